This design comes from an exercise in tuning for small area on the open sky130 flow, not from production work. The RTL was checked by simulation tests, not by an equivalence proof against the original design. The runs stand in the order in which they began. Some may have run side by side, so a run need not build on the results above it, and the first need not be the original design. Some runs may be left out. An edit can pass the tests and still lose a function that they never use. Power figures rest on the tool's default switching activity, not on a simulated workload.

**flow/design.v**
```verilog
module alu_issue_stage #(
  parameter int NREG  = 16,
  parameter int IMM_W = 14
) (
  input  logic               Clk,
  input  logic               Rst,
  input  logic               In_Valid,
  output logic               In_Ready,
  input  logic [31:0]        Instr,
  input  logic               Hold,
  output logic signed [31:0] Reg1,
  output logic signed [31:0] Reg2,
  output logic [15:0]        IV,
  output logic [3:0]         OpCode,
  output logic [3:0]         Cond,
  output logic               S,
  output logic [3:0]         Flag,
  input  logic [31:0]        Result,
  input  logic [3:0]         New_Flag,
  output logic               Retire_Valid,
  output logic [3:0]         Retire_Rd,
  output logic [31:0]        Retire_Data,
  output logic               Retire_Pass,
  input  logic [3:0]         Dbg_Addr,
  output logic [31:0]        Dbg_Data
);
  logic [31:0] rf [NREG];
  logic [3:0]  flag_q;
  logic        ex_valid;
  logic [31:0] ex_reg1;
  logic [31:0] ex_reg2;
  logic [15:0] ex_iv;
  logic [3:0]  ex_op;
  logic [3:0]  ex_cond;
  logic        ex_s;
  logic [3:0]  ex_rd;
  logic [3:0]       d_cond;
  logic [3:0]       d_op;
  logic             d_s;
  logic             d_i;
  logic [3:0]       d_rd;
  logic [3:0]       d_rn;
  logic [3:0]       d_rm;
  logic [IMM_W-1:0] d_imm;
  assign d_cond = Instr[31:28];
  assign d_op   = Instr[27:24];
  assign d_s    = Instr[23];
  assign d_i    = Instr[22];
  assign d_rd   = Instr[21:18];
  assign d_rn   = Instr[17:14];
  assign d_rm   = Instr[13:10];
  assign d_imm  = Instr[IMM_W-1:0];
  logic cond_pass;
  logic fn, fz, fc, fv;
  assign {fn, fz, fc, fv} = flag_q;
  always_comb begin
    cond_pass = 1'b0;
    case (ex_cond)
      4'h0: cond_pass = fz;
      4'h1: cond_pass = !fz;
      4'h2: cond_pass = fc;
      4'h3: cond_pass = !fc;
      4'h4: cond_pass = fn;
      4'h5: cond_pass = !fn;
      4'h6: cond_pass = fv;
      4'h7: cond_pass = !fv;
      4'h8: cond_pass = fc && !fz;
      4'h9: cond_pass = !fc || fz;
      4'hA: cond_pass = (fn == fv);
      4'hB: cond_pass = (fn != fv);
      4'hC: cond_pass = !fz && (fn == fv);
      4'hD: cond_pass = fz || (fn != fv);
      4'hE: cond_pass = 1'b1;
      default: cond_pass = 1'b0;
    endcase
  end
  logic        fwd_en;
  logic [31:0] rn_val;
  logic [31:0] rm_val;
  assign fwd_en = ex_valid && cond_pass;
  assign rn_val = (fwd_en && (ex_rd == d_rn)) ? Result : rf[d_rn];
  assign rm_val = (fwd_en && (ex_rd == d_rm)) ? Result : rf[d_rm];
  always_ff @(posedge Clk or posedge Rst) begin
    if (Rst) begin
      for (int k = 0; k < NREG; k++) rf[k] <= '0;
      flag_q       <= '0;
      ex_valid     <= 1'b0;
      ex_reg1      <= '0;
      ex_reg2      <= '0;
      ex_iv        <= '0;
      ex_op        <= '0;
      ex_cond      <= '0;
      ex_s         <= 1'b0;
      ex_rd        <= '0;
      Retire_Valid <= 1'b0;
      Retire_Rd    <= '0;
      Retire_Data  <= '0;
      Retire_Pass  <= 1'b0;
    end else if (Hold) begin
      Retire_Valid <= 1'b0;
    end else begin
      Retire_Valid <= ex_valid;
      Retire_Rd    <= ex_rd;
      Retire_Data  <= Result;
      Retire_Pass  <= ex_valid && cond_pass;
      if (ex_valid && cond_pass) begin
        rf[ex_rd] <= Result;
        if (ex_s) flag_q <= New_Flag;
      end
      ex_valid <= In_Valid;
      if (In_Valid) begin
        ex_reg1 <= rn_val;
        ex_reg2 <= d_i ? 32'd0 : rm_val;
        ex_iv   <= d_i ? {{(16-IMM_W){1'b0}}, d_imm} : 16'd0;
        ex_op   <= d_op;
        ex_cond <= d_cond;
        ex_s    <= d_s;
        ex_rd   <= d_rd;
      end
    end
  end
  assign In_Ready = ~Hold;
  assign Reg1     = ex_reg1;
  assign Reg2     = ex_reg2;
  assign IV       = ex_iv;
  assign OpCode   = ex_op;
  assign Cond     = ex_cond;
  assign S        = ex_s;
  assign Flag     = flag_q;
  assign Dbg_Data = rf[Dbg_Addr];
endmodule
```
**flow/run.sh**
```bash
#!/bin/bash
# synth_recipe.tcl (not shown) runs the flow's synth.tcl, then flattens the netlist and writes it again
# the make line also repeats each setting of config.mk as NAME=value (left out here)
make -C /OpenROAD-flow-scripts/flow DESIGN_CONFIG=/design/flow/config.mk WORK_HOME=/design/flow/orfs CLKGATE_MAP_FILE= SYNTH_SCRIPT=/design/flow/synth_recipe.tcl finish
```
**flow/config.mk**
```make
export PLATFORM = sky130hd
export DESIGN_NAME = alu_issue_stage
export DESIGN_NICKNAME = alu_issue_stage
export VERILOG_FILES = /design/flow/design.v
export SDC_FILE = /design/flow/constraint.sdc
export NUM_CORES = 4
export LEC_CHECK = 0
export CAP_MARGIN = 20
export CORE_MARGIN = 2
export CORE_UTILIZATION = 30
export SETUP_SLACK_MARGIN = 0.3
export SLEW_MARGIN = 20
```
**flow/constraint.sdc**
```tcl
create_clock -name core_clock -period 4.5 [get_ports {Clk}]
set_input_delay 0.9000 -clock core_clock [delete_from_list [all_inputs] [get_ports {Clk}]]
set_output_delay 0.9000 -clock core_clock [all_outputs]
set_load 0.01 [all_outputs]
```
==> flow_metrics.tcl, run 1 <==
set metrics [dict create \
    status "finished clean" \
    max_clock_freq_mhz 234.8 \
    dp_cells 5287 \
    p_leak_nw 19.51 \
    grt_max_degree 132 \
    clk_pin_slew_ns 0.05 \
    grt_pass1_wl_mm 303.2 \
    place.gp.congestion 1.060 \
    antenna_found_initial 19 \
    setup_violations 0 \
    crit_fanout 16 \
    p_int_mw 14.00 \
    power.density_cell_area_nw_per_um2 468.3 \
    cts_tree "built" \
    cpMaxStageDelayCell "clkdlybuf4s50_1" \
    row_count 129 \
    dp_slack_ns -0.1751 \
    max_cap_viol_count 0 \
    p_clk_share_pct 31.9 \
    wl_met1_mm 87.11 \
    crit_start "Dbg_Addr[2]" \
    period_share_pct 94.63 \
    drc_errors 0 \
    fin_cells 5436 \
    synth-seq-area-share_pct 43.58 \
    end_kind "output pin" \
    boundaryPins 240 \
    die_area_um2 126500 \
    clock_latency_ns 0.70 \
    regArea_um2 16170 \
    wire_per_inst_um 41.15 \
    synthArstFlopShare_pct 100.0 \
    slew_headroom_pct 15.29 \
    vias 36370 \
    cpMostUsedCell "buf_4" \
    max-vdd-ir-drop_mv 0.3070 \
    layout.cells.most_common "dfrtp_1" \
    grt-ovfl-total 0 \
    fin_crit_ns 4.258 \
    whs_ns 0.4621 \
    grt_pass1_vias 34810 \
    max_slew.worst_pin.slew_ns 1.261 \
    core_um2 123200 \
    finalHoldViolCount 0 \
    cts_hold_buf 0 \
    drive_gt1_share_pct 25.49 \
    netlist_area_um2 37090 \
    nets 3807 \
    synth.avg_cell_area_um2 10.78 \
    gr-usage-all-layers_pct 34.52 \
    cts_made_buffers 79 \
    rsz0062_at_grt "true" \
    synth_enable_flop_cells 0 \
    portBuffers 237 \
    crit_required_ns 3.60 \
    route.met2.wl_mm 91.47 \
    critical_path_class "in2out" \
    r2r-start "ex_cond[0]" \
    routed_wl_mm 223.7 \
    final_area_um2 46230 \
    path_cells "clkbuf_4 -> buf_4 -> nor4b_4 -> buf_4 -> buf_12 -> a22oi_1 -> nand2_1 -> a21oi_1 -> a41oi_2 -> buf_4 -> clkdlybuf4s50_1" \
    start_kind "primary input" \
    power_switching_mw 7.654 \
    drt_iter0_drc 6022 \
    cts_root_buffer "clkbuf_16" \
    dp_hpwl_mm 151.2 \
    clock_skew_ns 0.05644 \
    wl_met3_mm 26.86 \
    synthToLayoutAreaGrowth_pct 24.63 \
    post-route-util_pct 37.54 \
    die_w_um 355.6 \
    drt_pass1_iterations 10 \
    finalSetupTns_ns 0 \
    synth_seq_cells 646 \
    slew_violations 0 \
    synthFlopType "dfrtp_1" \
    place_area_um2 43270 \
    nFillCells 12230 \
    multi_input_area_um2 19750 \
    cp_slowest_stage_delay_ns 0.52 \
    combPwrFrac_pct 24.4 \
    die_y_um 355.6 \
    hold_path.class "reg2reg" \
    start_util_pct 30.12 \
    pwr-share-seq_pct 43.6 \
    detail-route-antenna-nets 0 \
    finalWorstSetupSlack_ns 0.2418 \
    cts_setup_buffers 0 \
    sw_frac_of_total_pct 35.35 \
    synthDistinctLibCells 77 \
    highest_layer "met5" \
    syn_inst 3442 \
    h-tree-depth 3 \
    routed_via_density 6.690 \
    cp_data_arrival_time_ns 3.36 \
    finalPower_mw 21.65 \
    final_cell_mix "646 x dfrtp_1, 363 x mux2_2, 318 x buf_4, 259 x mux2_1, 237 x a22oi_1" \
    clockBufferDepth 3 \
    cts.sinks 646 \
    yosys_warnings 2 \
    min-delay-start "ex_iv[0]" \
]
[Yosys cell counts, drive strengths merged, types with 43 or more instances]
library cell,number,area share (%)
clkbuf,256,2.6
a32oi,60,1.4
a222oi,43,1.2
a221oi,74,1.7
nand2,176,1.8
o21ai,99,1.3
a22o,112,2.6
mux2i,84,2.3
a21oi,157,2.1
buf,119,1.5
a22oi,237,4.8
mux2,622,19
nand3,59,0.80
dfrtp,646,44
nor2,151,1.5
[path summary, 6_finish.rpt]
| check | depth (start not counted) | slack, ns | endpoint |
|---|---|---|---|
| max reg2reg | 8 | 0.94 | rf[6][15] |
| min | 2 | 0.46 | ex_iv[0] |
| min in group asynchronous | 2 | 0.69 | ex_reg1[26] |
| min reg2reg | 2 | 0.46 | ex_iv[0] |
| max in group asynchronous | 3 | 2.59 | ex_op[0] |
| max | 11 | 0.24 | Dbg_Data[0] |
[worst max-delay path: cells and delay by family]
kind	cells	cell delay, ns
AND/OR/NAND/NOR	2	0.36
buffers and inverters	6	1.51
AO/OA/AOI/OAI	3	0.57
[routing by layer]
metal	track usage, %	vias up
met5	0	-
met4	22.07	20
met3	11.50	955
met2	49.26	3029
met1	44.55	18390
li1	-	13970
[power by group through the flow]
stage / Clock [mW] / Combinational, mW / Sequential (mW)
floorplan: 0 / 3.10 / 8.41
global placement: 0 / 5.08 / 9.40
detailed placement: 0 / 5.14 / 9.37
CTS: 7.01 / 5.18 / 9.28
global route: 7.26 / 5.57 / 9.48
finish: 6.91 / 5.29 / 9.45
[state kept, by name, indices dropped and copies added, names as in the netlist]
register	flops
Retire_Rd	4
ex_s	1
flag_q	4
ex_valid	1
Retire_Valid	1
ex_reg2	32
ex_iv	14
Retire_Pass	1
ex_op	4
ex_cond	4
rf	512
ex_reg1	32
ex_rd	4
Retire_Data	32
[final cells by class]
class,instances,share of cell area [%]
multi-input cells,2397,42.72
flip-flops and latches,646,34.97
repair buffers,582,11.62
clock buffers,106,4.872
well taps,1637,4.430
clock inverters,38,1.153
inverters,25,0.2111
diodes,5,0.02706
[logic make-up (layout without fill, tap and decap cells)]
logic type / after synthesis / after routing / share of synthesized area, %
compound gates: 1088 / 1088 / 22.07
mux: 720 / 720 / 22.00
flops: 646 / 646 / 43.58
simple gates: 578 / 578 / 7.748
buf+inv: 400 / 751 / 4.378
xor+xnor: 9 / 9 / 0.2125
other cells: 1 / 7 / 0.01011
[timing repair]
item | 4_1_cts | 5_1_grt
endpoints found under the hold margin | 0 | 0
endpoints found under the setup margin | 24 | 24
pin swaps | 1 | 4
gates resized for setup | 20 | 20
==> inputs of run 2 (changes only) <==
==> flow/design.v (replaced) <==
module alu_issue_stage #(
  parameter int NREG  = 16,
  parameter int IMM_W = 14
) (
  input  logic               Clk,
  input  logic               Rst,
  input  logic               In_Valid,
  output logic               In_Ready,
  input  logic [31:0]        Instr,
  input  logic               Hold,
  output logic signed [31:0] Reg1,
  output logic signed [31:0] Reg2,
  output logic [15:0]        IV,
  output logic [3:0]         OpCode,
  output logic [3:0]         Cond,
  output logic               S,
  output logic [3:0]         Flag,
  input  logic [31:0]        Result,
  input  logic [3:0]         New_Flag,
  output logic               Retire_Valid,
  output logic [3:0]         Retire_Rd,
  output logic [31:0]        Retire_Data,
  output logic               Retire_Pass,
  input  logic [3:0]         Dbg_Addr,
  output logic [31:0]        Dbg_Data
);
  logic [31:0]     rf [NREG];
  logic [NREG-1:0] rf_vld;
  logic [3:0]      flag_q;
  logic        ex_valid;
  logic [3:0]  ex_rn;
  logic [13:0] ex_lo;     
  logic        ex_i;
  logic [3:0]  ex_op;
  logic [3:0]  ex_cond;
  logic        ex_s;
  logic [3:0]  ex_rd;
  logic cond_pass;
  logic fn, fz, fc, fv;
  assign {fn, fz, fc, fv} = flag_q;
  always_comb begin
    cond_pass = 1'b0;
    case (ex_cond)
      4'h0: cond_pass = fz;
      4'h1: cond_pass = !fz;
      4'h2: cond_pass = fc;
      4'h3: cond_pass = !fc;
      4'h4: cond_pass = fn;
      4'h5: cond_pass = !fn;
      4'h6: cond_pass = fv;
      4'h7: cond_pass = !fv;
      4'h8: cond_pass = fc && !fz;
      4'h9: cond_pass = !fc || fz;
      4'hA: cond_pass = (fn == fv);
      4'hB: cond_pass = (fn != fv);
      4'hC: cond_pass = !fz && (fn == fv);
      4'hD: cond_pass = fz || (fn != fv);
      4'hE: cond_pass = 1'b1;
      default: cond_pass = 1'b0;
    endcase
  end
  logic commit;
  assign commit = ex_valid && cond_pass;
  always_ff @(posedge Clk) begin
    if (!Hold && commit) rf[ex_rd] <= Result;
  end
  always_ff @(posedge Clk or posedge Rst) begin
    if (Rst) begin
      rf_vld       <= '0;
      flag_q       <= '0;
      ex_valid     <= 1'b0;
      Retire_Valid <= 1'b0;
    end else if (Hold) begin
      Retire_Valid <= 1'b0;
    end else begin
      Retire_Valid <= ex_valid;
      if (commit) begin
        rf_vld[ex_rd] <= 1'b1;
        if (ex_s) flag_q <= New_Flag;
      end
      ex_valid <= In_Valid;
    end
  end
  always_ff @(posedge Clk) begin
    if (!Hold) begin
      ex_rn   <= Instr[17:14];
      ex_lo   <= Instr[13:0];
      ex_i    <= Instr[22];
      ex_op   <= Instr[27:24];
      ex_cond <= Instr[31:28];
      ex_s    <= Instr[23];
      ex_rd   <= Instr[21:18];
    end
  end
  always_ff @(posedge Clk) begin
    Retire_Rd   <= ex_rd;
    Retire_Data <= Result;
    Retire_Pass <= cond_pass;
  end
  logic [NREG-1:0] sel1, sel2, seld;
  always_comb begin
    for (int k = 0; k < NREG; k++) begin
      sel1[k] = rf_vld[k] && (ex_rn == k);
      sel2[k] = rf_vld[k] && !ex_i && (ex_lo[13:10] == k);
      seld[k] = rf_vld[k] && (Dbg_Addr == k);
    end
  end
  always_comb begin
    Reg1     = '0;
    Reg2     = '0;
    Dbg_Data = '0;
    for (int k = 0; k < NREG; k++) begin
      Reg1     = Reg1     | ({32{sel1[k]}} & rf[k]);
      Reg2     = Reg2     | ({32{sel2[k]}} & rf[k]);
      Dbg_Data = Dbg_Data | ({32{seld[k]}} & rf[k]);
    end
  end
  assign IV       = ex_i ? {{(16-IMM_W){1'b0}}, ex_lo} : 16'd0;
  assign In_Ready = ~Hold;
  assign OpCode   = ex_op;
  assign Cond     = ex_cond;
  assign S        = ex_s;
  assign Flag     = flag_q;
endmodule
==> flow_metrics.tcl, run 2 <==
set metrics [dict create \
    synth.avg_cell_area_um2 14.59 \
    routed_wl_mm 131.4 \
    h-tree-depth 3 \
    detail-route-antenna-nets 0 \
    hold_path.class "reg2reg" \
    synthArstFlopShare_pct 3.648 \
    worst-path-buf-inv 2 \
    hold_path_end "ex_valid" \
    synth-seq-area-share_pct 65.18 \
    max-vdd-ir-drop_mv 0.2581 \
    layout.cells.most_common "edfxtp_1" \
    crit_required_ns 3.60 \
    p_clk_share_pct 42.5 \
    largest_register_ffs 512 \
    final_cell_mix "544 x edfxtp_1, 386 x a22o_1, 380 x a221oi_1, 190 x clkdlybuf4s50_1, 96 x nand4_1" \
    core_um2 89740 \
    ff2ff_setup_slack_ns 1.10 \
    fin_cells 3312 \
    cp_top_family "simple AND/OR/NAND/NOR gates" \
    regMostFlops "rf" \
    routed_via_density 7.153 \
    start_kind "flop" \
    drive_gt1_share_pct 13.83 \
    boundaryPins 240 \
    portBuffers 237 \
    cts_tree "built" \
    finalWorstSetupSlack_ns 0.2552 \
    whs_path_depth 1 \
    rsz0062_at_grt "true" \
    clk_pin_slew_ns 0.05 \
    yosys-top-cells-area "edfxtp_1 60%, a22o_1 13%, a221oi_1 12%, dfxtp_1 2.7%, clkbuf_1 2.4%" \
    p_int_mw 10.89 \
    worstReg2RegEnd "rf[7][2]" \
    netlist_area_um2 27040 \
    die_y_um 304.2 \
    setup_violations 0 \
    slew_headroom_pct 32.98 \
    combPwrFrac_pct 13.4 \
    place_area_um2 31590 \
    fin_crit_ns 4.245 \
    yosysTopAreaCellShare_pct 60.41 \
    yosys_warnings 1 \
    power_switching_mw 3.827 \
    wire_per_inst_um 39.66 \
    pwr-share-seq_pct 44.1 \
    period_share_pct 94.33 \
    nFillCells 8272 \
    synth_seq_cells 603 \
    cts_made_buffers 73 \
    power.density_cell_area_nw_per_um2 428.1 \
    clock_latency_ns 0.64 \
    rr_worst_depth 7 \
    vias 23690 \
    start_util_pct 30.14 \
    die_area_um2 92560 \
    synthFlopType "edfxtp_1" \
    finalSetupTns_ns 0 \
    whs_ns 0.5286 \
    synthDistinctLibCells 47 \
    place.gp.congestion 0.9718 \
    max_cap_viol_count 0 \
    synthToLayoutAreaGrowth_pct 27.12 \
    end_kind "output pin" \
    critical_path_class "reg2out" \
    synth_common_cells "544 x edfxtp_1, 386 x a22o_1, 384 x a221oi_1, 176 x clkbuf_1, 96 x nand4_1" \
    die_w_um 304.2 \
    drt_iter0_drc 5655 \
    synth_enable_flop_cells 544 \
    status "finished clean" \
    grt-ovfl-total 0 \
    cpMaxStageDelayCell "clkdlybuf4s50_1" \
    grt_pass1_wl_mm 178.9 \
    cp_slowest_stage_delay_ns 0.57 \
    crit_fanout 27 \
    yosysTopAreaCell "edfxtp_1" \
    cts_hold_buf 0 \
    grt_max_degree 33 \
    final_area_um2 34380 \
    min-delay-start "ex_valid" \
    yosysMostFrequentCell "edfxtp_1" \
    dp_hpwl_mm 70.20 \
    antenna_found_initial 7 \
    gr-usage-all-layers_pct 27.11 \
    cts_root_buffer "clkbuf_16" \
    clock_skew_ns 0.03979 \
    slew_violations 0 \
    nets 2154 \
    dp_cells 3161 \
    largestRegisters "rf: 512 flops, Retire_Data: 32 flops, rf_vld: 16 flops" \
    dp_slack_ns 0.1204 \
    cp_data_arrival_time_ns 3.34 \
    finalHoldViolCount 0 \
    sw_frac_of_total_pct 26.00 \
    r2r-start "ex_cond[0]" \
    drt_pass1_iterations 10 \
    path_cells "and2_1 -> and3_2 -> buf_12 -> a22o_1 -> a221oi_1 -> nand4_1 -> clkdlybuf4s50_1" \
    syn_inst 1854 \
    grt_pass1_vias 22940 \
    p_leak_nw 11.49 \
    drc_errors 0 \
    max_clock_freq_mhz 235.6 \
    clockBufferDepth 3 \
    row_count 110 \
    cts.sinks 603 \
    max_slew.worst_pin.slew_ns 1.002 \
]
==> run 2: layout make-up <==
class	instances	area (um2)	area share, %
Antenna cell	3	7.507	0.02184
Clock buffer	83	1907	5.547
Clock inverter	52	619.3	1.802
Inverter	6	22.52	0.06551
Multi-Input combinational cell	1044	8766	25.50
Sequential cell	603	17630	51.28
Tap cell	1176	1471	4.280
Timing Repair Buffer	345	3956	11.51
==> run 2: cell families (layout without fill, tap and decap cells) <==
kind of cell / after synthesis / after routing / synth area share, %
compound gates: 798 / 798 / 25.77
xor+xnor: 5 / 5 / 0.1619
fa+ha+maj: 5 / 5 / 0.2313
buf+inv: 208 / 486 / 3.123
flops: 603 / 603 / 65.18
mux: 6 / 6 / 0.2498
other cells: 1 / 5 / 0.01387
simple gates: 228 / 228 / 5.265
==> run 2: power groups by stage <==
stage	Clock (mW)	Combinational, mW	Sequential (mW)
2_1_floorplan	0	0.818	6.51
5_1_grt	6.55	2.03	6.49
3_5_place_dp	0	1.96	6.58
4_1_cts	6.32	1.92	6.47
3_3_place_gp	0	1.94	6.58
6_report	6.26	1.97	6.49
==> run 2: per-layer routing <==
layer	GRT usage, %	vias to the layer above	routed length [um]
li1	-	8724	-
met1	33.92	11350	45130
met2	40.75	2775	56420
met3	8.907	835	19820
met4	16.33	4	9945
met5	0	-	34
==> run 2: how the worst max path moves through the flow <==
stage / from / to / slack, ns / cells after the start
after CTS: ex_lo[13] / Reg2[27] / 0.30 / 7
after detailed placement: Dbg_Addr[2] / Dbg_Data[14] / 0.12 / 8
after floorplan: Dbg_Addr[0] / Dbg_Data[0] / 1.34 / 7
after global placement: Dbg_Addr[3] / Dbg_Data[15] / 0.12 / 8
after global routing: Dbg_Addr[0] / Dbg_Data[15] / 0.21 / 8
final: ex_rn[2] / Reg1[25] / 0.26 / 7
==> run 2: stage by stage <==
stage          util (%)  total power [mW]
4_1_cts           38.06             14.71
3_5_place_dp      35.21             8.539
3_3_place_gp      35.21             8.520
5_1_grt           38.31             15.07
6_report          38.31             14.72
2_1_floorplan         -             7.325
==> run 2: timing repair <==
action,4_1_cts,5_1_grt
pin swaps,19,26
resized for setup,42,37
gates cloned,0,2
setup buffers,5,6
endpoints found under the setup margin,61,54
==> inputs of run 3 (changes only) <==
--- a/flow/config.mk
+++ b/flow/config.mk
@@ -7,6 +7,7 @@
 export LEC_CHECK = 0
 export CAP_MARGIN = 20
 export CORE_MARGIN = 2
-export CORE_UTILIZATION = 30
-export SETUP_SLACK_MARGIN = 0.3
+export CORE_UTILIZATION = 55
+export CTS_BUF_LIST = sky130_fd_sc_hd__clkbuf_4 sky130_fd_sc_hd__clkbuf_8
+export SETUP_SLACK_MARGIN = 0
 export SLEW_MARGIN = 20
==> flow_metrics.tcl, run 3 <==
set metrics [dict create \
    cts_tree "built" \
    max_clock_freq_mhz 221.7 \
    max_slew.worst_pin.slew_ns 1.009 \
    grt-ovfl-total 0 \
    p_leak_nw 11.02 \
    max-vdd-ir-drop_mv 0.2609 \
    clockBufferDepth 3 \
    place.gp.congestion 1.009 \
    synth_enable_flop_cells 544 \
    cts_hold_buf 0 \
    syn_inst 1854 \
    routed_wl_mm 119.4 \
    drive_gt1_share_pct 16.32 \
    finalSetupTns_ns -0.02050 \
    routed_via_density 8.415 \
    boundaryPins 240 \
    synth-seq-area-share_pct 65.18 \
    max_cap_viol_count 0 \
    rsz0062_at_grt "false" \
    die_area_um2 50960 \
    gr-usage-all-layers_pct 46.32 \
    finalHoldViolCount 0 \
    drc_errors 0 \
    yosysMostFrequentCell "edfxtp_1" \
    slew_violations 0 \
    final_cell_mix "544 x edfxtp_1, 386 x a22o_1, 384 x a221oi_1, 237 x clkdlybuf4s50_1, 114 x clkbuf_8" \
    yosysTopAreaCellShare_pct 60.41 \
    rr_worst_depth 7 \
    cts_made_buffers 97 \
    crit_fanout 15 \
    post-route-util_pct 68.08 \
    synth_seq_cells 603 \
    antenna_found_initial 2 \
    power.density_cell_area_nw_per_um2 407.3 \
    cts.sinks 603 \
    start_kind "flop" \
    start_util_pct 55.48 \
    vias 24030 \
    clk_pin_slew_ns 0.06 \
    grt_pass1_vias 22590 \
    dp_hpwl_mm 64.34 \
    finalPower_mw 13.52 \
    drt_iter0_drc 6433 \
    core_um2 48750 \
    dp_slack_ns 0.08054 \
    setup_violations 4 \
    die_w_um 225.7 \
    cpMaxStageDelayCell "and3_2" \
    cp_top_family "simple AND/OR/NAND/NOR gates" \
    synthArstFlopShare_pct 3.648 \
    fin_crit_ns 4.511 \
    yosysTopAreaCell "edfxtp_1" \
    synthToLayoutAreaGrowth_pct 22.72 \
    cp_slowest_stage_delay_ns 0.69 \
    detail-route-antenna-nets 0 \
    portBuffers 237 \
    wire_per_inst_um 41.83 \
    slew_headroom_pct 32.74 \
    cp_data_arrival_time_ns 3.61 \
    regMostFlops "rf" \
    layout.cells.most_common "edfxtp_1" \
    row_count 81 \
    period_share_pct 100.2 \
    synth_common_cells "544 x edfxtp_1, 386 x a22o_1, 384 x a221oi_1, 176 x clkbuf_1, 96 x nand4_1" \
    die_y_um 225.7 \
    end_kind "output pin" \
    worst-path-stages 7 \
    netlist_area_um2 27040 \
    largestRegisters "rf: 512 flops, Retire_Data: 32 flops, rf_vld: 16 flops" \
    whs_path_depth 1 \
    failed_checks "negative setup slack" \
    crit_required_ns 3.60 \
    yosys-top-cells-area "edfxtp_1 60%, a22o_1 13%, a221oi_1 12%, dfxtp_1 2.7%, clkbuf_1 2.4%" \
    h-tree-depth 3 \
    critical_path_class "reg2out" \
    nFillCells 3424 \
    yosys_warnings 1 \
    synthFlopType "edfxtp_1" \
    hold_path.class "reg2reg" \
    worst-path-buf-inv 2 \
    nets 2185 \
    clock_skew_ns 0.04652 \
    grt_max_degree 33 \
    drt_pass1_iterations 13 \
    clock_latency_ns 0.73 \
    grt_pass1_wl_mm 164.6 \
    path_cells "nor3b_1 -> and3_2 -> buf_12 -> a22o_1 -> a221oi_1 -> nand4_1 -> clkdlybuf4s50_1" \
    synth.avg_cell_area_um2 14.59 \
    synthDistinctLibCells 47 \
    largest_register_ffs 512 \
    finalWorstSetupSlack_ns -0.01050 \
    status "failed layout checks" \
    cts_root_buffer "clkbuf_8" \
]
==> run 3: cell counts after synthesis <==
Identical to the previous run, type by type.
==> run 3: path summary, 6_finish.rpt <==
| check | start | end | slack, ns |
|---|---|---|---|
| min in group asynchronous | Rst | rf_vld[1] | 0.67 |
| worst max-delay path | ex_i | Reg2[31] | -0.01 |
| worst min-delay path | ex_valid | ex_valid | 0.51 |
| worst max register to register | ex_cond[0] | rf[14][3] | 0.96 |
| max in group asynchronous | Rst | flag_q[2] | 3.24 |
| worst min register to register | ex_valid | ex_valid | 0.51 |
==> run 3: layout make-up <==
cell class / count / area (um2) / area share [%]
sequential: 603 / 17630 / 53.11
multi-input combinational: 1044 / 8717 / 26.27
timing repair buffer: 352 / 3861 / 11.63
clock buffer: 149 / 1832 / 5.520
tap: 664 / 830.8 / 2.503
clock inverter: 34 / 289.0 / 0.8709
inverter: 6 / 22.52 / 0.06786
antenna: 3 / 7.507 / 0.02262
==> run 3: what timing repair did <==
item	CTS	global route
gates resized for setup	1	11
setup buffers	0	0
setup endpoints to repair	1	34
pin swaps	0	0
==> run 3: cell families (layout without fill, tap and decap cells) <==
group                    count (synthesis)  after routing  share of synthesized area (%)
AND/OR/NAND/NOR                        228            228                          5.265
flip-flops                             603            603                          65.18
XOR/XNOR                                 5              5                         0.1619
other                                    1              5                        0.01387
buffers and inverters                  208            541                          3.123
multiplexers                             6              6                         0.2498
AO/OA/AOI/OAI                          798            798                          25.77
adder cells (fa/ha/maj)                  5              5                         0.2313
==> run 3: through the flow <==
stage / hold slack, ns / std cells / instance area (um2)
2_1_floorplan: 0.3462 / 1855 / 27050
3_3_place_gp: 0.4825 / 2669 / 31010
3_5_place_dp: 0.5027 / 2669 / 31010
4_1_cts: 0.5154 / 2852 / 33140
5_1_grt: 0.5210 / 2852 / 33180
6_report: 0.5110 / 2855 / 33190
==> run 3: worst register-to-register path, cell delays in order (launching register included) <==
cell	delay, ns
edfxtp_1	0.52
or4b_1	0.56
a21oi_1	0.16
nor4_1	0.09
o2111ai_2	0.31
and2_4	0.38
and3_2	0.82
buf_4	0.38
==> run 3: power breakdown <==
group | leakage, nW | internal (mW) | switching (mW)
Combinational | 4.39 | 0.893 | 1.05
Clock | 1.13 | 2.88 | 2.22
Sequential | 5.51 | 6.28 | 0.197
==> run 3: per-layer routing <==
metal  part of all wire (%)  vias to the layer above  wire, um  global-route usage [%]
li1                       -                     8797         -                       -
met2                     41                     2962     49170                   66.17
met1                     33                    11310     39490                   58.50
met3                     17                      956     20840                   19.69
met5                  0.076                        -        91                       0
met4                    8.2                        4      9820                   28.11
==> inputs of run 4 (changes only) <==
==> flow/flow/run.sh (new file) <==
#!/bin/bash
# Standard ORFS layout with two changes: port buffers use the smallest
# buffer cell, and CTS uses small clock buffers without dummy loads.
set -euo pipefail
export BUFFER_PORTS_ARGS="-buffer_cell sky130_fd_sc_hd__buf_1"
export CTS_ARGS="-sink_clustering_enable -repair_clock_nets -dont_use_dummy_load -buf_list {sky130_fd_sc_hd__clkbuf_4 sky130_fd_sc_hd__clkbuf_8}"
bash standard.sh > flow_make.log 2>&1
==> flow/standard.sh (new file) <==
#!/bin/bash
# synth_recipe.tcl (not shown) runs the flow's synth.tcl, then flattens the netlist and writes it again
# the make line also repeats each setting of config.mk as NAME=value (left out here)
make -C /OpenROAD-flow-scripts/flow DESIGN_CONFIG=/design/flow/config.mk WORK_HOME=/design/flow/orfs CLKGATE_MAP_FILE= SYNTH_SCRIPT=/design/flow/synth_recipe.tcl "${@:-finish}"
removed: flow/run.sh
==> flow_metrics.tcl, run 4 <==
set metrics [dict create \
    status "finished clean" \
    setup_violations 0 \
    r2r-start "ex_cond[0]" \
    cts_tree "built" \
    finalSetupTns_ns 0 \
    largestRegisters "rf: 512 flops, Retire_Data: 32 flops, rf_vld: 16 flops" \
    slew_violations 0 \
    synthFlopType "edfxtp_1" \
    synthToLayoutAreaGrowth_pct 12.78 \
    portBuffers 237 \
    max-vdd-ir-drop_mv 0.3052 \
    max_slew.worst_pin.slew_ns 1.119 \
    drive_gt1_share_pct 12.42 \
    fin_crit_ns 4.355 \
    drc_errors 0 \
    die_w_um 225.7 \
    dp_hpwl_mm 64.58 \
    largest_register_ffs 512 \
    start_util_pct 55.48 \
    clock_skew_ns 0.03464 \
    cts_made_buffers 96 \
    grt_pass1_vias 22370 \
    drt_pass1_iterations 9 \
    clock_latency_ns 0.71 \
    start_kind "flop" \
    nFillCells 3713 \
    rsz0062_at_grt "false" \
    yosysMostFrequentCell "edfxtp_1" \
    wire_per_inst_um 43.31 \
    detail-route-antenna-nets 0 \
    die_y_um 225.7 \
    max_cap_viol_count 0 \
    layout.cells.most_common "edfxtp_1" \
    critical_path_class "reg2out" \
    cts_hold_buf 0 \
    post-route-util_pct 62.57 \
    grt-ovfl-total 0 \
    synthArstFlopShare_pct 3.648 \
    die_area_um2 50960 \
    syn_inst 1854 \
    h-tree-depth 3 \
    finalHoldViolCount 0 \
    regArea_um2 17630 \
    yosysTopAreaCellShare_pct 60.41 \
    power_switching_mw 3.183 \
    p_leak_nw 9.825 \
    boundaryPins 240 \
    multi_input_area_um2 8680 \
    routed_via_density 8.624 \
    grt_pass1_wl_mm 164.1 \
    finalPower_mw 11.85 \
    period_share_pct 96.78 \
    yosysTopAreaCell "edfxtp_1" \
    yosys-top-cells-area "edfxtp_1 60%, a22o_1 13%, a221oi_1 12%, dfxtp_1 2.7%, clkbuf_1 2.4%" \
    yosys_warnings 1 \
    slew_headroom_pct 25.39 \
    regMostFlops "rf" \
    final_cell_mix "544 x edfxtp_1, 386 x a22o_1, 384 x a221oi_1, 237 x buf_1" \
    cts_root_buffer "clkbuf_8" \
    end_kind "output pin" \
    place_area_um2 29160 \
    clk_pin_slew_ns 0.06 \
    hold_path.class "in2async" \
    cp_data_arrival_time_ns 3.46 \
    antenna_found_initial 1 \
    row_count 81 \
    synth-seq-area-share_pct 65.18 \
    power.density_cell_area_nw_per_um2 388.7 \
    synth_seq_cells 603 \
    cts_setup_buffers 0 \
    place.gp.congestion 0.9875 \
    vias 23690 \
    grt_max_degree 34 \
    cts.sinks 603 \
    pwr-share-seq_pct 54.7 \
    p_clk_share_pct 32.3 \
    crit_fanout 21 \
    routed_wl_mm 119.0 \
    synthDistinctLibCells 47 \
    nets 2161 \
    final_area_um2 30500 \
    combPwrFrac_pct 13.0 \
    ff2ff_setup_slack_ns 0.97 \
    worstReg2RegEnd "rf[13][14]" \
    gr-usage-all-layers_pct 46.10 \
    sw_frac_of_total_pct 26.85 \
    rr_worst_depth 7 \
    crit_required_ns 3.60 \
    netlist_area_um2 27040 \
    core_um2 48750 \
    synth_enable_flop_cells 544 \
    p_int_mw 8.672 \
    whs_ns 0.3441 \
    max_clock_freq_mhz 229.6 \
    clockBufferDepth 3 \
    synth.avg_cell_area_um2 14.59 \
    drt_iter0_drc 5922 \
    synth_common_cells "544 x edfxtp_1, 386 x a22o_1, 384 x a221oi_1, 176 x clkbuf_1, 96 x nand4_1" \
]
run 4: cell count changes in the layout (fill, tap and decap cells not counted), sizes merged:
| cell | before | now |
|---|---|---|
| diode | 3 | 5 |
| clkbuf | 149 | 96 |
| bufinv | 5 | 0 |
| clkdlybuf4s50 | 237 | 0 |
| buf | 115 | 329 |
| clkinv | 26 | 0 |
| clkinvlp | 3 | 0 |
run 4: cells by family after synthesis:
| family | Yosys count | share of synthesized area, % |
|---|---|---|
| AND/OR/NAND/NOR | 228 | 5.265 |
| multiplexers | 6 | 0.2498 |
| other | 1 | 0.01387 |
| XOR/XNOR | 5 | 0.1619 |
| buffers and inverters | 208 | 3.123 |
| adder cells (fa/ha/maj) | 5 | 0.2313 |
| flip-flops | 603 | 65.18 |
| AO/OA/AOI/OAI | 798 | 25.77 |
run 4: layout make-up:
| class | count | share of cell area (%) |
|---|---|---|
| flip-flops and latches | 603 | 57.79 |
| multi-input cells | 1044 | 28.46 |
| repair buffers | 329 | 6.576 |
| clock buffers | 96 | 4.332 |
| well taps | 664 | 2.724 |
| inverters | 6 | 0.07384 |
| diodes | 5 | 0.04102 |
run 4: worst max-delay path by stage:
stage                           start           end
after floorplan           Dbg_Addr[0]   Dbg_Data[0]
after global placement    Dbg_Addr[0]  Dbg_Data[31]
after detailed placement  Dbg_Addr[0]  Dbg_Data[31]
after CTS                        ex_i       Reg2[3]
after global routing             ex_i       Reg2[8]
final                            ex_i       Reg2[8]
run 4: repair_timing:
action	CTS	global route
resized for setup	0	2
endpoints found under the setup margin	0	13
endpoints found under the hold margin	0	0
run 4: power groups by stage:
stage	sequential [mW]	clock, mW	combinational, mW
after global routing	6.49	4.06	1.59
final	6.48	3.83	1.54
after global placement	6.58	0	1.46
after CTS	6.47	3.85	1.48
after floorplan	6.51	0	0.818
after detailed placement	6.58	0	1.47
run 4: routing by layer:
metal  wire length (um)  up-vias  part of all wire, %  global-route usage [%]
li1                   -     8655                    -                       -
met1              40130    11310                   34                   59.51
met2              49160     2858                   41                   65.38
met3              20470      863                   17                   19.00
met4               9206        0                  7.7                   26.77
met5                  0        -                    0                  0.4888
run 4: metrics by stage:
stage / setup WS (ns) / std cells
after floorplan: 1.339 / 1855
after global placement: 0.5851 / 2646
after detailed placement: 0.5294 / 2646
after CTS: 0.08422 / 2742
after global routing: 0.04694 / 2743
final: 0.1449 / 2747
run 4: critical path, cell delays in order, from the launching register on:
cell and delay, ns:
edfxtp_1 0.66, nor3b_1 0.46, and3_2 0.66, buf_12 0.32
a22o_1 0.18, a221oi_1 0.06, nand4_1 0.20, buf_1 0.21
==> inputs of run 5 (changes only) <==
==> flow/flow/run.sh (replaced) <==
#!/bin/bash
# Standard ORFS layout with two changes: port buffers use the smallest
# buffer cell, and CTS uses small clock buffers without dummy loads.
set -euo pipefail
export BUFFER_PORTS_ARGS="-buffer_cell sky130_fd_sc_hd__buf_1"
export CTS_ARGS="-sink_clustering_enable -repair_clock_nets -dont_use_dummy_load -buf_list {sky130_fd_sc_hd__clkbuf_4}"
bash standard.sh > flow_make.log 2>&1
--- a/flow/config.mk
+++ b/flow/config.mk
@@ -8,6 +8,5 @@
 export CAP_MARGIN = 20
 export CORE_MARGIN = 2
 export CORE_UTILIZATION = 55
-export CTS_BUF_LIST = sky130_fd_sc_hd__clkbuf_4 sky130_fd_sc_hd__clkbuf_8
 export SETUP_SLACK_MARGIN = 0
 export SLEW_MARGIN = 20
==> flow_metrics.tcl, run 5 <==
set metrics [dict create \
    status "finished clean" \
    synthFlopType "edfxtp_1" \
    drc_errors 0 \
    start_kind "flop" \
    row_count 81 \
    slew_headroom_pct 23.48 \
    grt_max_degree 34 \
    critical_path_class "reg2out" \
    synth_common_cells "544 x edfxtp_1, 386 x a22o_1, 384 x a221oi_1, 176 x clkbuf_1, 96 x nand4_1" \
    die_area_um2 50960 \
    clock_skew_ns 0.06266 \
    max_slew.worst_pin.slew_ns 1.148 \
    synth_enable_flop_cells 544 \
    synth_seq_cells 603 \
    ff2ff_setup_slack_ns 0.99 \
    core_um2 48750 \
    crit_required_ns 3.60 \
    grt_pass1_wl_mm 165.1 \
    start_util_pct 55.48 \
    power.density_cell_area_nw_per_um2 381.1 \
    synth.avg_cell_area_um2 14.59 \
    clockBufferDepth 3 \
    gr-usage-all-layers_pct 46.70 \
    cts.sinks 603 \
    cp_slowest_stage_delay_ns 0.82 \
    yosysTopAreaCellShare_pct 60.41 \
    finalWorstSetupSlack_ns 0.05112 \
    nets 2223 \
    cts_tree "built" \
    clock_latency_ns 1.06 \
    hold_path.class "in2async" \
    die_w_um 225.7 \
    wire_per_inst_um 42.47 \
    die_y_um 225.7 \
    yosysMostFrequentCell "edfxtp_1" \
    multi_input_area_um2 8710 \
    finalHoldViolCount 0 \
    end_kind "output pin" \
    max_clock_freq_mhz 224.8 \
    drt_pass1_iterations 10 \
    final_cell_mix "544 x edfxtp_1, 386 x a22o_1, 384 x a221oi_1, 237 x buf_1, 154 x clkbuf_4" \
    detail-route-antenna-nets 0 \
    yosys_warnings 1 \
    pwr-share-seq_pct 55.9 \
    synthDistinctLibCells 47 \
    period_share_pct 98.86 \
    grt_pass1_vias 22820 \
    regArea_um2 17630 \
    portBuffers 237 \
    combPwrFrac_pct 13.3 \
    nFillCells 3774 \
    slew_violations 0 \
    cpMaxStageDelayCell "and3_2" \
    drive_gt1_share_pct 15.00 \
    dp_slack_ns 0.5294 \
    cts_root_buffer "clkbuf_4" \
    synthArstFlopShare_pct 3.648 \
    rr_worst_depth 7 \
    clk_pin_slew_ns 0.06 \
    cts_made_buffers 154 \
    regMostFlops "rf" \
    drt_iter0_drc 6005 \
    worstReg2RegEnd "rf[13][12]" \
    routed_wl_mm 119.6 \
    finalPower_mw 11.60 \
    worst-path-buf-inv 2 \
    h-tree-depth 4 \
    largestRegisters "rf: 512 flops, Retire_Data: 32 flops, rf_vld: 16 flops" \
    yosysTopAreaCell "edfxtp_1" \
    routed_via_density 8.505 \
    synthToLayoutAreaGrowth_pct 12.51 \
    max_cap_viol_count 0 \
    netlist_area_um2 27040 \
    r2r-start "ex_cond[0]" \
    fin_crit_ns 4.449 \
    max-vdd-ir-drop_mv 0.2455 \
    antenna_found_initial 3 \
    sw_frac_of_total_pct 27.99 \
    yosys-top-cells-area "edfxtp_1 60%, a22o_1 13%, a221oi_1 12%, dfxtp_1 2.7%, clkbuf_1 2.4%" \
    largest_register_ffs 512 \
    synth-seq-area-share_pct 65.18 \
    place.gp.congestion 0.9875 \
    setup_violations 0 \
    p_int_mw 8.351 \
    grt-ovfl-total 0 \
    vias 23940 \
    path_cells "nor2_1 -> and3_2 -> buf_4 -> a22o_1 -> a221oi_1 -> nand4_1 -> buf_1" \
    p_clk_share_pct 30.8 \
    layout.cells.most_common "edfxtp_1" \
    power_switching_mw 3.246 \
    crit_fanout 18 \
    cp_top_family "simple AND/OR/NAND/NOR gates" \
    syn_inst 1854 \
    cp_data_arrival_time_ns 3.55 \
    p_leak_nw 9.864 \
    boundaryPins 240 \
    post-route-util_pct 62.42 \
    dp_hpwl_mm 64.58 \
]
## run 5: repair_timing
item / CTS / global route
pin swaps: 1 / 2
endpoints found under the setup margin: 30 / 22
hold endpoints to repair: 2 / 0
gates resized for setup: 5 / 5
setup buffers: 1 / 1
hold buffers: 2 / 0
## run 5: metrics by stage
| step | hold WS (ns) | area, um2 | cells | TNS [ns] |
|---|---|---|---|---|
| after floorplan | 0.3462 | 27050 | 1855 | 0 |
| after global placement | 0.4760 | 29160 | 2646 | 0 |
| after detailed placement | 0.4849 | 29160 | 2646 | 0 |
| after CTS | 0.001696 | 30360 | 2803 | -0.004317 |
| after global routing | -0.01919 | 30430 | 2814 | -0.01175 |
| final | 0.03944 | 30430 | 2815 | 0 |
## run 5: power by group through the flow
stage / sequential, mW / clock (mW) / combinational (mW)
2_1_floorplan: 6.51 / 0 / 0.818
3_3_place_gp: 6.58 / 0 / 1.46
3_5_place_dp: 6.58 / 0 / 1.47
4_1_cts: 6.47 / 3.58 / 1.48
5_1_grt: 6.49 / 3.84 / 1.60
6_report: 6.48 / 3.57 / 1.55
## run 5: worst register-to-register path, stage by stage (launching register included)
cell	delay [ns]
edfxtp_1	0.52
or4b_1	0.56
a21oi_1	0.14
nor4_1	0.07
o2111ai_2	0.30
and2_4	0.38
and3_2	0.82
buf_4	0.39
## run 5: cells by family (layout without fill, tap and decap cells)
logic type | Yosys count | count (layout) | share of synthesized area, %
xor+xnor | 5 | 5 | 0.1619
other cells | 1 | 13 | 0.01387
buf+inv | 208 | 493 | 3.123
fa+ha+maj | 5 | 5 | 0.2313
compound gates | 798 | 798 | 25.77
mux | 6 | 6 | 0.2498
flops | 603 | 603 | 65.18
simple gates | 228 | 228 | 5.265
## run 5: worst max path at each step
stage / startpoint / end / slack [ns] / cells after the start
after floorplan: Dbg_Addr[0] / Dbg_Data[0] / 1.34 / 7
after global placement: Dbg_Addr[0] / Dbg_Data[31] / 0.59 / 8
after detailed placement: Dbg_Addr[0] / Dbg_Data[31] / 0.53 / 8
after CTS: ex_i / Reg2[25] / -0.004 / 7
after global routing: ex_rn[0] / Reg1[25] / -0.01 / 7
final: ex_rn[3] / Reg1[5] / 0.05 / 7
## run 5: per-layer routing
metal / GRT usage [%] / wire length, um / up-vias
li1: - / - / 8829
met1: 59.08 / 39800 / 11230
met3: 20.86 / 21520 / 843
met2: 65.57 / 49150 / 3038
met5: 0.4888 / 13 / -
met4: 28.73 / 9070 / 2
## run 5: area by class of cell
type	count	share of cell area, %
diodes	11	0.09046
repair buffers	333	6.752
inverters	6	0.07402
well taps	664	2.730
flip-flops and latches	603	57.93
clock buffers	154	3.800
multi-input cells	1044	28.62
==> inputs of run 6 (changes only) <==
==> flow/flow/run.sh (replaced) <==
#!/bin/bash
# Standard ORFS layout with two changes: port buffers use the smallest
# buffer cell, and CTS uses small clock buffers without dummy loads.
set -euo pipefail
export BUFFER_PORTS_ARGS="-buffer_cell sky130_fd_sc_hd__buf_1"
export CTS_ARGS="-sink_clustering_enable -repair_clock_nets -dont_use_dummy_load -buf_list {sky130_fd_sc_hd__clkbuf_4 sky130_fd_sc_hd__clkbuf_8}"
bash standard.sh > flow_make.log 2>&1
--- a/flow/config.mk
+++ b/flow/config.mk
@@ -5,8 +5,8 @@
 export SDC_FILE = /design/flow/constraint.sdc
 export NUM_CORES = 4
 export LEC_CHECK = 0
-export CAP_MARGIN = 20
+export CAP_MARGIN = 5
 export CORE_MARGIN = 2
 export CORE_UTILIZATION = 55
 export SETUP_SLACK_MARGIN = 0
-export SLEW_MARGIN = 20
+export SLEW_MARGIN = 5
==> flow_metrics.tcl, run 6 <==
set metrics [dict create \
    status "finished clean" \
    grt_max_degree 34 \
    cts_hold_buf 0 \
    cp_data_arrival_time_ns 3.46 \
    yosysTopAreaCellShare_pct 60.41 \
    max-vdd-ir-drop_mv 0.3052 \
    path_cells "nor3b_1 -> and3_2 -> buf_12 -> a22o_1 -> a221oi_1 -> nand4_1 -> buf_1" \
    cts_setup_buffers 0 \
    setup_violations 0 \
    clock_skew_ns 0.03464 \
    nets 2161 \
    cts.sinks 603 \
    h-tree-depth 3 \
    gr-usage-all-layers_pct 46.10 \
    clock_latency_ns 0.71 \
    period_share_pct 96.78 \
    largest_register_ffs 512 \
    portBuffers 237 \
    cp_slowest_stage_delay_ns 0.66 \
    route.met2.wl_mm 49.16 \
    clockBufferDepth 3 \
    rsz0062_at_grt "false" \
    synth_enable_flop_cells 544 \
    die_y_um 225.7 \
    yosys_warnings 1 \
    grt-ovfl-total 0 \
    yosysTopAreaCell "edfxtp_1" \
    row_count 81 \
    netlist_area_um2 27040 \
    largestRegisters "rf: 512 flops, Retire_Data: 32 flops, rf_vld: 16 flops" \
    hold_path.class "in2async" \
    synthDistinctLibCells 47 \
    start_kind "flop" \
    crit_fanout 21 \
    synthToLayoutAreaGrowth_pct 12.78 \
    max_slew.worst_pin.slew_ns 1.119 \
    layout.cells.most_common "edfxtp_1" \
    clk_pin_slew_ns 0.06 \
    drt_pass1_iterations 9 \
    crit_required_ns 3.60 \
    synthArstFlopShare_pct 3.648 \
    grt_pass1_wl_mm 164.1 \
    detail-route-antenna-nets 0 \
    slew_headroom_pct 25.39 \
    worst-path-buf-inv 2 \
    synth_seq_cells 603 \
    finalPower_mw 11.85 \
    boundaryPins 240 \
    die_area_um2 50960 \
    start_util_pct 55.48 \
    cts_made_buffers 96 \
    max_clock_freq_mhz 229.6 \
    cpMaxStageDelayCell "edfxtp_1" \
    core_um2 48750 \
    wl_met1_mm 40.13 \
    synth-seq-area-share_pct 65.18 \
    yosys-top-cells-area "edfxtp_1 60%, a22o_1 13%, a221oi_1 12%, dfxtp_1 2.7%, clkbuf_1 2.4%" \
    synth_common_cells "544 x edfxtp_1, 386 x a22o_1, 384 x a221oi_1, 176 x clkbuf_1, 96 x nand4_1" \
    die_w_um 225.7 \
    dp_slack_ns 0.5294 \
    synth.avg_cell_area_um2 14.59 \
    drc_errors 0 \
    vias 23690 \
    fin_crit_ns 4.355 \
    finalHoldViolCount 0 \
    nFillCells 3713 \
    ff2ff_setup_slack_ns 0.97 \
    post_cts_resized 0 \
    critical_path_class "reg2out" \
    cts_root_buffer "clkbuf_8" \
    grt_pass1_vias 22370 \
    wl_met3_mm 20.47 \
    slew_violations 0 \
    synthFlopType "edfxtp_1" \
    regMostFlops "rf" \
    finalWorstSetupSlack_ns 0.1449 \
    antenna_found_initial 1 \
    highest_layer "met4" \
    drive_gt1_share_pct 12.42 \
    power.density_cell_area_nw_per_um2 388.7 \
    max_cap_viol_count 0 \
    finalSetupTns_ns 0 \
    place.gp.congestion 0.9875 \
    dp_hpwl_mm 64.58 \
    drt_iter0_drc 5922 \
    wire_per_inst_um 43.31 \
    final_cell_mix "544 x edfxtp_1, 386 x a22o_1, 384 x a221oi_1, 237 x buf_1" \
    syn_inst 1854 \
    end_kind "output pin" \
    p_leak_nw 9.825 \
    cp_top_family "simple AND/OR/NAND/NOR gates" \
    routed_wl_mm 119.0 \
    yosysMostFrequentCell "edfxtp_1" \
    cts_tree "built" \
    routed_via_density 8.624 \
]
## run 6: cell counts after synthesis
Identical to the previous run, type by type.
## run 6: per-layer routing
metal	track usage [%]	up-vias
met3	19.00	863
li1	-	8655
met2	65.38	2858
met1	59.51	11310
met5	0.4888	-
met4	26.77	0
## run 6: layout make-up
class | instances | area [um2] | area share [%]
sequential | 603 | 17630 | 57.79
tap | 664 | 830.8 | 2.724
inverter | 6 | 22.52 | 0.07384
multi-input combinational | 1044 | 8680 | 28.46
antenna | 5 | 12.51 | 0.04102
timing repair buffer | 329 | 2006 | 6.576
clock buffer | 96 | 1321 | 4.332
## run 6: path summary, 6_finish.rpt
path | startpoint | endpoint | cells after the start
min in group core_clock | Instr[30] | ex_cond[2] | 1
worst max register to register | ex_cond[0] | rf[13][14] | 7
worst max-delay path | ex_i | Reg2[8] | 7
worst min-delay path | Rst | ex_valid | 2
max in group asynchronous | Rst | rf_vld[2] | 2
worst min register to register | ex_valid | ex_valid | 1
## run 6: stage by stage
stage / std cells / utilization [%] / hold slack (ns) / cell area [um2]
floorplan: 1855 / - / 0.3462 / 27050
detailed placement: 2646 / 59.81 / 0.4849 / 29160
CTS: 2742 / 62.52 / 0.3276 / 30480
global route: 2743 / 62.54 / 0.3287 / 30490
global placement: 2646 / 59.81 / 0.4760 / 29160
finish: 2747 / 62.57 / 0.3441 / 30500
## run 6: kinds of logic after synthesis
family / synth area share, %
compound gates: 25.77
flops: 65.18
simple gates: 5.265
buf+inv: 3.123
mux: 0.2498
fa+ha+maj: 0.2313
xor+xnor: 0.1619
other cells: 0.01387
## run 6: power breakdown
part / switching, mW / internal [mW]
sequential: 0.199 / 6.28
clock: 1.96 / 1.87
combinational: 1.02 / 0.518
total: 3.18 / 8.67
==> inputs of run 7 (changes only) <==
--- a/flow/design.v
+++ b/flow/design.v
@@ -24,7 +24,7 @@
   input  logic [3:0]         Dbg_Addr,
   output logic [31:0]        Dbg_Data
 );
-  logic [31:0]     rf [NREG];
+  logic [31:0]     rf_n [NREG];
   logic [NREG-1:0] rf_vld;
   logic [3:0]      flag_q;
   logic        ex_valid;
@@ -62,7 +62,7 @@
   logic commit;
   assign commit = ex_valid && cond_pass;
   always_ff @(posedge Clk) begin
-    if (!Hold && commit) rf[ex_rd] <= Result;
+    if (!Hold && commit) rf_n[ex_rd] <= ~Result;
   end
   always_ff @(posedge Clk or posedge Rst) begin
     if (Rst) begin
@@ -110,9 +110,9 @@
     Reg2     = '0;
     Dbg_Data = '0;
     for (int k = 0; k < NREG; k++) begin
-      Reg1     = Reg1     | ({32{sel1[k]}} & rf[k]);
-      Reg2     = Reg2     | ({32{sel2[k]}} & rf[k]);
-      Dbg_Data = Dbg_Data | ({32{seld[k]}} & rf[k]);
+      Reg1     = Reg1     | ~({32{~sel1[k]}} | rf_n[k]);
+      Reg2     = Reg2     | ~({32{~sel2[k]}} | rf_n[k]);
+      Dbg_Data = Dbg_Data | ~({32{~seld[k]}} | rf_n[k]);
     end
   end
   assign IV       = ex_i ? {{(16-IMM_W){1'b0}}, ex_lo} : 16'd0;
==> flow/flow/run.sh (replaced) <==
#!/bin/bash
# Standard ORFS layout with two changes: port buffers use the smallest
# buffer cell, and CTS uses clkbuf_4 with 9-sink clusters (50 um diameter)
# and no dummy loads.
set -euo pipefail
export BUFFER_PORTS_ARGS="-buffer_cell sky130_fd_sc_hd__buf_1"
export CTS_ARGS="-sink_clustering_enable -repair_clock_nets -dont_use_dummy_load -sink_clustering_size 9 -sink_clustering_max_diameter 50 -buf_list {sky130_fd_sc_hd__clkbuf_4}"
bash standard.sh > flow_make.log 2>&1
--- a/flow/config.mk
+++ b/flow/config.mk
@@ -5,8 +5,8 @@
 export SDC_FILE = /design/flow/constraint.sdc
 export NUM_CORES = 4
 export LEC_CHECK = 0
-export CAP_MARGIN = 5
+export CAP_MARGIN = 20
 export CORE_MARGIN = 2
 export CORE_UTILIZATION = 55
-export SETUP_SLACK_MARGIN = 0
-export SLEW_MARGIN = 5
+export SETUP_SLACK_MARGIN = 0.05
+export SLEW_MARGIN = 20
==> flow_metrics.tcl, run 7 <==
set metrics [dict create \
    yosys-top-cells-area "edfxtp_1 62%, o22ai_1 18%, nor2_1 4.6%, dfxtp_1 2.8%, clkbuf_1 2.1%" \
    synth-adder-area-share_pct 0.2370 \
    grt_max_degree 34 \
    period_share_pct 98.48 \
    row_count 80 \
    grt_pass1_vias 23050 \
    drt_iter0_drc 6674 \
    nFillCells 3768 \
    crit_start "ex_rn[0]" \
    cts_tree "built" \
    synthSimpleGateAreaFrac_pct 10.41 \
    slew_violations 0 \
    dp_slack_ns 0.4245 \
    max_cap_viol_count 0 \
    synth_common_cells "771 x o22ai_1, 544 x edfxtp_1, 323 x nor2_1, 149 x clkbuf_1, 87 x nand4_1" \
    cts_made_buffers 79 \
    start_kind "flop" \
    final_cell_mix "771 x o22ai_1, 544 x edfxtp_1, 323 x nor2_1, 237 x buf_1, 87 x nand4_1" \
    synth-seq-area-share_pct 66.78 \
    status "finished clean" \
    crit_fanout 25 \
    yosysMostFrequentCell "o22ai_1" \
    slew_headroom_pct 35.21 \
    place.gp.congestion 0.9694 \
    cts_root_buffer "clkbuf_4" \
    finalWorstSetupSlack_ns 0.06836 \
    critical_path_class "reg2out" \
    largestRegisters "rf_n: 512 flops, Retire_Data: 32 flops, rf_vld: 16 flops" \
    end_kind "output pin" \
    power.density_cell_area_nw_per_um2 367.6 \
    setup_violations 0 \
    finalHoldViolCount 0 \
    fin_crit_ns 4.432 \
    die_area_um2 49760 \
    synthDistinctLibCells 40 \
    syn_inst 2196 \
    clockBufferDepth 3 \
    nets 2527 \
    power_switching_mw 3.143 \
    synthXorXnorAreaFrac_pct 0.1659 \
    yosysTopAreaCell "edfxtp_1" \
    netlist_area_um2 26400 \
    r2r-start "ex_cond[0]" \
    p_clk_share_pct 24.3 \
    pwr-share-seq_pct 60.6 \
    yosys_warnings 1 \
    drive_gt1_share_pct 9.738 \
    synth_seq_cells 603 \
    worstReg2RegEnd "rf_n[6][7]" \
    synth_comb_area_leader "compound AO/OA/AOI/OAI gates" \
    cts.sinks 603 \
    synth_enable_flop_cells 544 \
    detail-route-antenna-nets 0 \
    max_slew.worst_pin.slew_ns 0.9690 \
    largest_register_ffs 512 \
    combPwrFrac_pct 15.1 \
    drt_pass1_iterations 11 \
    synthArstFlopShare_pct 3.648 \
    die_y_um 223.1 \
    synthToLayoutAreaGrowth_pct 10.67 \
    p_leak_nw 9.325 \
    synth.avg_cell_area_um2 12.02 \
    hold_path.class "in2reg" \
    wire_per_inst_um 38.99 \
    gr-usage-all-layers_pct 46.84 \
    core_um2 47550 \
    grt-ovfl-total 0 \
    layout.cells.most_common "o22ai_1" \
    cp_data_arrival_time_ns 3.53 \
    boundaryPins 240 \
    h-tree-depth 3 \
    clock_skew_ns 0.06730 \
    vias 25090 \
    grt_pass1_wl_mm 163.9 \
    max-vdd-ir-drop_mv 0.2706 \
    muxShareOfSynthArea_pct 0.2892 \
    die_w_um 223.1 \
    dp_hpwl_mm 61.04 \
    regMostFlops "rf_n" \
    drc_errors 0 \
    finalPower_mw 10.74 \
    sw_frac_of_total_pct 29.27 \
    rsz0062_at_grt "false" \
    clock_latency_ns 0.91 \
    max_clock_freq_mhz 225.7 \
    p_int_mw 7.594 \
    ff2ff_setup_slack_ns 0.92 \
    routed_via_density 8.186 \
    start_util_pct 55.52 \
    yosysTopAreaCellShare_pct 61.89 \
    rr_worst_depth 6 \
    synth-compound-area-share_pct 19.07 \
    regArea_um2 17630 \
    routed_wl_mm 119.5 \
    multi_input_area_um2 8149 \
    antenna_found_initial 4 \
    synthFlopType "edfxtp_1" \
    portBuffers 237 \
    clk_pin_slew_ns 0.10 \
    crit_end "Reg1[5]" \
    crit_required_ns 3.60 \
]
[run 7: cell count changes after synthesis, sizes merged, moves of 37 or more]
cell | previous run | this run
o22ai | 2 | 771
a22o | 386 | 0
a221oi | 384 | 0
nor2 | 11 | 323
and3 | 55 | 2
nand3 | 6 | 43
[run 7: layer usage]
metal | routed length, um | global-route usage [%]
met3 | 21760 | 17.95
met2 | 48550 | 66.54
met5 | 52 | 0.4888
met1 | 38870 | 61.16
met4 | 10270 | 28.04
[run 7: stage by stage]
step	hold WS (ns)	instances	cell area (um2)	TNS [ns]	util, %
after floorplan	0.3462	2197	26400	-28.33	-
after global placement	0.4802	2978	28570	0	60.09
after detailed placement	0.4765	2978	28570	0	60.09
after CTS	0.07895	3057	29170	0	61.34
after global routing	0.1063	3062	29200	0	61.42
final	0.1068	3065	29210	0	61.44
[run 7: worst min path at each step]
stage | startpoint | end | depth (start not counted)
2_1_floorplan | ex_rd[3] | Retire_Rd[3] | 0
4_1_cts | Result[27] | Retire_Data[27] | 1
3_5_place_dp | ex_rd[0] | Retire_Rd[0] | 0
6_report | Result[27] | Retire_Data[27] | 1
3_3_place_gp | ex_rd[0] | Retire_Rd[0] | 0
5_1_grt | Result[21] | Retire_Data[21] | 1
[run 7: power by group through the flow]
stage,Clock [mW],Combinational [mW],Sequential (mW)
2_1_floorplan,0,0.903,6.53
3_3_place_gp,0,1.52,6.61
3_5_place_dp,0,1.54,6.62
4_1_cts,2.59,1.54,6.49
5_1_grt,2.78,1.67,6.52
6_report,2.61,1.62,6.50
[run 7: cells by family (layout without fill, tap and decap cells)]
kind of cell             count (synthesis)  in the layout
buffers and inverters                  203            450
XOR/XNOR                                 5              5
AND/OR/NAND/NOR                        575            575
multiplexers                             7              7
adder cells (fa/ha/maj)                  5              5
AO/OA/AOI/OAI                          797            797
flip-flops                             603            603
other                                    1              8
[run 7: layout make-up]
type,instances,area share (%)
Sequential cell,603,60.34
Multi-Input combinational cell,1391,27.90
Timing Repair Buffer,332,6.541
Tap cell,615,2.634
Clock buffer,79,2.030
Inverter,39,0.5012
Antenna cell,6,0.05140
[run 7: critical path: stages (launching register included)]
cell	delay, ns
edfxtp_1	0.41
and2_1	0.27
nand4_1	0.79
buf_12	0.51
o22ai_1	0.18
nor2_1	0.06
nand4_1	0.24
buf_1	0.20
[run 7: timing repair]
| action | 4_1_cts | 5_1_grt |
|---|---|---|
| setup endpoints to repair | 0 | 33 |
| setup buffers | 0 | 2 |
| hold buffers | 0 | 0 |
| resized for setup | 0 | 3 |
==> inputs of run 8 (changes only) <==
==> flow/flow/run.sh (replaced) <==
#!/bin/bash
# ORFS layout (standard.sh make command) with these changes:
#  - synthesis reads flow/design_map.sv: the same RTL as rtl/alu_issue_stage.sv
#    except that the three register-file read ports are written as
#    sky130 OAI22/NOR4/NAND2 cell instances (all registers unchanged);
#  - port buffers use the smallest buffer cell;
#  - CTS uses clkbuf_4 with 9-sink clusters (50 um) and no dummy loads.
set -euo pipefail
export BUFFER_PORTS_ARGS="-buffer_cell sky130_fd_sc_hd__buf_1"
export CTS_ARGS="-sink_clustering_enable -repair_clock_nets -dont_use_dummy_load -sink_clustering_size 9 -sink_clustering_max_diameter 50 -buf_list {sky130_fd_sc_hd__clkbuf_4}"
MAP="$PWD/flow/design_map.sv"
sed "s|^make -C \(.*\) \"\\\${@:-finish}\"\$|make -C \1 VERILOG_FILES=$MAP \"\${@:-finish}\"|" standard.sh > standard_map.sh
grep -q "VERILOG_FILES=$MAP" standard_map.sh
bash standard_map.sh > flow_make.log 2>&1
==> flow/flow/design_map.sv (new file) <==
// alu_issue_stage
//   Issue/writeback stage wrapped around an external combinational ALU.
//
//   The operand bus is read combinationally from the register file using the
//   Ex instruction's registered source indices. While an instruction sits in
//   Ex the register file already holds the values it would have read at
//   acceptance (including the forwarded result of its predecessor, which was
//   committed at the accepting edge), and it cannot change until the edge that
//   retires it. This removes the operand registers and the forwarding muxes.
//
//   The register file has no reset; a per-register valid bit (reset to 0)
//   masks stale contents so every register reads 0 after reset.
module alu_issue_stage #(
  parameter int NREG  = 16,
  parameter int IMM_W = 14
) (
  input  logic               Clk,
  input  logic               Rst,
  input  logic               In_Valid,
  output logic               In_Ready,
  input  logic [31:0]        Instr,
  input  logic               Hold,
  output logic signed [31:0] Reg1,
  output logic signed [31:0] Reg2,
  output logic [15:0]        IV,
  output logic [3:0]         OpCode,
  output logic [3:0]         Cond,
  output logic               S,
  output logic [3:0]         Flag,
  input  logic [31:0]        Result,
  input  logic [3:0]         New_Flag,
  output logic               Retire_Valid,
  output logic [3:0]         Retire_Rd,
  output logic [31:0]        Retire_Data,
  output logic               Retire_Pass,
  input  logic [3:0]         Dbg_Addr,
  output logic [31:0]        Dbg_Data
);

  // Architectural state
  logic [31:0]     rf_n [NREG];
  logic [NREG-1:0] rf_vld;
  logic [3:0]      flag_q;

  // Ex pipeline register
  logic        ex_valid;
  logic [3:0]  ex_rn;
  logic [13:0] ex_lo;    // Rm in [13:10], immediate in [13:0]
  logic        ex_i;
  logic [3:0]  ex_op;
  logic [3:0]  ex_cond;
  logic        ex_s;
  logic [3:0]  ex_rd;

  // Condition check of the Ex instruction against the committed flags.
  logic cond_pass;
  logic fn, fz, fc, fv;
  assign {fn, fz, fc, fv} = flag_q;

  always_comb begin
    cond_pass = 1'b0;
    case (ex_cond)
      4'h0: cond_pass = fz;
      4'h1: cond_pass = !fz;
      4'h2: cond_pass = fc;
      4'h3: cond_pass = !fc;
      4'h4: cond_pass = fn;
      4'h5: cond_pass = !fn;
      4'h6: cond_pass = fv;
      4'h7: cond_pass = !fv;
      4'h8: cond_pass = fc && !fz;
      4'h9: cond_pass = !fc || fz;
      4'hA: cond_pass = (fn == fv);
      4'hB: cond_pass = (fn != fv);
      4'hC: cond_pass = !fz && (fn == fv);
      4'hD: cond_pass = fz || (fn != fv);
      4'hE: cond_pass = 1'b1;
      default: cond_pass = 1'b0;
    endcase
  end

  logic commit;
  assign commit = ex_valid && cond_pass;

  // Register file: no reset, written on commit. Stored inverted, which
  // lets each read-port term map to an OR-AND-invert cell.
  always_ff @(posedge Clk) begin
    if (!Hold && commit) rf_n[ex_rd] <= ~Result;
  end

  always_ff @(posedge Clk or posedge Rst) begin
    if (Rst) begin
      rf_vld       <= '0;
      flag_q       <= '0;
      ex_valid     <= 1'b0;
      Retire_Valid <= 1'b0;
    end else if (Hold) begin
      Retire_Valid <= 1'b0;
    end else begin
      Retire_Valid <= ex_valid;
      if (commit) begin
        rf_vld[ex_rd] <= 1'b1;
        if (ex_s) flag_q <= New_Flag;
      end
      ex_valid <= In_Valid;
    end
  end

  // Ex fields: only meaningful while ex_valid, so loaded on every free edge.
  always_ff @(posedge Clk) begin
    if (!Hold) begin
      ex_rn   <= Instr[17:14];
      ex_lo   <= Instr[13:0];
      ex_i    <= Instr[22];
      ex_op   <= Instr[27:24];
      ex_cond <= Instr[31:28];
      ex_s    <= Instr[23];
      ex_rd   <= Instr[21:18];
    end
  end

  // Retire record: only meaningful in the cycle after a free edge.
  always_ff @(posedge Clk) begin
    Retire_Rd   <= ex_rd;
    Retire_Data <= Result;
    Retire_Pass <= cond_pass;
  end

  // Read ports: one-hot selects masked by the valid bits.
  logic [NREG-1:0] sel1, sel2, seld;
  always_comb begin
    for (int k = 0; k < NREG; k++) begin
      sel1[k] = rf_vld[k] && (ex_rn == k);
      sel2[k] = rf_vld[k] && !ex_i && (ex_lo[13:10] == k);
      seld[k] = rf_vld[k] && (Dbg_Addr == k);
    end
  end

  // Read ports mapped by hand: per bit, eight OAI22 cells each select one of
  // two rows (active-low select, inverted data), two NOR4 and a NAND2.
  logic [NREG-1:0] sn1, sn2, snd;
  assign sn1 = ~sel1;
  assign sn2 = ~sel2;
  assign snd = ~seld;

  for (genvar b = 0; b < 32; b++) begin : g_rd
    logic [7:0] p1, p2, pd;
    logic [1:0] n1, n2, nd;
    for (genvar j = 0; j < 8; j++) begin : g_pair
      sky130_fd_sc_hd__o22ai_1 u_p1 (.A1(sn1[2*j]), .A2(rf_n[2*j][b]), .B1(sn1[2*j+1]), .B2(rf_n[2*j+1][b]), .Y(p1[j]));
      sky130_fd_sc_hd__o22ai_1 u_p2 (.A1(sn2[2*j]), .A2(rf_n[2*j][b]), .B1(sn2[2*j+1]), .B2(rf_n[2*j+1][b]), .Y(p2[j]));
      sky130_fd_sc_hd__o22ai_1 u_pd (.A1(snd[2*j]), .A2(rf_n[2*j][b]), .B1(snd[2*j+1]), .B2(rf_n[2*j+1][b]), .Y(pd[j]));
    end
    for (genvar h = 0; h < 2; h++) begin : g_half
      sky130_fd_sc_hd__nor4_1 u_n1 (.A(p1[4*h]), .B(p1[4*h+1]), .C(p1[4*h+2]), .D(p1[4*h+3]), .Y(n1[h]));
      sky130_fd_sc_hd__nor4_1 u_n2 (.A(p2[4*h]), .B(p2[4*h+1]), .C(p2[4*h+2]), .D(p2[4*h+3]), .Y(n2[h]));
      sky130_fd_sc_hd__nor4_1 u_nd (.A(pd[4*h]), .B(pd[4*h+1]), .C(pd[4*h+2]), .D(pd[4*h+3]), .Y(nd[h]));
    end
    sky130_fd_sc_hd__nand2_1 u_o1 (.A(n1[0]), .B(n1[1]), .Y(Reg1[b]));
    sky130_fd_sc_hd__nand2_1 u_o2 (.A(n2[0]), .B(n2[1]), .Y(Reg2[b]));
    sky130_fd_sc_hd__nand2_1 u_od (.A(nd[0]), .B(nd[1]), .Y(Dbg_Data[b]));
  end

  assign IV       = ex_i ? {{(16-IMM_W){1'b0}}, ex_lo} : 16'd0;
  assign In_Ready = ~Hold;
  assign OpCode   = ex_op;
  assign Cond     = ex_cond;
  assign S        = ex_s;
  assign Flag     = flag_q;

endmodule
==> flow_metrics.tcl, run 8 <==
set metrics [dict create \
    period_share_pct 100.8 \
    row_count 78 \
    max_clock_freq_mhz 220.4 \
    final_cell_mix "772 x o22ai_1, 544 x edfxtp_1, 237 x buf_1, 192 x nor4_1, 101 x nand2_1" \
    cts_made_buffers 78 \
    grt_pass1_wl_mm 143.3 \
    clockBufferDepth 3 \
    vias 23440 \
    crit_required_ns 3.60 \
    antenna_found_initial 1 \
    synth-seq-area-share_pct 69.24 \
    final_area_um2 29170 \
    clk_pin_slew_ns 0.09 \
    die_y_um 219.1 \
    min-delay-start "Result[23]" \
    finalHoldViolCount 0 \
    synthDistinctLibCells 39 \
    drt_pass1_iterations 13 \
    portBuffers 237 \
    detail-route-antenna-nets 0 \
    path_cells "nand3_2 -> buf_4 -> o22ai_1 -> nor4_1 -> nand2_1 -> buf_1" \
    failed_checks "negative setup slack" \
    synth_seq_cells 603 \
    whs_path_depth 1 \
    rr_worst_depth 6 \
    multi_input_area_um2 7985 \
    status "failed layout checks" \
    largest_register_ffs 512 \
    drc_errors 0 \
    grt_pass1_vias 22020 \
    synthToLayoutAreaGrowth_pct 14.57 \
    yosys_warnings 1 \
    synthArstFlopShare_pct 3.648 \
    drt_iter0_drc 4966 \
    netlist_area_um2 25460 \
    synthFlopType "edfxtp_1" \
    r2r-start "ex_cond[0]" \
    gr-usage-all-layers_pct 41.91 \
    place.gp.congestion 0.9426 \
    rsz0062_at_grt "true" \
    max_slew.worst_pin.slew_ns 0.9721 \
    cts_tree "built" \
    ff2ff_setup_slack_ns 1.24 \
    power.density_cell_area_nw_per_um2 363.5 \
    grt_max_degree 34 \
    yosysMostFrequentCell "o22ai_1" \
    finalWorstSetupSlack_ns -0.03725 \
    wire_per_inst_um 35.80 \
    hold_path_end "Retire_Data[23]" \
    grt-ovfl-total 0 \
    synth.avg_cell_area_um2 13.41 \
    start_util_pct 55.86 \
    dp_hpwl_mm 60.09 \
    fin_crit_ns 4.537 \
    drive_gt1_share_pct 11.19 \
    cts_root_buffer "clkbuf_4" \
    syn_inst 1899 \
    hold_path.class "in2reg" \
    dp_slack_ns 0.3967 \
    worst-path-buf-inv 2 \
    layout.cells.most_common "o22ai_1" \
    start_kind "flop" \
    die_area_um2 48020 \
    die_w_um 219.1 \
    core_um2 45580 \
    regMostFlops "rf_n" \
    cp_data_arrival_time_ns 3.64 \
    clock_latency_ns 0.88 \
    critical_path_class "reg2out" \
    yosysTopAreaCellShare_pct 64.17 \
    place_area_um2 28210 \
    max_cap_viol_count 0 \
    cp_top_family "simple AND/OR/NAND/NOR gates" \
    clock_skew_ns 0.05536 \
    yosysTopAreaCell "edfxtp_1" \
    max-vdd-ir-drop_mv 0.3090 \
    regArea_um2 17630 \
    slew_headroom_pct 35.19 \
    worstReg2RegEnd "rf_n[2][0]" \
    routed_wl_mm 104.4 \
    synth_common_cells "772 x o22ai_1, 544 x edfxtp_1, 192 x nor4_1, 101 x nand2_1, 40 x inv_1" \
    routed_via_density 8.039 \
    setup_violations 1 \
    cpMaxStageDelayCell "nor4_1" \
    synth_enable_flop_cells 544 \
    crit_fanout 14 \
    p_leak_nw 9.750 \
    slew_violations 0 \
    nFillCells 3393 \
    nets 2397 \
    cts.sinks 603 \
    h-tree-depth 3 \
    end_kind "output pin" \
    cp_slowest_stage_delay_ns 0.78 \
    largestRegisters "rf_n: 512 flops, Retire_Data: 32 flops, rf_vld: 16 flops" \
    yosys-top-cells-area "edfxtp_1 64%, o22ai_1 19%, nor4_1 4.7%, dfxtp_1 2.9%, dfrtp_1 2.2%" \
    boundaryPins 240 \
]
[run 8: changes by cell type after synthesis, moves of 12 or more]
cell | before | now
nor2_1 | 323 | 11
nor4_1 | 36 | 192
nand3_1 | 43 | 31
a31o_1 | 0 | 15
and3_1 | 2 | 21
nand2_1 | 18 | 101
clkbuf_1 | 149 | 7
a31o_2 | 15 | 0
and4_1 | 13 | 0
nand4_1 | 87 | 17
[run 8: layout make-up]
class	instances	share of cell area (%)
Tap cell	600	2.574
Antenna cell	2	0.01716
Timing Repair Buffer	349	7.074
Inverter	40	0.5148
Clock buffer	78	2.008
Multi-Input combinational cell	1244	27.38
Sequential cell	603	60.44
[run 8: cells by family (layout without fill, tap and decap cells)]
family,Yosys count,in the layout,synth area share [%]
other,1,4,0.01473
AOI/OAI and AO/OA,798,798,19.79
DFF,603,603,69.24
adders and majority gates,5,5,0.2457
xor gates and xnor gates,4,4,0.1671
and+or+nand+nor,424,429,9.200
buffers and inverters,58,467,1.066
muxes,6,6,0.2801
[run 8: what timing repair did]
action,in CTS,in global routing
setup buffers,13,2
cloned,1,4
pin swaps,7,5
setup endpoints to repair,64,48
hold buffers,0,0
gates resized for setup,20,14
[run 8: how the worst max path moves through the flow]
stage	end	start	cells past startpoint	slack (ns)
after floorplan	rf_n[1][0]	Hold	5	1.00
after global placement	Dbg_Data[31]	Dbg_Addr[3]	8	0.43
after detailed placement	Dbg_Data[7]	Dbg_Addr[3]	8	0.40
after CTS	Reg1[8]	ex_rn[0]	7	0.07
after global routing	Reg1[21]	ex_rn[3]	7	0.03
final	Dbg_Data[30]	rf_vld[2]	6	-0.04
[run 8: worst reg2reg max path: cells and delay by family (launching register included)]
kind	cells	cell delay [ns]
AOI/OAI and AO/OA	1	0.21
buffers and inverters	1	0.36
xor gates and xnor gates	1	0.19
and+or+nand+nor	3	1.66
DFF	1	0.54
[run 8: power breakdown]
part / internal, mW / total, mW / switching, mW
combinational: 0.493 / 1.48 / 0.986
sequential: 6.26 / 6.52 / 0.259
clock: 0.797 / 2.60 / 1.80
total: 7.55 / 10.6 / 3.05
[run 8: layer usage]
layer  GRT usage (%)  up-vias  wire [um]
met1           55.93    10990      35260
li1                -     9236          -
met5               0        -          0
met2           61.52     2621      44020
met3           14.54      598      18560
met4           20.38        0       6564
[run 8: through the flow]
step	util, %	power (mW)	instances	hold WS (ns)	TNS (ns)
6_report	64.00	10.60	2916	0.1415	-0.03725
3_3_place_gp	61.84	7.936	2815	0.4781	0
3_5_place_dp	61.90	7.969	2816	0.4817	0
2_1_floorplan	-	7.344	1900	0.3462	0
5_1_grt	63.99	10.86	2915	0.1176	0
4_1_cts	63.73	10.49	2908	0.1067	0
==> inputs of run 9 (changes only) <==
==> flow/flow/run.sh (replaced) <==
#!/bin/bash
# Standard ORFS layout with these changes: port buffers use the smallest
# buffer cell; CTS uses clkbuf_4 with 9-sink clusters (50 um diameter) and
# no dummy loads; the large buffers (8x and up) are added to the
# platform's don't-use list (passed to make as a variable), so repair uses
# smaller ones.
set -euo pipefail
export BUFFER_PORTS_ARGS="-buffer_cell sky130_fd_sc_hd__buf_1"
export CTS_ARGS="-sink_clustering_enable -repair_clock_nets -dont_use_dummy_load -sink_clustering_size 9 -sink_clustering_max_diameter 50 -buf_list {sky130_fd_sc_hd__clkbuf_4}"
PLAT=$(make -s -C "$FLOW_HOME" DESIGN_CONFIG="$PWD/config.mk" WORK_HOME="$PWD/orfs" print-DONT_USE_CELLS 2> print_dont_use.log | sed -n 's/^DONT_USE_CELLS: //p')
echo "$PLAT" | grep -q probe_p_8
EXTRA="sky130_fd_sc_hd__buf_8 sky130_fd_sc_hd__buf_12 sky130_fd_sc_hd__buf_16 sky130_fd_sc_hd__bufbuf_8 sky130_fd_sc_hd__bufbuf_16 sky130_fd_sc_hd__bufinv_8 sky130_fd_sc_hd__bufinv_16 sky130_fd_sc_hd__clkbuf_16"
echo "DONT_USE_CELLS=$PLAT $EXTRA" > dont_use.txt
bash standard.sh "DONT_USE_CELLS=$PLAT $EXTRA" finish > flow_make.log 2>&1
removed: flow/flow/design_map.sv
==> flow_metrics.tcl, run 9 <==
set metrics [dict create \
    yosysTopAreaCell "edfxtp_1" \
    whs_ns 0.1252 \
    worst-path-buf-inv 2 \
    routed_via_density 8.122 \
    p_leak_nw 9.298 \
    crit_required_ns 3.60 \
    synth_enable_flop_cells 544 \
    ff2ff_setup_slack_ns 0.81 \
    die_y_um 223.1 \
    layout.cells.most_common "o22ai_1" \
    crit_start "ex_lo[10]" \
    synth_seq_cells 603 \
    die_area_um2 49760 \
    cp_slowest_stage_delay_ns 0.58 \
    crit_fanout 14 \
    cts_made_buffers 80 \
    drive_gt1_share_pct 11.92 \
    yosys-top-cells-area "edfxtp_1 62%, o22ai_1 18%, nor2_1 4.6%, dfxtp_1 2.8%, clkbuf_1 2.1%" \
    grt_max_degree 34 \
    finalHoldViolCount 0 \
    synthFlopType "edfxtp_1" \
    row_count 80 \
    fin_crit_ns 4.525 \
    slew_headroom_pct 13.49 \
    worst-path-stages 7 \
    grt-ovfl-total 0 \
    r2r-start "ex_cond[0]" \
    synthToLayoutAreaGrowth_pct 10.33 \
    yosysMostFrequentCell "o22ai_1" \
    clock_skew_ns 0.09785 \
    regMostFlops "rf_n" \
    rsz0062_at_grt "true" \
    boundaryPins 240 \
    grt_pass1_vias 23930 \
    h-tree-depth 3 \
    max_slew.worst_pin.slew_ns 1.298 \
    crit_end "Reg2[8]" \
    synth_common_cells "771 x o22ai_1, 544 x edfxtp_1, 323 x nor2_1, 150 x clkbuf_1, 87 x nand4_1" \
    path_cells "and2_1 -> nand4_1 -> buf_2 -> o22ai_1 -> nor4_1 -> nand3_1 -> buf_1" \
    clockBufferDepth 3 \
    cp_data_arrival_time_ns 3.62 \
    cts_tree "built" \
    cp_top_family "simple AND/OR/NAND/NOR gates" \
    finalPower_mw 10.77 \
    routed_wl_mm 120.0 \
    cts_root_buffer "clkbuf_4" \
    core_um2 47550 \
    end_kind "output pin" \
    clock_latency_ns 0.90 \
    start_kind "flop" \
    nets 2582 \
    drt_iter0_drc 6596 \
    slew_violations 0 \
    wire_per_inst_um 38.49 \
    grt_pass1_wl_mm 166.9 \
    dp_hpwl_mm 69.34 \
    max_cap_viol_count 0 \
    critical_path_class "reg2out" \
    power.density_cell_area_nw_per_um2 369.7 \
    die_w_um 223.1 \
    hold_path.class "in2async" \
    synth.avg_cell_area_um2 12.02 \
    status "failed layout checks" \
    worstReg2RegEnd "rf_n[15][27]" \
    synth-seq-area-share_pct 66.78 \
    gr-usage-all-layers_pct 47.22 \
    period_share_pct 100.6 \
    synthArstFlopShare_pct 3.648 \
    portBuffers 237 \
    rr_worst_depth 6 \
    detail-route-antenna-nets 0 \
    netlist_area_um2 26400 \
    syn_inst 2196 \
    post-route-util_pct 61.25 \
    max-vdd-ir-drop_mv 0.2608 \
    finalWorstSetupSlack_ns -0.02488 \
    drc_errors 0 \
    vias 25320 \
    yosys_warnings 1 \
    place.gp.congestion 0.9915 \
    drt_pass1_iterations 10 \
    start_util_pct 55.52 \
    synthDistinctLibCells 40 \
    setup_violations 1 \
    largestRegisters "rf_n: 512 flops, Retire_Data: 32 flops, rf_vld: 16 flops" \
    finalSetupTns_ns -0.02488 \
    cpMaxStageDelayCell "buf_2" \
    largest_register_ffs 512 \
    fin_cells 3117 \
    max_clock_freq_mhz 221.0 \
    cts.sinks 603 \
    clk_pin_slew_ns 0.10 \
    yosysTopAreaCellShare_pct 61.89 \
    failed_checks "negative setup slack" \
    cts_hold_buf 0 \
    dp_cells 3019 \
    antenna_found_initial 2 \
    final_cell_mix "771 x o22ai_1, 544 x edfxtp_1, 321 x nor2_1, 237 x buf_1, 95 x buf_2" \
]
==> run 9: final cells by class <==
type	instances	area (um2)
clock buffers	80	600.6
fillers	3855	18420
flip-flops and latches	603	17630
multi-input cells	1391	8202
well taps	615	769.5
repair buffers	386	1770
inverters	39	146.4
diodes	3	7.507
==> run 9: through the flow <==
step	area (um2)	setup slack (ns)
after floorplan	26400	-0.2951
after global placement	28370	0.6177
after global routing	29120	0.06625
after CTS	29010	0.05744
final	29120	-0.02488
after detailed placement	28370	0.5511
==> run 9: worst min path at each step <==
stage	start	to	slack, ns	cells after the start
after global routing	Result[31]	Retire_Data[31]	0.1	1
after detailed placement	ex_rd[0]	Retire_Rd[0]	0.49	0
after CTS	Result[31]	Retire_Data[31]	0.09	1
final	Rst	rf_vld[8]	0.13	2
after global placement	ex_rd[0]	Retire_Rd[0]	0.48	0
after floorplan	ex_rd[3]	Retire_Rd[3]	0.35	0
==> run 9: layer usage <==
layer  wire length, um  up-vias  global-route usage [%]
li1                  -     9573                       -
met1             39080    11630                   59.76
met2             48950     3069                   68.08
met3             20680     1042                   18.24
met4             11250        0                   30.42
met5                 0        -                  0.3910
==> run 9: worst reg2reg max path: cells and delay by family (launching register included) <==
kind            cells  cell delay (ns)
mux                 1             0.07
flops               1             0.54
buf+inv             1             0.48
simple gates        3             1.97
compound gates      1             0.30
==> run 9: cells by family after synthesis <==
kind of cell | synth area share, %
other cells | 0.01421
flops | 66.78
compound gates | 19.07
fa+ha+maj | 0.2370
mux | 0.2891
xor+xnor | 0.1659
buf+inv | 3.038
simple gates | 10.41
==> run 9: what timing repair did <==
item	in CTS	in global routing
gates resized for setup	4	7
setup endpoints to repair	38	44
setup buffers	4	11
pin swaps	1	3
==> run 9: where the power goes <==
group / switching [mW] / total [mW] / internal (mW)
combinational: 1.11 / 1.61 / 0.497
clock: 1.83 / 2.64 / 0.816
sequential: 0.238 / 6.52 / 6.28
total: 3.18 / 10.8 / 7.59
==> inputs of run 10 (changes only) <==
==> flow/flow/run.sh (replaced) <==
#!/bin/bash
# Standard ORFS layout with these changes: port buffers use the smallest
# buffer cell; CTS uses clkbuf_4 with 9-sink clusters (50 um diameter) and
# no dummy loads and a clkbuf_8 root buffer; the large buffers (8x and up) are added to the
# platform's don't-use list (passed to make as a variable), so repair uses
# smaller ones.
set -euo pipefail
export BUFFER_PORTS_ARGS="-buffer_cell sky130_fd_sc_hd__buf_1"
export CTS_ARGS="-sink_clustering_enable -repair_clock_nets -dont_use_dummy_load -sink_clustering_size 9 -sink_clustering_max_diameter 50 -buf_list {sky130_fd_sc_hd__clkbuf_4} -root_buf sky130_fd_sc_hd__clkbuf_8"
PLAT=$(make -s -C "$FLOW_HOME" DESIGN_CONFIG="$PWD/config.mk" WORK_HOME="$PWD/orfs" print-DONT_USE_CELLS 2> print_dont_use.log | sed -n 's/^DONT_USE_CELLS: //p')
echo "$PLAT" | grep -q probe_p_8
EXTRA="sky130_fd_sc_hd__buf_8 sky130_fd_sc_hd__buf_12 sky130_fd_sc_hd__buf_16 sky130_fd_sc_hd__bufbuf_8 sky130_fd_sc_hd__bufbuf_16 sky130_fd_sc_hd__bufinv_8 sky130_fd_sc_hd__bufinv_16 sky130_fd_sc_hd__clkbuf_16"
echo "DONT_USE_CELLS=$PLAT $EXTRA" > dont_use.txt
bash standard.sh "DONT_USE_CELLS=$PLAT $EXTRA" finish > flow_make.log 2>&1
==> flow_metrics.tcl, run 10 <==
set metrics [dict create \
    routed_via_density 8.115 \
    yosys-top-cells-area "edfxtp_1 62%, o22ai_1 18%, nor2_1 4.6%, dfxtp_1 2.8%, clkbuf_1 2.1%" \
    dp_hpwl_mm 69.34 \
    finalHoldViolCount 0 \
    critical_path_class "reg2out" \
    finalSetupTns_ns 0 \
    grt_max_degree 34 \
    slew_headroom_pct 12.91 \
    cp_slowest_stage_delay_ns 0.75 \
    max_slew.worst_pin.slew_ns 1.306 \
    hold_path.class "in2reg" \
    slew_violations 0 \
    wire_per_inst_um 38.54 \
    drt_iter0_drc 6949 \
    cts_root_buffer "clkbuf_8" \
    final_cell_mix "771 x o22ai_1, 544 x edfxtp_1, 323 x nor2_1, 237 x buf_1, 89 x buf_2" \
    rsz0062_at_grt "false" \
    power_switching_mw 3.185 \
    status "finished clean" \
    die_w_um 223.1 \
    crit_required_ns 3.60 \
    drc_errors 0 \
    die_y_um 223.1 \
    cts.sinks 603 \
    nets 2574 \
    synth_seq_cells 603 \
    synth_enable_flop_cells 544 \
    synth.avg_cell_area_um2 12.02 \
    combPwrFrac_pct 14.7 \
    max-vdd-ir-drop_mv 0.2604 \
    yosys_warnings 1 \
    netlist_area_um2 26400 \
    synth-seq-area-share_pct 66.78 \
    max_clock_freq_mhz 224.5 \
    largestRegisters "rf_n: 512 flops, Retire_Data: 32 flops, rf_vld: 16 flops" \
    place.gp.congestion 0.9915 \
    grt-ovfl-total 0 \
    synthDistinctLibCells 40 \
    clockBufferDepth 3 \
    drive_gt1_share_pct 11.48 \
    largest_register_ffs 512 \
    dp_slack_ns 0.5511 \
    regMostFlops "rf_n" \
    start_kind "flop" \
    fin_crit_ns 4.454 \
    drt_pass1_iterations 13 \
    cts_tree "built" \
    routed_wl_mm 119.8 \
    synthToLayoutAreaGrowth_pct 10.23 \
    syn_inst 2196 \
    end_kind "output pin" \
    synth_common_cells "771 x o22ai_1, 544 x edfxtp_1, 323 x nor2_1, 150 x clkbuf_1, 87 x nand4_1" \
    vias 25220 \
    cp_data_arrival_time_ns 3.55 \
    boundaryPins 240 \
    clock_skew_ns 0.07270 \
    h-tree-depth 3 \
    path_cells "nor2b_1 -> nand3_2 -> buf_4 -> o22ai_1 -> nor2_1 -> nand4_1 -> buf_1" \
    sw_frac_of_total_pct 29.30 \
    grt_pass1_wl_mm 167.2 \
    synth-adder-area-share_pct 0.2370 \
    period_share_pct 98.99 \
    clk_pin_slew_ns 0.09 \
    core_um2 47550 \
    p_int_mw 7.686 \
    synthSimpleGateAreaFrac_pct 10.41 \
    grt_pass1_vias 23980 \
    synthArstFlopShare_pct 3.648 \
    synthXorXnorAreaFrac_pct 0.1659 \
    cts_hold_buf 0 \
    cpMaxStageDelayCell "nand3_2" \
    finalPower_mw 10.87 \
    start_util_pct 55.52 \
    synth_comb_area_leader "compound AO/OA/AOI/OAI gates" \
    die_area_um2 49760 \
    p_leak_nw 9.297 \
    power.density_cell_area_nw_per_um2 373.6 \
    clock_latency_ns 0.70 \
    yosysTopAreaCell "edfxtp_1" \
    pwr-share-seq_pct 59.9 \
    muxShareOfSynthArea_pct 0.2892 \
    portBuffers 237 \
    layout.cells.most_common "o22ai_1" \
    synth-compound-area-share_pct 19.07 \
    setup_violations 0 \
    synthFlopType "edfxtp_1" \
    max_cap_viol_count 0 \
    p_clk_share_pct 25.4 \
    final_area_um2 29100 \
    cts_made_buffers 80 \
    post-route-util_pct 61.20 \
    place_area_um2 28370 \
    row_count 80 \
    yosysTopAreaCellShare_pct 61.89 \
    yosysMostFrequentCell "o22ai_1" \
    antenna_found_initial 1 \
    gr-usage-all-layers_pct 47.29 \
    detail-route-antenna-nets 0 \
    crit_fanout 14 \
    finalWorstSetupSlack_ns 0.04557 \
]
==> run 10: final cells by class <==
type                            count  area (um2)
Clock buffer                       80       656.9
Sequential cell                   603       17630
Fill cell                        3858       18450
Timing Repair Buffer              378        1725
Multi-Input combinational cell   1391        8167
Inverter                           39       146.4
Tap cell                          615       769.5
Antenna cell                        2       5.005
==> run 10: worst paths after layout <==
check,from,endpoint,slack (ns),cells after the start
setup / recovery,ex_rn[2],Reg1[30],0.05,7
hold / removal,Result[31],Retire_Data[31],0.32,1
setup reg to reg,ex_cond[0],rf_n[15][27],0.82,6
hold reg to reg,ex_rd[0],Retire_Rd[0],0.51,0
max in group asynchronous,Rst,flag_q[0],3.59,2
min in group asynchronous,Rst,rf_vld[8],0.34,2
==> run 10: repair_timing <==
action | 4_1_cts | 5_1_grt
setup buffers | 3 | 4
endpoints found under the setup margin | 31 | 24
resized for setup | 1 | 3
pin swaps | 1 | 1
cloned | 0 | 0
==> run 10: power groups by stage <==
stage | clock network, mW | registers [mW] | logic, mW
3_3_place_gp | 0 | 6.61 | 1.50
4_1_cts | 2.76 | 6.50 | 1.52
2_1_floorplan | 0 | 6.53 | 0.903
6_report | 2.76 | 6.51 | 1.60
3_5_place_dp | 0 | 6.62 | 1.52
5_1_grt | 2.95 | 6.53 | 1.65
==> run 10: metal layers <==
metal	up-vias	part of all wire, %	global-route usage [%]
met5	-	0.018	0.3910
met4	2	9.0	29.83
met3	992	17	17.82
met2	3086	41	68.37
met1	11590	32	60.24
li1	9553	-	-
==> run 10: logic make-up (layout without fill, tap and decap cells) <==
| family | after synthesis | count (layout) |
|---|---|---|
| AO/OA/AOI/OAI | 797 | 797 |
| flip-flops | 603 | 603 |
| AND/OR/NAND/NOR | 575 | 575 |
| buffers and inverters | 203 | 497 |
| multiplexers | 7 | 7 |
| adder cells (fa/ha/maj) | 5 | 5 |
| XOR/XNOR | 5 | 5 |
| other | 1 | 4 |
==> run 10: stage by stage <==
stage          instances  hold slack, ns
3_3_place_gp        3019          0.4784
5_1_grt             3107          0.3041
2_1_floorplan       2197          0.3462
3_5_place_dp        3019          0.4882
6_report            3108          0.3190
4_1_cts             3102          0.2983
==> run 10: worst max-delay path: cells and delay by family, from the launching register on <==
family	cells	cell delay, ns
simple gates	4	1.43
compound gates	1	0.20
flops	1	0.50
buf+inv	2	0.72
==> inputs of run 11 (changes only) <==
==> flow/flow/run.sh (replaced) <==
#!/bin/bash
# Standard ORFS layout with these changes: port buffers use the smallest
# buffer cell; CTS uses clkbuf_4 with 10-sink clusters (50 um diameter) and
# no dummy loads and a clkbuf_8 root buffer; the large buffers (8x and up) are added to the
# platform's don't-use list (passed to make as a variable), so repair uses
# smaller ones.
set -euo pipefail
export BUFFER_PORTS_ARGS="-buffer_cell sky130_fd_sc_hd__buf_1"
export CTS_ARGS="-sink_clustering_enable -repair_clock_nets -dont_use_dummy_load -sink_clustering_size 10 -sink_clustering_max_diameter 50 -buf_list {sky130_fd_sc_hd__clkbuf_4} -root_buf sky130_fd_sc_hd__clkbuf_8"
PLAT=$(make -s -C "$FLOW_HOME" DESIGN_CONFIG="$PWD/config.mk" WORK_HOME="$PWD/orfs" print-DONT_USE_CELLS 2> print_dont_use.log | sed -n 's/^DONT_USE_CELLS: //p')
echo "$PLAT" | grep -q probe_p_8
EXTRA="sky130_fd_sc_hd__buf_8 sky130_fd_sc_hd__buf_12 sky130_fd_sc_hd__buf_16 sky130_fd_sc_hd__bufbuf_8 sky130_fd_sc_hd__bufbuf_16 sky130_fd_sc_hd__bufinv_8 sky130_fd_sc_hd__bufinv_16 sky130_fd_sc_hd__clkbuf_16"
echo "DONT_USE_CELLS=$PLAT $EXTRA" > dont_use.txt
bash standard.sh "DONT_USE_CELLS=$PLAT $EXTRA" finish > flow_make.log 2>&1
==> flow_metrics.tcl, run 11 <==
set metrics [dict create \
    yosysTopAreaCellShare_pct 61.89 \
    cts_hold_buf 0 \
    clock_skew_ns 0.04689 \
    max_cap_viol_count 0 \
    yosysTopAreaCell "edfxtp_1" \
    nets 2569 \
    critical_path_class "reg2out" \
    setup_violations 0 \
    grt_pass1_wl_mm 166.7 \
    h-tree-depth 3 \
    start_util_pct 55.52 \
    post-route-util_pct 61.10 \
    finalPower_mw 10.82 \
    path_cells "nor2_1 -> nand3_2 -> buf_2 -> o22ai_1 -> nor2_1 -> nand4_1 -> buf_1" \
    largestRegisters "rf_n: 512 flops, Retire_Data: 32 flops, rf_vld: 16 flops" \
    synthArstFlopShare_pct 3.648 \
    routed_via_density 8.144 \
    cts_tree "built" \
    period_share_pct 98.91 \
    crit_required_ns 3.60 \
    synthDistinctLibCells 40 \
    dp_hpwl_mm 69.34 \
    synth_common_cells "771 x o22ai_1, 544 x edfxtp_1, 323 x nor2_1, 150 x clkbuf_1, 87 x nand4_1" \
    fin_crit_ns 4.451 \
    grt_pass1_vias 23830 \
    end_kind "output pin" \
    cts_root_buffer "clkbuf_8" \
    synth-seq-area-share_pct 66.78 \
    rsz0062_at_grt "false" \
    crit_fanout 14 \
    slew_violations 0 \
    yosys-top-cells-area "edfxtp_1 62%, o22ai_1 18%, nor2_1 4.6%, dfxtp_1 2.8%, clkbuf_1 2.1%" \
    die_w_um 223.1 \
    finalHoldViolCount 0 \
    start_kind "flop" \
    detail-route-antenna-nets 0 \
    synthToLayoutAreaGrowth_pct 10.06 \
    max_slew.worst_pin.slew_ns 1.341 \
    die_y_um 223.1 \
    synth_seq_cells 603 \
    synthFlopType "edfxtp_1" \
    portBuffers 237 \
    drt_pass1_iterations 10 \
    yosys_warnings 1 \
    cpMaxStageDelayCell "nand3_2" \
    cts_made_buffers 75 \
    cp_slowest_stage_delay_ns 0.71 \
    largest_register_ffs 512 \
    cts.sinks 603 \
    clockBufferDepth 3 \
    regMostFlops "rf_n" \
    clk_pin_slew_ns 0.11 \
    gr-usage-all-layers_pct 47.15 \
    synth.avg_cell_area_um2 12.02 \
    grt-ovfl-total 0 \
    row_count 80 \
    final_cell_mix "771 x o22ai_1, 544 x edfxtp_1, 323 x nor2_1, 237 x buf_1, 89 x buf_2" \
    core_um2 47550 \
    grt_max_degree 34 \
    clock_latency_ns 0.71 \
    hold_path.class "in2reg" \
    synth_enable_flop_cells 544 \
    finalSetupTns_ns 0 \
    max_clock_freq_mhz 224.7 \
    boundaryPins 240 \
    cp_data_arrival_time_ns 3.55 \
    place.gp.congestion 0.9915 \
    max-vdd-ir-drop_mv 0.2621 \
    vias 25270 \
    wire_per_inst_um 38.52 \
    yosysMostFrequentCell "o22ai_1" \
    cpMostUsedCell "nor2_1" \
    routed_wl_mm 119.5 \
    p_leak_nw 9.274 \
    die_area_um2 49760 \
    drt_iter0_drc 6973 \
    power.density_cell_area_nw_per_um2 372.6 \
    status "finished clean" \
    drc_errors 0 \
    layout.cells.most_common "o22ai_1" \
    drive_gt1_share_pct 11.30 \
    antenna_found_initial 0 \
    slew_headroom_pct 10.62 \
    netlist_area_um2 26400 \
    syn_inst 2196 \
]
-- run 11: cell count changes in the layout (fill, tap and decap cells not counted) --
cell / before / now
nand3_2: 25 / 26
clkbuf_4: 71 / 66
nand3_4: 3 / 2
-- run 11: layer usage --
metal,vias to the layer above,GRT usage [%],routed length [um],share of wire (%)
met5,-,0.3910,0,0
met4,0,30.83,11370,9.5
met3,1081,17.70,21020,18
met2,3067,67.98,48510,41
met1,11580,59.82,38640,32
li1,9546,-,-,-
-- run 11: final timing paths --
kind	startpoint	to	slack [ns]	depth (start not counted)
max	ex_rn[3]	Reg1[10]	0.05	7
min	Result[7]	Retire_Data[7]	0.31	1
max in group asynchronous	Rst	flag_q[2]	3.59	2
min in group asynchronous	Rst	ex_valid	0.34	2
max reg2reg	ex_cond[0]	rf_n[15][16]	0.81	6
min reg2reg	ex_rd[0]	Retire_Rd[0]	0.51	0
-- run 11: layout make-up --
cell class                      count  area (um2)
Timing Repair Buffer              378        1725
Tap cell                          615       769.5
Sequential cell                   603       17630
Clock buffer                       75       619.3
Fill cell                        3855       18490
Antenna cell                        2       5.005
Inverter                           39       146.4
Multi-Input combinational cell   1391        8159
-- run 11: cell families after synthesis --
| group | Yosys count | share of synthesized area [%] |
|---|---|---|
| flops | 603 | 66.78 |
| compound gates | 797 | 19.07 |
| xor+xnor | 5 | 0.1659 |
| other cells | 1 | 0.01421 |
| buf+inv | 203 | 3.038 |
| simple gates | 575 | 10.41 |
| fa+ha+maj | 5 | 0.2370 |
| mux | 7 | 0.2891 |
-- run 11: metrics by stage --
| stage | cells | hold WS, ns | area, um2 | worst slack (ns) |
|---|---|---|---|---|
| 3_3_place_gp | 3019 | 0.4784 | 28370 | 0.6177 |
| 6_report | 3103 | 0.3088 | 29050 | 0.04916 |
| 3_5_place_dp | 3019 | 0.4882 | 28370 | 0.5511 |
| 5_1_grt | 3101 | 0.2942 | 29050 | 0.05915 |
| 2_1_floorplan | 2197 | 0.3462 | 26400 | -0.2951 |
| 4_1_cts | 3097 | 0.2822 | 29010 | 0.1135 |
-- run 11: power breakdown --
group | switching, mW | total, mW | leakage (nW) | internal (mW)
clock | 1.85 | 2.71 | 0.368 | 0.864
combinational | 1.11 | 1.60 | 3.40 | 0.493
sequential | 0.233 | 6.51 | 5.51 | 6.28
-- run 11: critical path, delay by kind of cell, from the launching register on --
kind,cells,cell delay (ns)
AOI/OAI and AO/OA,1,0.22
buffers and inverters,2,0.75
DFF,1,0.51
and+or+nand+nor,4,1.36
-- run 11: timing repair --
item / 4_1_cts / 5_1_grt
setup buffers: 3 / 4
setup endpoints to repair: 31 / 23
gates cloned: 0 / 0
gates resized for setup: 1 / 2
pin swaps: 1 / 1
hold endpoints to repair: 0 / 0

==> port drivers added, routing unchanged <==
No port has a modelled driver above. Below, the same layouts with a new extraction and two added sets of constraints.
Step 1: set_driving_cell puts a clkbuf_16 on Clk and a buf_2 on each other input, an assumption about the parent block.
Step 2 adds t to the input delays and takes it off the output delays; t is the mean of the earliest and latest rising clock arrival at the registers after step 1. Input paths then give back, and output paths get back, about the clock's delay inside the block.
Slacks: ideal / step 1 / step 2; pairs: ideal / step 1.
run | t, ns | setup WS [ns] | hold slack, ns | worst setup path at the end | slew at the worst register clock pin (ns)
run 1 | 0.748 | 0.242 / 0.156 / 0.156 | 0.462 / 0.462 / 0.462 | input to output | 0.07 / 0.07
run 2 | 0.685 | 0.255 / 0.152 / 0.152 | 0.529 / 0.529 / 0.529 | input to output | 0.07 / 0.07
run 3 | 0.768 | -0.011 / -0.068 / 0.009 | 0.511 / 0.511 / 0.511 | input to output | 0.07 / 0.07
run 4 | 0.760 | 0.145 / 0.079 / 0.296 | 0.344 / 0.300 / 0.497 | input to output | 0.07 / 0.07
run 5 | 1.085 | 0.051 / -0.011 / 0.337 | 0.039 / -0.001 / 0.495 | input to output | 0.07 / 0.07
run 6 | 0.760 | 0.145 / 0.079 / 0.296 | 0.344 / 0.300 / 0.497 | input to output | 0.07 / 0.07
run 7 | 0.935 | 0.068 / 0.008 / 0.302 | 0.107 / 0.069 / 0.548 | input to output | 0.11 / 0.11
run 8 | 0.904 | -0.037 / -0.088 / 0.057 | 0.141 / 0.115 / 0.510 | input to output | 0.12 / 0.12
run 9 | 0.911 | -0.025 / -0.080 / 0.286 | 0.125 / 0.097 / 0.503 | input to output | 0.11 / 0.11
run 10 | 0.724 | 0.046 / -0.011 / 0.278 | 0.319 / 0.289 / 0.505 | input to output | 0.11 / 0.11
run 11 | 0.750 | 0.049 / -0.014 / 0.269 | 0.309 / 0.271 / 0.507 | input to output | 0.12 / 0.12
For run 2, which loses most, drivers alone change the setup slack by -0.103 ns; drivers and shift together by -0.103 ns.
